Context: an optimization exercise on an open-source flow, tuned for small area. The choices shown serve that exercise and are no tape-out recipe. RTL that was checked went through simulation tests only; none was proved equivalent to the original. The runs stand in the order in which they began. Some may have run side by side, so a run need not build on the results above it, and the first need not be the original design. The series may have gaps, and a smaller design here may also do less where the tests do not look. For runs 2 to 5, only the layout was checked, not whether the RTL still works. The flow treats the clock pin as an ideal source, which a real chip does not have. Power and IR drop assume default switching activity.

### flow/config.mk
export PLATFORM = sky130hd
export DESIGN_NAME = reg_file_mp
export DESIGN_NICKNAME = reg_file_mp
export VERILOG_FILES = /design/flow/design.v
export SDC_FILE = /design/flow/constraint.sdc
export NUM_CORES = 4
export LEC_CHECK = 0
export CAP_MARGIN = 20
export CORE_MARGIN = 2
export CORE_UTILIZATION = 45
export PLACE_DENSITY = 0.6
export SLEW_MARGIN = 20
### flow/constraint.sdc
create_clock -name core_clock -period 5.5 [get_ports {clk}]
set_input_delay 1.1000 -clock core_clock [delete_from_list [all_inputs] [get_ports {clk}]]
set_output_delay 1.1000 -clock core_clock [all_outputs]
set_load 0.01 [all_outputs]
### flow/design.v
module reg_file_mp #(
    parameter int DATA_W = 32,
    parameter int ADDR_W = 5,
    parameter int NUM_RD = 4
) (
    input  logic                     clk,
    input  logic                     rst,
    output logic                     ready,
    input  logic                     we0,
    input  logic [ADDR_W-1:0]        wa0,
    input  logic [DATA_W-1:0]        wd0,
    input  logic                     we1,
    input  logic [ADDR_W-1:0]        wa1,
    input  logic [DATA_W-1:0]        wd1,
    input  logic [NUM_RD*ADDR_W-1:0] ra,
    output logic [NUM_RD*DATA_W-1:0] rd
);
    localparam int DEPTH = 2 ** ADDR_W;
    typedef enum logic {
        CLEAR,
        RUN
    } state_t;
    state_t            state;
    logic [ADDR_W-1:0] clrCnt;
    logic [DATA_W-1:0] mem [DEPTH];
    logic wr0Ok;
    logic wr1Ok;
    assign wr1Ok = we1 && (wa1 != '0);
    assign wr0Ok = we0 && (wa0 != '0) && !(we1 && (wa1 == wa0));
    always_ff @(posedge clk) begin
        if (rst) begin
            state  <= CLEAR;
            clrCnt <= '0;
            ready  <= 1'b0;
        end else begin
            unique case (state)
                CLEAR: begin
                    mem[clrCnt] <= '0;
                    clrCnt      <= clrCnt + ADDR_W'(1);
                    if (clrCnt == ADDR_W'(DEPTH - 1)) begin
                        state <= RUN;
                        ready <= 1'b1;
                    end
                end
                RUN: begin
                    if (wr0Ok) mem[wa0] <= wd0;
                    if (wr1Ok) mem[wa1] <= wd1;
                end
                default: state <= CLEAR;
            endcase
        end
    end
    for (genvar k = 0; k < NUM_RD; k++) begin : gRd
        logic [ADDR_W-1:0] addr;
        logic [DATA_W-1:0] data;
        assign addr = ra[k*ADDR_W +: ADDR_W];
        always_comb begin
            data = mem[addr];
            if ((addr == '0) || !ready) data = '0;
        end
        assign rd[k*DATA_W +: DATA_W] = data;
    end
endmodule
### flow/run.sh
#!/bin/bash
# synth_recipe.tcl (not shown) runs the flow's synth.tcl, then flattens the netlist and writes it again
# the make line also repeats each setting of config.mk as NAME=value (left out here)
make -C /OpenROAD-flow-scripts/flow DESIGN_CONFIG=/design/flow/config.mk WORK_HOME=/design/flow/orfs CLKGATE_MAP_FILE= SYNTH_SCRIPT=/design/flow/synth_recipe.tcl finish
==> results of run 1 <==
==> final timing paths <==
| kind | from | endpoint | slack (ns) | cells past startpoint |
|---|---|---|---|---|
| worst max-delay path | ra[2] | rd[4] | 0.32 | 7 |
| worst max register to register | state | mem[13][14] | 2.09 | 4 |
| worst min-delay path | clrCnt[0] | clrCnt[0] | 0.63 | 2 |
| worst min register to register | clrCnt[0] | clrCnt[0] | 0.63 | 2 |
==> through the flow <==
step                worst slack (ns)  utilization [%]  cells
floorplan                      -1.03                -   4819
global placement               0.189             48.5   6951
detailed placement             0.381             48.6   6958
CTS                            0.379             51.1   7184
global route                   0.305             51.1   7208
finish                         0.315             51.1   7210
==> sequential cells by signal (all words and copies together), names as in the netlist <==
name / flops
clrCnt: 5
state: 1
mem: 1024
ready: 1
==> where the power goes <==
| part | switching [uW] | internal, uW |
|---|---|---|
| Clock | 3690 | 5380 |
| Combinational | 1220 | 944 |
| Sequential | 48.0 | 8570 |
| Total | 4950 | 14900 |
==> layout make-up <==
cell class	count	area share [%]
multi-input combinational	3089	50.5
antenna	17	0.0484
clock inverter	69	1.04
tap	2310	3.29
sequential	1031	35.1
inverter	34	0.145
clock buffer	157	3.89
timing repair buffer	503	5.98
==> layer usage <==
layer / up-vias / routed length [microns]
met2: 4229 / 143000
li1: 20553 / -
met3: 886 / 38200
met1: 28883 / 117000
met4: 2 / 21800
met5: - / 11
==> worst max-delay path, cell delays in order <==
cell	delay [ns]
clkdlybuf4s50_1	0.57
and2_1	0.51
a22oi_1	0.30
nand4_1	0.11
a41oi_1	0.73
buf_4	0.22
clkdlybuf4s50_1	0.53
==> layout by cell type (no fill, tap or decap), types with 10 or more instances in the layout <==
cell type / count
buf_12: 68
buf_4: 193
buf_2: 16
nor2_1: 20
o31ai_4: 13
nand2_4: 13
clkinv_1: 19
inv_6: 10
edfxtp_1: 1024
mux4_2: 992
inv_1: 34
a211oi_4: 28
mux2_2: 992
o22a_1: 124
clkdlybuf4s50_1: 198
buf_8: 15
a22oi_1: 20
clkbuf_16: 133
buf_6: 12
a21oi_1: 26
o221ai_1: 124
nand3_1: 15
clkinv_2: 14
diode_2: 17
o221ai_4: 14
clkbuf_1: 24
mux2i_1: 562
nand2_1: 25
bufinv_16: 20
nand3b_1: 16
==> cell families after synthesis <==
| logic type | after synthesis |
|---|---|
| buf+inv | 699 |
| mux | 2546 |
| xor+xnor | 8 |
| fa+ha+maj | 2 |
| compound gates | 366 |
| simple gates | 167 |
| flops | 1031 |
==> summary.md, run 1 <==
| Metric | Value |
|---|---|
| Outcome | `no timing/DRC/antenna violations` |
| Cts repair resizes | `0` |
| Worst-Margin Slew | `1.18 ns` |
| Total nets after synthesis | `4,919` |
| Synth cell types | `56` |
| Placed Instance Area | `83,500 sq um` |
| Skew final | `0.0219 ns` |
| Die Y | `420 microns` |
| CP required | `around 4.4 ns` |
| Clock slew at reported path FFs | `0.06 ns` |
| Die Wd | `420 microns` |
| Post-CTS Setup Repair Bufs | `0` |
| Flop and latch count out of synthesis | `1,031` |
| Gr usage total | `36.2%` |
| TNS Setup | `0 ns` |
| Slew headroom | `21.2%` |
| Post-synthesis simple-gate area fraction | `1.25%` |
| GRT overflow | `0` |
| Final Max Slew Viols | `0` |
| Vias in the first global route | `52,729` |
| Post-synth ARST share | `0%` |
| Adder-Cell Fraction of Synth Area | `0.0321%` |
| Syn Area/Cell | `16.2 sq um` |
| GR Layer Usage met2 | `53.8%` |
| Fraction of layout cells with a size suffix above 1 | `53.1%` |
| I/O Buffers | `226` |
| Detail Route Antenna Nets | `0` |
| Via-to-Cell Ratio | `7.57` |
| Startpoint types | `input pin` |
| Final Hold Fails | `0` |
| Synth area leader | `edfxtp_1` |
| Largest net degree at the start of global routing | `93` |
| CTS tree | `built` |
| Max Fclk | `0.193 GHz` |
| Crit. End Element | `primary output` |
| Antenna violations before repair | `21` |
| HP Class | `reg2reg` |
| Post-synth top cells | `1,024 x edfxtp_1, 992 x mux2_2, 992 x mux4_2` |
| Gate Count Post-Synth | `4,819` |
| Layout area overhead | `12.8%` |
| Row cnt | `between 150 and 200` |
| Total of max-cap violations | `0` |
| YS warnings | `1` |
| Sequential Area | `30,900 sq um` |
| H-Tree Level Count | `4` |
| Post-synth top flop | `edfxtp_1` |
| RSZ-0062 raised after global routing | `no` |
| Total Power | `approximately 20,000 uW` |
| Crit path DAT | `4.08 ns` |
| CP max FO | `16` |
| Pwr Density | `226 nW/um^2` |
| First-pass GRT wire length | `440,000 microns` |
| Drt total wl | `~320,000 microns` |
| Total Die Area | `177,000 sq um` |
| Layout net count | `4,890` |
| Finish-stage setup viols | `0` |
| Worst skew pair latency | `approximately 0.79 ns` |
| Initial Util | `45.4%` |
| Mux share of post-synthesis cell area | `50.2%` |
| Synth top area cells | `edfxtp_1 39%, mux4_2 29%, mux2_2 14%` |
| Met1 usage | `between 40% and 50%` |
| CTS Root Cell | `clkbuf_16` |
| Leak Pwr | `0.0296 uW` |
| Highest ir drop seen on vdd | `roughly 300 uV` |
| DR DRC count | `0` |
| Worst Hold Slack | `about 0.63 ns` |
| Count leader, synth | `edfxtp_1` |
| Placer Congestion | `around 0.9` |
| Sink Count | `1,031` |
| Gr busiest metal | `met2` |
| Dpl hpwl | `188,000 microns` |
| IO Pins | `227` |
| Clk buf depth | `3` |
| Final instance area | `87,900 sq um` |
| Largest family of logic cells by synthesized area | `multiplexers` |
| Setup CP Type | `in2out` |
| Number of synthesized flops with an enable pin | `1,024` |
| Fraction of the mapped netlist area in compound gates | `between 4 and 5%` |
| Xor/xnor share of the synthesized area | `0.0899%` |
| Post-synthesis sequential area ratio | `39.6%` |
| Multi-input logic area | `about 44,000 sq um` |
| Synth Cell Area | `78,000 sq um` |
| Post-route minimum period | `about 5.2 ns` |
| Core box area | `172,000 sq um` |
| Initial drt markers | `approximately 8,000` |
| CTS buffer count | `131` |
| Cts hold-fix bufs | `0` |
| FILL cells | `between 10,000 and 15,000` |
| Met3 global-route usage | `under 10%` |
| Via count | `54,553` |
| Synth top area share | `39.4%` |
| DR pass1 iterations | `6` |
| WL/cell | `44.4 microns` |
| Post-route clock period utilization | `94.3%` |
==> inputs of run 2 (changes only) <==
==> flow/design.v (replaced) <==
module reg_file_mp_aoi222 (
    input  logic a0, b0, a1, b1, a2, b2,
    output logic y
);
    assign y = ~((a0 & b0) | (a1 & b1) | (a2 & b2));
endmodule
module reg_file_mp_nand2 (
    input  logic a, b,
    output logic y
);
    assign y = ~(a & b);
endmodule
module reg_file_mp_or_n #(
    parameter int N = 11
) (
    input  logic [N-1:0] t,
    output logic         y
);
    assign y = ~&t;
endmodule
module reg_file_mp #(
    parameter int DATA_W = 32,
    parameter int ADDR_W = 5,
    parameter int NUM_RD = 4
) (
    input  logic                     clk,
    input  logic                     rst,
    output logic                     ready,
    input  logic                     we0,
    input  logic [ADDR_W-1:0]        wa0,
    input  logic [DATA_W-1:0]        wd0,
    input  logic                     we1,
    input  logic [ADDR_W-1:0]        wa1,
    input  logic [DATA_W-1:0]        wd1,
    input  logic [NUM_RD*ADDR_W-1:0] ra,
    output logic [NUM_RD*DATA_W-1:0] rd
);
    localparam int DEPTH = 2 ** ADDR_W;
    localparam int NT    = (DEPTH - 1 + 2) / 3;    
    logic [DATA_W-1:0] mem [DEPTH];
    logic wen;
    assign wen = ready && !rst;
    always_ff @(posedge clk) ready <= !rst;
    assign mem[0] = '0;
    for (genvar i = 1; i < DEPTH; i++) begin : gReg
        logic s0, s1, h;
        logic [DATA_W-1:0] dn;
        logic [DATA_W-1:0] q;
        assign s1 = wen && we1 && (wa1 == ADDR_W'(i));
        assign s0 = wen && we0 && (wa0 == ADDR_W'(i)) && !s1;
        assign h  = !rst && !s0 && !s1;
        for (genvar b = 0; b < DATA_W; b++) begin : gBit
            reg_file_mp_aoi222 uSel (
                .a0(s0), .b0(wd0[b]), .a1(s1), .b1(wd1[b]), .a2(h), .b2(q[b]), .y(dn[b])
            );
        end
        always_ff @(posedge clk) q <= ~dn;
        assign mem[i] = q;
    end
    for (genvar k = 0; k < NUM_RD; k++) begin : gRd
        logic [ADDR_W-1:0] addr;
        logic [DEPTH-1:0]  sel;
        assign addr = ra[k*ADDR_W +: ADDR_W];
        for (genvar i = 0; i < DEPTH; i++) begin : gSel
            assign sel[i] = (addr == ADDR_W'(i));
        end
        for (genvar b = 0; b < DATA_W; b++) begin : gBit
            logic [NT-1:0] t;
            for (genvar g = 0; g < NT; g++) begin : gGrp
                localparam int I0 = 3 * g + 1;
                if (I0 + 2 < DEPTH) begin : gFull
                    reg_file_mp_aoi222 uT (
                        .a0(sel[I0]),     .b0(mem[I0][b]),
                        .a1(sel[I0 + 1]), .b1(mem[I0 + 1][b]),
                        .a2(sel[I0 + 2]), .b2(mem[I0 + 2][b]),
                        .y(t[g])
                    );
                end else begin : gOne
                    reg_file_mp_nand2 uT (.a(sel[I0]), .b(mem[I0][b]), .y(t[g]));
                end
            end
            reg_file_mp_or_n #(.N(NT)) uOr (.t(t), .y(rd[k*DATA_W + b]));
        end
    end
endmodule
==> flow/flow/run.sh (new file) <==
#!/bin/bash
# Standard ORFS layout (standard.sh) with these changes:
#  - the register array is placed as a bit-sliced array by place_array.tcl before IO
#    placement, and global placement only places the remaining cells around it;
#  - ports are buffered with buf_2 instead of the default delay-cell buffer;
#  - CTS inserts no dummy loads.
set -euo pipefail
here=$(cd "$(dirname "$0")" && pwd)
export PRE_IO_PLACEMENT_TCL=$here/place_array.tcl
export POST_GLOBAL_PLACE_TCL=$here/release.tcl
export BUFFER_PORTS_ARGS="-buffer_cell sky130_fd_sc_hd__buf_2"
export CTS_ARGS="-sink_clustering_enable -repair_clock_nets -dont_use_dummy_load"
bash standard.sh > standard.log 2>&1
==> flow/flow/place_array.tcl (new file) <==
# Structured placement of the register-file array, run as ORFS's PRE_IO_PLACEMENT hook.
#
# The core rows are split into 32 horizontal bands, one per data bit. Each band is split
# into 11 columns, one per group of three registers (1-3, 4-6, ..., 28-30, 31). A tile
# (bit, group) holds, for each register of the group, the bit's flip-flop, its write
# AOI and inverter, and the four read AOIs (one per read port) that select among the
# group's registers for that bit. The gates that combine a read port's AOIs into rd are
# put in the same band near their inputs. Everything else (address decoders, port
# buffers) is left to global placement. The cells placed here are left FIRM so global
# placement works around them; the POST_GLOBAL_PLACE hook releases them again.

set block [ord::get_db_block]
set dbu [$block getDbUnitsPerMicron]

proc bare {name} { return [string map {"\\" ""} $name] }

# ---------------------------------------------------------------- rows and taps
set rows {}
foreach r [$block getRows] {
  lappend rows [list [lindex [$r getOrigin] 1] [lindex [$r getOrigin] 0] [$r getSiteCount] [$r getOrient] [[$r getSite] getWidth]]
}
set rows [lsort -integer -index 0 $rows]
set nrows [llength $rows]
set site_w [lindex $rows 0 4]
set row_x0 [lindex $rows 0 1]
set nsites [lindex $rows 0 2]

# occupancy: occ($r,$s) = 1 when taken
array set occ {}
set rowy {}
foreach r $rows { lappend rowy [lindex $r 0] }
foreach inst [$block getInsts] {
  if {![string match "*tapvpwrvgnd*" [[$inst getMaster] getName]]} continue
  set bb [$inst getBBox]
  set ri [lsearch -exact -integer $rowy [$bb yMin]]
  if {$ri < 0} continue
  set s0 [expr {([$bb xMin] - $row_x0) / $site_w}]
  set s1 [expr {([$bb xMax] - $row_x0 + $site_w - 1) / $site_w}]
  for {set s $s0} {$s < $s1} {incr s} { set occ($ri,$s) 1 }
}

proc width_sites {inst} {
  global site_w
  return [expr {([[$inst getMaster] getWidth] + $site_w - 1) / $site_w}]
}

proc is_free {r s w} {
  global occ nsites
  if {$s < 0 || $s + $w > $nsites} { return 0 }
  for {set k $s} {$k < $s + $w} {incr k} {
    if {[info exists occ($r,$k)]} { return 0 }
  }
  return 1
}

proc put {inst r s} {
  global occ rows row_x0 site_w
  set w [width_sites $inst]
  for {set k $s} {$k < $s + $w} {incr k} { set occ($r,$k) 1 }
  set row [lindex $rows $r]
  $inst setOrient [lindex $row 3]
  $inst setLocation [expr {$row_x0 + $s * $site_w}] [lindex $row 0]
  $inst setPlacementStatus FIRM
}

# ---------------------------------------------------------------- netlist analysis
proc driver_of {net} {
  if {$net eq "NULL" || $net eq ""} { return "" }
  foreach it [$net getITerms] {
    if {[$it isOutputSignal]} { return [$it getInst] }
  }
  return ""
}
proc in_nets {inst} {
  set l {}
  foreach it [$inst getITerms] {
    if {[$it isInputSignal] && [$it getNet] ne "NULL"} { lappend l [$it getNet] }
  }
  return $l
}
proc out_net {inst} {
  foreach it [$inst getITerms] {
    if {[$it isOutputSignal]} { return [$it getNet] }
  }
  return ""
}

# flops
array set flop_of_net {}   ;# Q net name -> {reg bit}
array set kind {}          ;# inst name -> role
set tiles [dict create]    ;# "b,g" -> list of insts in placement order
array set regbit {}
foreach inst [$block getInsts] {
  set n [bare [$inst getName]]
  if {![regexp {^gReg\[(\d+)\]\.q\[(\d+)\]} $n -> i b]} continue
  set regbit($i,$b) $inst
  set flop_of_net([[out_net $inst] getName]) [list $i $b]
}

array set wcell {}
for {set i 1} {$i < 32} {incr i} {
  for {set b 0} {$b < 32} {incr b} {
    set f $regbit($i,$b)
    set dnet ""
    foreach it [$f getITerms] { if {[[$it getMTerm] getName] eq "D"} { set dnet [$it getNet] } }
    set inv [driver_of $dnet]
    set aoi [driver_of [lindex [in_nets $inv] 0]]
    set wcell($i,$b) [list $aoi $inv $f]
    set kind([$inv getName]) core
    set kind([$aoi getName]) core
    set kind([$f getName]) core
  }
}

# read cells: any other cell with a flop Q input
array set rcell_tile {}    ;# inst name -> {b g}
set rcells {}
foreach inst [$block getInsts] {
  if {[info exists kind([$inst getName])]} continue
  set regs {}
  set bit -1
  foreach net [in_nets $inst] {
    if {[info exists flop_of_net([$net getName])]} {
      lassign $flop_of_net([$net getName]) i b
      lappend regs $i
      set bit $b
    }
  }
  if {[llength $regs] == 0} continue
  set g [expr {([tcl::mathfunc::min {*}$regs] - 1) / 3}]
  set rcell_tile([$inst getName]) [list $bit $g]
  set kind([$inst getName]) core
  lappend rcells $inst
}

# read trees: walk back from each rd port to the read cells
array set tree_port {}     ;# tree gate name -> bit
set tree_order {}          ;# gates, leaves first
foreach bt [$block getBTerms] {
  set pn [bare [$bt getName]]
  if {![regexp {^rd\[(\d+)\]$} $pn -> k]} continue
  set b [expr {$k % 32}]
  set root [driver_of [$bt getNet]]
  if {$root eq "" || [info exists kind([$root getName])]} continue
  # DFS post-order
  set stack [list [list $root 0]]
  set seen [dict create]
  while {[llength $stack]} {
    lassign [lindex $stack end] g done
    set stack [lrange $stack 0 end-1]
    if {$done} { lappend tree_order $g; set tree_port([$g getName]) $b; continue }
    if {[dict exists $seen [$g getName]]} continue
    dict set seen [$g getName] 1
    lappend stack [list $g 1]
    foreach net [in_nets $g] {
      set d [driver_of $net]
      if {$d eq "" || [info exists kind([$d getName])]} continue
      if {[string match "*dfxtp*" [[$d getMaster] getName]]} continue
      # only follow gates private to this tree (single fanout)
      if {[llength [$net getITerms]] != 2} continue
      lappend stack [list $d 0]
    }
  }
}
foreach g $tree_order { set kind([$g getName]) tree }

puts "place_array: [llength $rcells] read cells, [llength $tree_order] tree gates, $nrows rows"

# ---------------------------------------------------------------- geometry
set nb 32
set ng 11
set band_rows [expr {$nrows / $nb}]
# column widths in sites, proportional to the cell width each column needs
array set colw {}
set tot 0
for {set g 0} {$g < $ng} {incr g} {
  set w 0
  foreach rc $rcells { if {[lindex $rcell_tile([$rc getName]) 0] == 0 && [lindex $rcell_tile([$rc getName]) 1] == $g} { incr w [width_sites $rc] } }
  for {set i [expr {3*$g+1}]} {$i <= min(3*$g+3, 31)} {incr i} {
    foreach c $wcell($i,0) { incr w [width_sites $c] }
  }
  set colw($g) $w
  incr tot $w
}
array set colx {}
set x 0
for {set g 0} {$g < $ng} {incr g} {
  set colx($g) [expr {int(double($x) * $nsites / $tot)}]
  incr x $colw($g)
}
set colx($ng) $nsites

# ---------------------------------------------------------------- pack tiles
proc pack_tile {cells r0 r1 s0 s1} {
  set need 0
  foreach c $cells { incr need [width_sites $c] }
  set cap 0
  for {set r $r0} {$r < $r1} {incr r} {
    for {set s $s0} {$s < $s1} {incr s} { if {[is_free $r $s 1]} { incr cap } }
  }
  set n [llength $cells]
  set gap [expr {max(0, int((0.88 * $cap - $need) / max($n, 1)))}]
  set r $r0
  set s $s0
  foreach c $cells {
    set w [width_sites $c]
    while 1 {
      if {$s + $w > $s1} {
        incr r
        set s $s0
        if {$r >= $r1} { error "place_array: tile rows $r0-$r1 sites $s0-$s1 overflow" }
        continue
      }
      if {[is_free $r $s $w]} break
      incr s
    }
    put $c $r $s
    incr s [expr {$w + $gap}]
  }
}

for {set b 0} {$b < $nb} {incr b} {
  set r0 [expr {$b * $band_rows}]
  set r1 [expr {$r0 + $band_rows}]
  for {set g 0} {$g < $ng} {incr g} {
    set reads {}
    foreach rc $rcells { if {$rcell_tile([$rc getName]) eq [list $b $g]} { lappend reads $rc } }
    set cells {}
    set k 0
    for {set i [expr {3*$g+1}]} {$i <= min(3*$g+3, 31)} {incr i} {
      lassign $wcell($i,$b) aoi inv f
      lappend cells $aoi $inv $f
      if {$k < [llength $reads]} { lappend cells [lindex $reads $k]; incr k }
    }
    foreach rc [lrange $reads $k end] { lappend cells $rc }
    pack_tile $cells $r0 $r1 $colx($g) $colx([expr {$g+1}])
  }
}

# ---------------------------------------------------------------- tree gates
proc inst_x {inst} { return [lindex [$inst getLocation] 0] }
proc nearest_slot {inst r0 r1 tx} {
  global nsites row_x0 site_w
  set w [width_sites $inst]
  set ts [expr {int(($tx - $row_x0) / $site_w)}]
  for {set d 0} {$d < $nsites} {incr d} {
    foreach s [list [expr {$ts + $d}] [expr {$ts - $d}]] {
      for {set r $r0} {$r < $r1} {incr r} {
        if {[is_free $r $s $w]} { return [list $r $s] }
      }
    }
  }
  error "place_array: no room for [$inst getName]"
}
foreach g $tree_order {
  set b $tree_port([$g getName])
  set xs {}
  foreach net [in_nets $g] {
    set d [driver_of $net]
    if {$d ne ""} { lappend xs [inst_x $d] }
  }
  set tx [expr {[tcl::mathop::+ {*}$xs] / double([llength $xs])}]
  set r0 [expr {$b * $band_rows}]
  lassign [nearest_slot $g $r0 [expr {$r0 + $band_rows}] $tx] r s
  put $g $r $s
}
puts "place_array: done"
==> flow/flow/release.tcl (new file) <==
# POST_GLOBAL_PLACE hook: let later steps resize and legalize the cells place_array.tcl fixed.
foreach inst [[ord::get_db_block] getInsts] {
  if {[$inst getPlacementStatus] eq "FIRM"} { $inst setPlacementStatus PLACED }
}
==> flow/standard.sh (new file) <==
#!/bin/bash
# synth_recipe.tcl (not shown) runs the flow's synth.tcl, then flattens the netlist and writes it again
# the make line also repeats each setting of config.mk as NAME=value (left out here)
make -C /OpenROAD-flow-scripts/flow DESIGN_CONFIG=/design/flow/config.mk WORK_HOME=/design/flow/orfs CLKGATE_MAP_FILE= SYNTH_SCRIPT=/design/flow/synth_recipe.tcl "${@:-finish}"
--- a/flow/config.mk
+++ b/flow/config.mk
@@ -6,7 +6,10 @@
 export NUM_CORES = 4
 export LEC_CHECK = 0
-export CAP_MARGIN = 20
-export CORE_MARGIN = 2
-export CORE_UTILIZATION = 45
+export CAP_MARGIN = 10
+export CORE_AREA = 2.3 2.72 287.3 351.92
+export DIE_AREA = 0 0 289.6 354.6
+export GPL_TIMING_DRIVEN = 0
 export PLACE_DENSITY = 0.6
-export SLEW_MARGIN = 20
+export SLEW_MARGIN = 10
+export SYNTH_HIERARCHICAL = 1
+export SYNTH_MINIMUM_KEEP_SIZE = 0
removed: flow/run.sh
==> summary.md, run 2 <==
| Metric | Value |
|---|---|
| Synth top area cells | `a222oi_1 44%, dfxtp_1 38%, inv_1 7.2%` |
| Post-synthesis sequential area ratio | `38.4% (-1.2 points)` |
| Post-synth top flop | `dfxtp_1` |
| Initial Util | `52.2% (+6.8 points)` |
| Post-synth ARST share | `0% (unchanged)` |
| Number of synthesized flops with an enable pin | `0 (-100%)` |
| Outcome | `did not finish` |
| Die Y | `355 microns (-16%)` |
| Die Wd | `290 microns (-31%)` |
| Post-synth top cells | `2,272 x a222oi_1, 993 x dfxtp_1, 993 x inv_1` |
| Syn Area/Cell | `9.83 sq um (-39%)` |
| Gate Count Post-Synth | `5,265 (+9.3%)` |
| Row cnt | `128 (-16%)` |
| YS warnings | `9 (+8)` |
| Fail Step | `I/O pin placement (3_2_place_iop)` |
| Synth Cell Area | `51,700 sq um (-34%)` |
| Synth cell types | `25 (-55%)` |
| Total nets after synthesis | `5,363 (+9.0%)` |
| Flop and latch count out of synthesis | `993 (-3.7%)` |
| Err | `Error: io_placement.tcl, 21 can't read "site_w": no such variable` |
| Synth top area share | `43.9% (+4.5 points)` |
| Count leader, synth | `a222oi_1` |
| Synth area leader | `a222oi_1` |
## run 2: Yosys stat by module (local to each module, per instance), excerpt
module | copies in the design | flops+latches | cell area, sq um
reg_file_mp | 1 | 993 | 25500
reg_file_mp_aoi222 | 2272 | 0 | 10.0
reg_file_mp_nand2 | 128 | 0 | 3.75
## run 2: cells by family after synthesis
logic type / after synthesis / synth area share [%]
compound gates: 2284 / 44.1
buf+inv: 1028 / 7.48
flops: 993 / 38.4
simple gates: 960 / 9.98
==> inputs of run 3 (changes only) <==
--- a/flow/flow/place_array.tcl
+++ b/flow/flow/place_array.tcl
@@ -9,4 +9,10 @@
 # buffers) is left to global placement. The cells placed here are left FIRM so global
 # placement works around them; the POST_GLOBAL_PLACE hook releases them again.
+
+# Run at global level even when ORFS sources this from inside a proc.
+if {[info level] > 0} {
+  uplevel #0 [list source [info script]]
+  return
+}
 
 set block [ord::get_db_block]
==> summary.md, run 3 <==
| Metric | Value |
|---|---|
| Outcome | `did not finish` |
| Fail Step | `global placement (3_3_place_gp)` |
| Err | `[ERROR GPL-0305] RePlAce diverged during gradient descent calculation, resulting in an invalid step length (Inf or NaN). This is often caused by numerical instability ...` |
| Row cnt | `128 (unchanged)` |
| Synth top area share | `43.9% (unchanged)` |
| Synth area leader | `a222oi_1` |
| Gate Count Post-Synth | `5,265 (unchanged)` |
| Post-synthesis sequential area ratio | `38.4% (unchanged)` |
| Initial Util | `52.2% (unchanged)` |
| Post-synth top flop | `dfxtp_1` |
| Total nets after synthesis | `5,363 (unchanged)` |
| Post-synth ARST share | `0% (unchanged)` |
| Synth cell types | `25 (unchanged)` |
| Syn Area/Cell | `9.83 sq um (unchanged)` |
| IO Pins | `roughly 230` |
| Die Y | `355 microns (unchanged)` |
| Post-synth top cells | `2,272 x a222oi_1, 993 x dfxtp_1, 993 x inv_1` |
| Die Wd | `290 microns (unchanged)` |
| Number of synthesized flops with an enable pin | `0 (unchanged)` |
| YS warnings | `9 (unchanged)` |
| Synth top area cells | `a222oi_1 44%, dfxtp_1 38%, inv_1 7.2%` |
| I/O Buffers | `214` |
| Count leader, synth | `a222oi_1` |
| Flop and latch count out of synthesis | `993 (unchanged)` |
| Synth Cell Area | `51,700 sq um (unchanged)` |
[run 3: cell counts after synthesis]
No cell type changed its count.
[run 3: kinds of logic after synthesis]
| logic type | Yosys count | share of synthesized area [%] |
|---|---|---|
| buffers and inverters | 1028 | 7.48 |
| DFF | 993 | 38.4 |
| AOI/OAI and AO/OA | 2284 | 44.1 |
| and+or+nand+nor | 960 | 9.98 |
[run 3: Yosys stat by module, one instance, submodules excluded, excerpt]
module              cells  flip-flops and latches
reg_file_mp          2353                     993
reg_file_mp_nand2       1                       0
reg_file_mp_aoi222      1                       0
==> inputs of run 4 (changes only) <==
--- a/flow/config.mk
+++ b/flow/config.mk
@@ -9,6 +9,7 @@
 export CORE_AREA = 2.3 2.72 287.3 351.92
 export DIE_AREA = 0 0 289.6 354.6
+export GPL_ROUTABILITY_DRIVEN = 0
 export GPL_TIMING_DRIVEN = 0
-export PLACE_DENSITY = 0.6
+export PLACE_DENSITY = 0.85
 export SLEW_MARGIN = 10
 export SYNTH_HIERARCHICAL = 1
==> summary.md, run 4 <==
| Metric | Value |
|---|---|
| Outcome | `did not finish` |
| Fail Step | `global routing (5_1_grt)` |
| Err | `[ERROR GRT-0116] Global routing finished with congestion. Check the congestion regions in the DRC Viewer.` |
| Dpl hpwl | `259,000 microns` |
| I/O Buffers | `214 (unchanged)` |
| Post-synth top flop | `dfxtp_1` |
| Gate Count Post-Synth | `5,265 (unchanged)` |
| Die Wd | `290 microns (unchanged)` |
| Post-synth top cells | `2,272 x a222oi_1, 993 x dfxtp_1, 993 x inv_1` |
| Post-synthesis sequential area ratio | `38.4% (unchanged)` |
| Number of synthesized flops with an enable pin | `0 (unchanged)` |
| Die Y | `355 microns (unchanged)` |
| Initial Util | `52.2% (unchanged)` |
| Synth top area share | `43.9% (unchanged)` |
| Dpl ws | `-0.0691 ns` |
| Synth top area cells | `a222oi_1 44%, dfxtp_1 38%, inv_1 7.2%` |
| Largest net degree at the start of global routing | `35` |
| YS warnings | `9 (unchanged)` |
| Synth area leader | `a222oi_1` |
| Synth Cell Area | `51,700 sq um (unchanged)` |
| CTS Root Cell | `clkbuf_16` |
| Count leader, synth | `a222oi_1` |
| Synth cell types | `25 (unchanged)` |
| H-Tree Level Count | `3` |
| Cts hold-fix bufs | `0` |
| IO Pins | `227 (unchanged)` |
| CTS buffer count | `approximately 110` |
| Flop and latch count out of synthesis | `993 (unchanged)` |
| Post-CTS Setup Repair Bufs | `0` |
| Syn Area/Cell | `9.83 sq um (unchanged)` |
| Row cnt | `128 (unchanged)` |
| Gr usage total | `63.6%` |
| Clk buf depth | `3` |
| Sink Count | `993` |
| Total nets after synthesis | `5,363 (unchanged)` |
| Vias in the first global route | `67,980` |
| First-pass GRT wire length | `477,000 microns` |
| GRT overflow | `157` |
| Post-synth ARST share | `0% (unchanged)` |
run 4: repair_timing:
action                     CTS
cloned                       0
resized for setup            3
setup endpoints to repair   14
run 4: power groups by stage:
stage	clock [uW]	sequential, uW	combinational (uW)
2_1_floorplan	0	7470	354
3_3_place_gp	0	7490	859
3_5_place_dp	0	7490	1010
4_1_cts	6190	7330	1020
run 4: modules after synthesis (local to each module, per instance), excerpt:
module,copies in the design,flip-flops and latches,cell area [sq um]
reg_file_mp,1,993,25500
reg_file_mp_aoi222,2272,0,10.0
reg_file_mp_nand2,128,0,3.75
run 4: kinds of logic after synthesis:
family	Yosys count	synth area share (%)
flip-flops	993	38.4
AND/OR/NAND/NOR	960	9.98
AO/OA/AOI/OAI	2284	44.1
buffers and inverters	1028	7.48
run 4: worst max path at each step:
stage                      to  slack (ns)
4_1_cts                rd[43]        0.02
3_5_place_dp          rd[105]       -0.07
3_3_place_gp   gReg[25].q[31]       -3.95
2_1_floorplan   gReg[13].q[0]        0.48
run 4: per-layer routing:
| metal | global-route usage, % | overflow |
|---|---|---|
| met5 | 40.9 | 6 |
| met4 | 30.7 | 15 |
| met3 | 58.3 | 80 |
| met2 | 74.0 | 10 |
| met1 | 72.9 | 46 |
run 4: through the flow:
stage	TNS [ns]	instances	util (%)	instance area, sq um
floorplan	0	5265	-	51800
global placement	-1825.90	6779	54.9	54500
detailed placement	-0.198	6991	58.7	58200
CTS	0	7092	61.3	60800
==> inputs of run 5 (changes only) <==
==> flow/flow/run.sh (replaced) <==
#!/bin/bash
# Standard ORFS layout with these changes: ports buffered with buf_2 instead of the
# default delay-cell buffer; CTS without dummy loads and with clkbuf_8 leaf clusters;
# global routing offered less of met1/met2 (fastroute.tcl); AOI cells padded in
# detailed placement (route_prep.tcl).
set -euo pipefail
export BUFFER_PORTS_ARGS="-buffer_cell sky130_fd_sc_hd__buf_2"
export CTS_ARGS="-sink_clustering_enable -repair_clock_nets -dont_use_dummy_load -buf_list sky130_fd_sc_hd__clkbuf_8 -sink_clustering_size 25 -sink_clustering_max_diameter 50"
here=$(cd "$(dirname "$0")" && pwd)
export FASTROUTE_TCL=$here/fastroute.tcl
export PRE_GLOBAL_ROUTE_TCL=$here/grt_prep.tcl
export PRE_DETAIL_PLACE_TCL=$here/route_prep.tcl
export PRE_CTS_TCL=$here/route_prep.tcl
bash standard.sh > standard.log 2>&1
==> flow/flow/fastroute.tcl (new file) <==
# Global routing layers as the platform's fastroute.tcl, but with less of met1 and met2
# offered to the global router, so that horizontal wires go to met3 and pin access on
# met1 is left room.
set_global_routing_layer_adjustment $::env(MIN_ROUTING_LAYER)-$::env(MAX_ROUTING_LAYER) 0.2
set_global_routing_layer_adjustment met1 0.5
set_global_routing_layer_adjustment met2 0.3

set_routing_layers -clock $::env(MIN_CLK_ROUTING_LAYER)-$::env(MAX_ROUTING_LAYER)
set_routing_layers -signal $::env(MIN_ROUTING_LAYER)-$::env(MAX_ROUTING_LAYER)
==> flow/flow/grt_prep.tcl (new file) <==
source [file join [file dirname [info script]] route_prep.tcl]
source [file join [file dirname [info script]] fastroute.tcl]
==> flow/flow/route_prep.tcl (new file) <==
# Detailed-placement padding for the read/write AOI cells, whose six inputs sit in one
# row of li1 pins: two free sites on each side leave met2 tracks for their pin access.
set_placement_padding -masters [list sky130_fd_sc_hd__a222oi_1] -left 2 -right 2
==> flow/config.mk (replaced) <==
export PLATFORM = sky130hd
export DESIGN_NAME = reg_file_mp
export DESIGN_NICKNAME = reg_file_mp
export VERILOG_FILES = /design/flow/design.v
export SDC_FILE = /design/flow/constraint.sdc
export NUM_CORES = 4
export LEC_CHECK = 0
export CAP_MARGIN = 0
export CELL_PAD_IN_SITES_DETAIL_PLACEMENT = 0
export CELL_PAD_IN_SITES_GLOBAL_PLACEMENT = 2
export CORE_MARGIN = 2
export CORE_UTILIZATION = 40
export PLACE_DENSITY = 0.55
export SLEW_MARGIN = 0
export SYNTH_HIERARCHICAL = 1
export SYNTH_MINIMUM_KEEP_SIZE = 0
removed: flow/flow/place_array.tcl
removed: flow/flow/release.tcl
==> summary.md, run 5 <==
| Metric | Value |
|---|---|
| Synth top area share | `43.9% (unchanged)` |
| Synth top area cells | `a222oi_1 44%, dfxtp_1 38%, inv_1 7.2%` |
| Antenna violations before repair | `81` |
| CTS buffer count | `138 (+31%)` |
| I/O Buffers | `226 (+5.6%)` |
| Placed Instance Area | `59,600 sq um (+2.4%)` |
| Gate Count Post-Synth | `5,265 (unchanged)` |
| Post-synth ARST share | `0% (unchanged)` |
| Post-CTS Setup Repair Bufs | `0 (unchanged)` |
| Row cnt | `131 (+2.3%)` |
| Cts repair resizes | `0 (-3)` |
| Fail Step | `global routing (5_1_grt)` |
| Sink Count | `993 (unchanged)` |
| Dpl ws | `0.357 ns (+0.426 ns)` |
| Total nets after synthesis | `5,363 (unchanged)` |
| Initial Util | `40.4% (-12 points)` |
| Outcome | `did not finish` |
| Syn Area/Cell | `9.83 sq um (unchanged)` |
| Post-synthesis sequential area ratio | `38.4% (unchanged)` |
| Synth Cell Area | `51,700 sq um (unchanged)` |
| Dpl hpwl | `235,000 microns (-9.4%)` |
| Post-synth top cells | `2,272 x a222oi_1, 993 x dfxtp_1, 993 x inv_1` |
| Number of synthesized flops with an enable pin | `0 (unchanged)` |
| Flop and latch count out of synthesis | `993 (unchanged)` |
| Placer Congestion | `1.09` |
| IO Pins | `227 (unchanged)` |
| Err | `[ERROR DPL-0033] detailed placement checks failed during check placement.` |
| Synth area leader | `a222oi_1` |
| Die Wd | `364 microns (+26%)` |
| Cts hold-fix bufs | `0 (unchanged)` |
| Die Y | `364 microns (+2.6%)` |
| Post-synth top flop | `dfxtp_1` |
| Count leader, synth | `a222oi_1` |
| Synth cell types | `25 (unchanged)` |
| Largest net degree at the start of global routing | `34` |
| YS warnings | `9 (unchanged)` |
## run 5: cell counts after synthesis
No cell type changed its count.
## run 5: cell families after synthesis
group / after synthesis / synth area share [%]
and+or+nand+nor: 960 / 9.98
buffers and inverters: 1028 / 7.48
AOI/OAI and AO/OA: 2284 / 44.1
DFF: 993 / 38.4
## run 5: how the worst min path moves through the flow
stage	start	slack, ns	endpoint
floorplan	gReg[10].q[0]	0.51	gReg[10].q[0]
global placement	gReg[29].q[3]	0.53	gReg[29].q[3]
detailed placement	gReg[23].q[18]	0.55	gReg[23].q[18]
CTS	rst	0.50	ready
## run 5: power groups by stage
| stage | clock network, uW | registers (uW) | logic, uW |
|---|---|---|---|
| detailed placement | 0 | 7490 | 1310 |
| global placement | 0 | 7490 | 1300 |
| CTS | 5120 | 7330 | 1310 |
| floorplan | 0 | 7470 | 354 |
## run 5: per-module statistics from Yosys, one instance, submodules excluded, a selection
module | cell area (sq um) | copies in the design
reg_file_mp | 25500 | 1
reg_file_mp_nand2 | 3.75 | 128
reg_file_mp_aoi222 | 10.0 | 2272
## run 5: per-stage QoR
step / hold slack, ns / cells
3_5_place_dp: 0.552 / 7488
3_3_place_gp: 0.532 / 7488
2_1_floorplan: 0.512 / 5265
4_1_cts: 0.496 / 7626
==> inputs of run 6 (changes only) <==
==> flow/design.v (replaced) <==
module reg_file_mp_aoi222 (
    input  logic a0, b0, a1, b1, a2, b2,
    output logic y
);
    assign y = ~((a0 & b0) | (a1 & b1) | (a2 & b2));
endmodule
module reg_file_mp_oai22 (
    input  logic a0, b0, a1, b1,
    output logic y
);
    assign y = ~((a0 | b0) & (a1 | b1));
endmodule
module reg_file_mp_nor2 (
    input  logic a, b,
    output logic y
);
    assign y = ~(a | b);
endmodule
module reg_file_mp_or_n #(
    parameter int N = 16
) (
    input  logic [N-1:0] t,
    output logic         y
);
    assign y = |t;
endmodule
module reg_file_mp #(
    parameter int DATA_W = 32,
    parameter int ADDR_W = 5,
    parameter int NUM_RD = 4
) (
    input  logic                     clk,
    input  logic                     rst,
    output logic                     ready,
    input  logic                     we0,
    input  logic [ADDR_W-1:0]        wa0,
    input  logic [DATA_W-1:0]        wd0,
    input  logic                     we1,
    input  logic [ADDR_W-1:0]        wa1,
    input  logic [DATA_W-1:0]        wd1,
    input  logic [NUM_RD*ADDR_W-1:0] ra,
    output logic [NUM_RD*DATA_W-1:0] rd
);
    localparam int DEPTH = 2 ** ADDR_W;
    localparam int NT    = DEPTH / 2;    
    logic [DATA_W-1:0] memn [DEPTH];
    logic wen;
    assign wen = ready && !rst;
    always_ff @(posedge clk) ready <= !rst;
    assign memn[0] = '1;
    for (genvar i = 1; i < DEPTH; i++) begin : gReg
        logic s0, s1, h;
        logic [DATA_W-1:0] dn;
        logic [DATA_W-1:0] qn;
        assign s1 = wen && we1 && (wa1 == ADDR_W'(i));
        assign s0 = wen && we0 && (wa0 == ADDR_W'(i)) && !s1;
        assign h  = !rst && !s0 && !s1;
        for (genvar b = 0; b < DATA_W; b++) begin : gBit
            reg_file_mp_aoi222 uSel (
                .a0(s0), .b0(wd0[b]), .a1(s1), .b1(wd1[b]), .a2(h), .b2(~qn[b]), .y(dn[b])
            );
        end
        always_ff @(posedge clk) qn <= dn;
        assign memn[i] = qn;
    end
    for (genvar k = 0; k < NUM_RD; k++) begin : gRd
        logic [ADDR_W-1:0] addr;
        logic [DEPTH-1:0]  seln;
        assign addr = ra[k*ADDR_W +: ADDR_W];
        for (genvar i = 0; i < DEPTH; i++) begin : gSel
            assign seln[i] = !(addr == ADDR_W'(i));
        end
        for (genvar b = 0; b < DATA_W; b++) begin : gBit
            logic [NT-1:0] t;
            for (genvar g = 0; g < NT; g++) begin : gGrp
                localparam int I0 = 2 * g + 1;
                if (I0 + 1 < DEPTH) begin : gPair
                    reg_file_mp_oai22 uT (
                        .a0(seln[I0]),     .b0(memn[I0][b]),
                        .a1(seln[I0 + 1]), .b1(memn[I0 + 1][b]),
                        .y(t[g])
                    );
                end else begin : gOne
                    reg_file_mp_nor2 uT (.a(seln[I0]), .b(memn[I0][b]), .y(t[g]));
                end
            end
            reg_file_mp_or_n #(.N(NT)) uOr (.t(t), .y(rd[k*DATA_W + b]));
        end
    end
endmodule
==> flow/flow/run.sh (replaced) <==
#!/bin/bash
# Standard ORFS layout with these changes: ports buffered with buf_2 instead of the
# default delay-cell buffer; CTS without dummy loads and with clkbuf_8 leaf clusters;
# global routing offered less of met1/met2 (fastroute.tcl).
set -euo pipefail
export BUFFER_PORTS_ARGS="-buffer_cell sky130_fd_sc_hd__buf_2"
export CTS_ARGS="-sink_clustering_enable -repair_clock_nets -dont_use_dummy_load -buf_list sky130_fd_sc_hd__clkbuf_8 -sink_clustering_size 25 -sink_clustering_max_diameter 50"
here=$(cd "$(dirname "$0")" && pwd)
export FASTROUTE_TCL=$here/fastroute.tcl
export PRE_GLOBAL_ROUTE_TCL=$here/fastroute.tcl
bash standard.sh > standard.log 2>&1
--- a/flow/config.mk
+++ b/flow/config.mk
@@ -7,5 +7,5 @@
 export LEC_CHECK = 0
 export CAP_MARGIN = 0
-export CELL_PAD_IN_SITES_DETAIL_PLACEMENT = 0
+export CELL_PAD_IN_SITES_DETAIL_PLACEMENT = 1
 export CELL_PAD_IN_SITES_GLOBAL_PLACEMENT = 2
 export CORE_MARGIN = 2
removed: flow/flow/grt_prep.tcl
removed: flow/flow/route_prep.tcl
==> summary.md, run 6 <==
| Metric | Value |
|---|---|
| Detail Route Antenna Nets | `0` |
| Post-synthesis sequential area ratio | `38.3% (-0.12 points)` |
| Total of max-cap violations | `4` |
| Pwr Density | `228 nW/um^2` |
| Commonest cells after routing, fill and taps aside | `1,920 x o22ai_1, 993 x inv_1, 993 x dfxtp_1` |
| Count leader, synth | `o22ai_1` |
| Adder-Cell Fraction of Synth Area | `0% (unchanged)` |
| Number of synthesized flops with an enable pin | `0 (unchanged)` |
| Via count | `79,387` |
| CTS Root Cell | `clkbuf_8` |
| HP Class | `in2reg` |
| DR pass1 iterations | `17` |
| Hold endpoint | `ready` |
| Post-synthesis simple-gate area fraction | `11.9% (+1.9 points)` |
| Largest family of logic cells by synthesized area | `compound AO/OA/AOI/OAI gates` |
| Leak Pwr | `0.0270 uW` |
| FILL cells | `15,308` |
| Placer Congestion | `1.14 (+4.2%)` |
| CTS tree | `built` |
| Cts repair resizes | `0 (unchanged)` |
| Flop and latch count out of synthesis | `993 (unchanged)` |
| Skew final | `0.0673 ns` |
| Gr usage total | `81.5%` |
| Max Fclk | `0.182 GHz` |
| Reg-to-Reg Start | `ready` |
| Synth cell types | `32 (+28%)` |
| Hold Path Origin | `rst` |
| Worst r2r dst | `gReg[29].qn[23]` |
| Total Die Area | `133,000 sq um` |
| Post-synth top cells | `1,920 x o22ai_1, 993 x dfxtp_1, 993 x inv_1` |
| Most common cell after layout, fill and taps aside | `o22ai_1` |
| Die Wd | `364 microns (+0.16%)` |
| Drt total wl | `457,000 microns` |
| Worst skew pair latency | `1.02 ns` |
| First-pass GRT wire length | `633,000 microns` |
| Crit path DAT | `4.41 ns` |
| Layout Utilization | `around half` |
| Initial drt markers | `13,653` |
| Post-route clock period utilization | `100%` |
| H-Tree Level Count | `4` |
| Sequential Area | `19,900 sq um` |
| Finish-stage setup viols | `2` |
| Mux share of post-synthesis cell area | `0% (unchanged)` |
| Sink Count | `993 (unchanged)` |
| Outcome | `failed layout checks` |
| Xor/xnor share of the synthesized area | `0% (unchanged)` |
| Startpoint types | `input pin` |
| CP max FO | `17` |
| CTS buffer count | `142 (+2.9%)` |
| Blocking Checks | `capacitance limit, slew limit` |
| Synth Cell Area | `51,900 sq um (+0.33%)` |
| Final Hold Fails | `0` |
| Top Registers | `gReg.qn: 992 flops, ready: 1 flops` |
| Post-route minimum period | `roughly 5.5 ns` |
| Cts hold-fix bufs | `0 (unchanged)` |
| Post-synth top flop | `dfxtp_1` |
| Max reg flops | `between 900 and 1,000` |
| Syn Area/Cell | `8.62 sq um (-12%)` |
| Layout area overhead | `20.5%` |
| Post-CTS Setup Repair Bufs | `0 (unchanged)` |
| Antenna violations before repair | `85` |
| Synth area leader | `dfxtp_1` |
| DP Cell Count | `8,386 (+12%)` |
| DR DRC count | `0` |
| Fin worst setup slack | `-0.00794 ns` |
| TNS Setup | `-0.0144 ns` |
| Total nets after synthesis | `6,123 (+14%)` |
| RSZ-0062 raised after global routing | `no` |
| WL/cell | `about 53 microns` |
| IO Pins | `227 (unchanged)` |
| Gate Count Post-Synth | `6,025 (+14%)` |
| GRT overflow | `0` |
| Initial Util | `40.2% (-0.23 points)` |
| Row cnt | `132 (+0.76%)` |
| Die Y | `364 microns (+0.16%)` |
| Core box area | `129,000 sq um` |
| Most flops, register | `gReg.qn` |
| Multi-input logic area | `29,200 sq um` |
| R2R cell count | `5` |
| Vias in the first global route | `81,754` |
| Dpl ws | `0.494 ns (+0.137 ns)` |
| Setup CP Type | `in2out` |
| Post-synth ARST share | `0% (unchanged)` |
| Layout net count | `6,886` |
| Crit. End Element | `primary output` |
| Clock slew at reported path FFs | `approximately 0.060 ns` |
| Fraction of layout cells with a size suffix above 1 | `15.0%` |
| Synth top area cells | `dfxtp_1 38%, o22ai_1 23%, a222oi_1 19%` |
| CP required | `between 4 and 5 ns` |
| Largest net degree at the start of global routing | `34` |
| Via-to-Cell Ratio | `9.18` |
| YS warnings | `9 (unchanged)` |
| Reg2Reg Setup Slack | `1.29 ns` |
| Synth top area share | `38.3% (-5.7 points)` |
| Non-Filler Instances | `~8,700` |
| Clk buf depth | `3` |
| Highest ir drop seen on vdd | `281 uV` |
| Slew headroom | `-4.92%` |
| Worst-Margin Slew | `1.56 ns` |
| WHS Path Cells | `2` |
| Final Max Slew Viols | `39` |
| Dpl hpwl | `274,000 microns (+17%)` |
| Fraction of the mapped netlist area in compound gates | `42.4% (-1.7 points)` |
| I/O Buffers | `226 (unchanged)` |
run 6: cell count changes after synthesis, moves of 104 or more:
| cell | previous run | this run |
|---|---|---|
| a222oi_1 | 2272 | 992 |
| nand4_1 | 257 | 129 |
| nor4_1 | 2 | 514 |
| nand3_1 | 133 | 29 |
| o22ai_1 | 0 | 1920 |
| or3_1 | 136 | 0 |
run 6: layout make-up:
| cell class | instances | share of cell area [%] |
|---|---|---|
| Antenna cell | 123 | 0.492 |
| Clock buffer | 142 | 3.12 |
| Inverter | 993 | 5.96 |
| Multi-Input combinational cell | 4011 | 46.8 |
| Sequential cell | 993 | 31.8 |
| Tap cell | 1742 | 3.49 |
| Timing Repair Buffer | 647 | 8.39 |
run 6: kinds of logic after synthesis:
logic type             Yosys count
AO/OA/AOI/OAI                 2920
AND/OR/NAND/NOR               1091
buffers and inverters         1021
flip-flops                     993
run 6: layer usage:
metal | up-vias | GRT usage (%) | wire length [microns]
li1 | 28213 | - | -
met1 | 37265 | 85.7 | 139000
met2 | 9790 | 88.1 | 157000
met3 | 3961 | 77.8 | 99700
met4 | 158 | 73.5 | 56000
met5 | - | 57.3 | 5330
run 6: metrics by stage:
stage | total power [uW] | hold slack (ns) | area, sq um
5_1_grt | 14400 | 0.457 | 62500
3_3_place_gp | 8820 | 0.502 | 60300
6_report | 14300 | 0.437 | 62500
4_1_cts | 13900 | 0.410 | 62200
3_5_place_dp | 8840 | 0.513 | 60300
2_1_floorplan | 7840 | 0.487 | 51900
run 6: worst max-delay path by stage:
stage | from | endpoint
2_1_floorplan | rst | gReg[13].qn[0]
3_3_place_gp | ra[2] | rd[31]
3_5_place_dp | ra[2] | rd[31]
4_1_cts | ra[2] | rd[31]
5_1_grt | ra[19] | rd[117]
6_report | ra[4] | rd[3]
run 6: critical path, cell delays in order:
cell	delay, ns
buf_2	0.16
nor2b_1	0.25
nor2b_1	0.22
nand2_2	0.45
buf_12	0.26
o22ai_1	0.10
nor4_1	1.29
buf_4	0.26
nand4_1	0.08
buf_2	0.18
run 6: where the power goes:
part           total [uW]  internal, uW  switching (uW)
clock network        5380          2270            3110
registers            7340          7250            89.1
logic                1570           256            1320
run 6: modules after synthesis (local to each module, per instance), a selection:
module | cell area (sq um) | times used | cells | flops+latches
reg_file_mp | 25500 | 1 | 2345 | 993
reg_file_mp_oai22 | 6.26 | 1920 | 1 | 0
reg_file_mp_nor2 | 3.75 | 128 | 1 | 0
reg_file_mp_aoi222 | 10.0 | 992 | 1 | 0
==> inputs of run 7 (changes only) <==
==> flow/flow/run.sh (replaced) <==
#!/bin/bash
# Standard ORFS layout with these changes: ports buffered with buf_2 instead of the
# default delay-cell buffer; CTS without dummy loads, clkbuf_4/8 in clusters of up to 20;
# global routing offered less of met1/met2 (fastroute.tcl); repair buffers up to
# buf_6 only (dontuse.tcl).
set -euo pipefail
export BUFFER_PORTS_ARGS="-buffer_cell sky130_fd_sc_hd__buf_2"
export CTS_ARGS="-sink_clustering_enable -repair_clock_nets -dont_use_dummy_load -buf_list {sky130_fd_sc_hd__clkbuf_4 sky130_fd_sc_hd__clkbuf_8} -sink_clustering_size 20 -sink_clustering_max_diameter 40"
here=$(cd "$(dirname "$0")" && pwd)
export FASTROUTE_TCL=$here/fastroute.tcl
export PRE_GLOBAL_ROUTE_TCL=$here/grt_prep.tcl
export PRE_GLOBAL_PLACE_TCL=$here/dontuse.tcl
export PRE_RESIZE_TCL=$here/dontuse.tcl
export PRE_CTS_TCL=$here/dontuse.tcl
bash standard.sh > standard.log 2>&1
==> flow/flow/dontuse.tcl (new file) <==
# Keep the resizer to buffers up to buf_6 when it repairs long select and data nets.
set_dont_use [list sky130_fd_sc_hd__buf_8 sky130_fd_sc_hd__buf_12 sky130_fd_sc_hd__buf_16]
==> flow/flow/grt_prep.tcl (new file) <==
source [file join [file dirname [info script]] dontuse.tcl]
source [file join [file dirname [info script]] fastroute.tcl]
--- a/flow/config.mk
+++ b/flow/config.mk
@@ -6,5 +6,5 @@
 export NUM_CORES = 4
 export LEC_CHECK = 0
-export CAP_MARGIN = 0
+export CAP_MARGIN = 10
 export CELL_PAD_IN_SITES_DETAIL_PLACEMENT = 1
 export CELL_PAD_IN_SITES_GLOBAL_PLACEMENT = 2
@@ -12,5 +12,5 @@
 export CORE_UTILIZATION = 40
 export PLACE_DENSITY = 0.55
-export SLEW_MARGIN = 0
+export SLEW_MARGIN = 10
 export SYNTH_HIERARCHICAL = 1
 export SYNTH_MINIMUM_KEEP_SIZE = 0
==> summary.md, run 7 <==
| Metric | Value |
|---|---|
| Post-route minimum period | `5.71 ns (+0.200 ns)` |
| Number of synthesized flops with an enable pin | `0 (unchanged)` |
| Placed Instance Area | `59,400 sq um (-1.5%)` |
| DP Cell Count | `8,601 (+2.6%)` |
| Via count | `80,495 (+1.4%)` |
| Leak Pwr | `0.0270 uW (-0.28%)` |
| Setup CP Type | `in2out` |
| Crit-path slowest cell | `buf_2` |
| Post-route clock period utilization | `104% (+3.6 points)` |
| Worst-path cell chain | `buf_2 -> buf_2 -> nor3_1 -> nand2_2 -> buf_2 -> buf_2 -> o22ai_1 -> nor4_1 -> nand4_1 -> buf_2` |
| Clock slew at reported path FFs | `0.04 ns (-0.02 ns)` |
| Synth cell types | `32 (unchanged)` |
| Die Y | `364 microns (unchanged)` |
| WL/cell | `52.0 microns (-1.6%)` |
| YS warnings | `9 (unchanged)` |
| Pwr Density | `240 nW/um^2 (+5.0%)` |
| Slew headroom | `-0.946% (+4.0 points)` |
| Cts hold-fix bufs | `0 (unchanged)` |
| Skew final | `0.0678 ns (+0.000501 ns)` |
| Gate Count Post-Synth | `6,025 (unchanged)` |
| Synth Cell Area | `51,900 sq um (unchanged)` |
| Crit. Startpoint | `ra[1]` |
| Max Fclk | `0.175 GHz (-3.5%)` |
| Post-synth top flop | `dfxtp_1` |
| Worst Hold Slack | `0.526 ns (+0.0894 ns)` |
| Gr usage total | `82.1% (+0.60 points)` |
| Cts repair resizes | `0 (unchanged)` |
| Blocking Checks | `capacitance limit, slew limit, setup timing` |
| Antenna violations before repair | `91 (+7.1%)` |
| Row cnt | `132 (unchanged)` |
| DR pass1 iterations | `15 (-2)` |
| R2R cell count | `4 (-1)` |
| Startpoint types | `input pin` |
| Post-CTS Setup Repair Bufs | `0 (unchanged)` |
| Syn Area/Cell | `8.62 sq um (unchanged)` |
| Largest net degree at the start of global routing | `32 (-5.9%)` |
| Die Wd | `364 microns (unchanged)` |
| Total nets after synthesis | `6,123 (unchanged)` |
| Total Die Area | `133,000 sq um (unchanged)` |
| Worst r2r dst | `gReg[16].qn[14]` |
| Initial drt markers | `14,711 (+7.7%)` |
| HP Class | `reg2reg` |
| Fraction of layout cells with a size suffix above 1 | `18.1% (+3.1 points)` |
| Most flops, register | `gReg.qn` |
| DR DRC count | `0 (unchanged)` |
| Crit path capture | `rd[25]` |
| CP max stage delay | `0.91 ns (-0.38 ns)` |
| Final instance area | `62,300 sq um (-0.41%)` |
| Sink Count | `993 (unchanged)` |
| Most common cell after layout, fill and taps aside | `o22ai_1` |
| GRT overflow | `0 (unchanged)` |
| Layout net count | `7,141 (+3.7%)` |
| Reg-to-Reg Start | `ready` |
| Post-synthesis sequential area ratio | `38.3% (unchanged)` |
| Flop and latch count out of synthesis | `993 (unchanged)` |
| IO Pins | `227 (unchanged)` |
| Highest ir drop seen on vdd | `271 uV (-3.7%)` |
| Max reg flops | `992 (unchanged)` |
| Worst Path Buf+Inv | `5 (+1)` |
| CTS buffer count | `178 (+25%)` |
| Core box area | `129,000 sq um (unchanged)` |
| Top Registers | `gReg.qn: 992 flops, ready: 1 flops` |
| Total of max-cap violations | `2 (-2)` |
| Post-synth top cells | `1,920 x o22ai_1, 993 x dfxtp_1, 993 x inv_1` |
| CP required | `4.40 ns (about the same)` |
| Worst skew pair latency | `0.94 ns (-0.08 ns)` |
| Non-Filler Instances | `8,923 (+3.1%)` |
| Most frequent CP cell | `buf_2` |
| CP top delay family | `buffers and inverters` |
| Reg2Reg Setup Slack | `1.32 ns (+0.03 ns)` |
| Via-to-Cell Ratio | `9.02 (-1.7%)` |
| I/O Buffers | `226 (unchanged)` |
| Synth top area share | `38.3% (unchanged)` |
| Commonest cells after routing, fill and taps aside | `1,920 x o22ai_1, 993 x inv_1, 993 x dfxtp_1` |
| Post-synth ARST share | `0% (unchanged)` |
| First-pass GRT wire length | `641,000 microns (+1.2%)` |
| Dpl hpwl | `306,000 microns (+12%)` |
| Outcome | `failed layout checks` |
| Crit. End Element | `primary output` |
| Synth area leader | `dfxtp_1` |
| Worst-Margin Slew | `1.51 ns (-0.0506 ns)` |
| Fin worst setup slack | `-0.208 ns (-0.200 ns)` |
| Layout area overhead | `20.0%` |
| Final Hold Fails | `0 (unchanged)` |
| Drt total wl | `464,000 microns (+1.4%)` |
| Synth top area cells | `dfxtp_1 38%, o22ai_1 23%, a222oi_1 19%` |
| Placer Congestion | `1.19 (+5.1%)` |
| Crit path DAT | `4.61 ns (+0.20 ns)` |
| Detail Route Antenna Nets | `0 (unchanged)` |
| Layout Utilization | `48.2% (-0.20 points)` |
| Finish-stage setup viols | `15 (+13)` |
| Initial Util | `40.2% (unchanged)` |
| CP max FO | `15 (-2)` |
| Vias in the first global route | `84,289 (+3.1%)` |
| Count leader, synth | `o22ai_1` |
| Final Max Slew Viols | `21 (-46%)` |
| CTS tree | `built` |
| Worst path depth | `10 (unchanged)` |
==> run 7: changes by cell type in the layout (fill, tap and decap cells not counted), moves of 2 or more <==
cell	previous run	this run
buf_6	0	2
clkbuf_8	142	178
buf_4	344	1
clkbuf_16	0	4
buf_2	226	859
diode_2	123	140
nor3_2	43	40
nor3_4	2	5
buf_12	76	0
==> run 7: final cells by class <==
type / instances / area [sq um]
multi-input cells: 4011 / 29300
diodes: 140 / 350
well taps: 1742 / 2180
repair buffers: 866 / 4430
fillers: 15631 / 66900
inverters: 993 / 3730
flip-flops and latches: 993 / 19900
clock buffers: 178 / 2450
==> run 7: modules after synthesis (local to each module, per instance), a selection <==
module	cell area [sq um]	times used
reg_file_mp_oai22	6.26	1920
reg_file_mp_nor2	3.75	128
reg_file_mp_aoi222	10.0	992
reg_file_mp	25500	1
==> run 7: logic make-up (layout without fill, tap and decap cells) <==
| family | after synthesis | count (layout) | share of synthesized area [%] |
|---|---|---|---|
| AO/OA/AOI/OAI | 2920 | 2920 | 42.4 |
| buffers and inverters | 1021 | 2037 | 7.43 |
| flip-flops | 993 | 993 | 38.3 |
| other | 0 | 140 | 0 |
| AND/OR/NAND/NOR | 1091 | 1091 | 11.9 |
==> run 7: power breakdown <==
part | internal [uW] | total [uW] | switching [uW]
logic | 221 | 1560 | 1340
registers | 7260 | 7350 | 92.3
clock network | 2820 | 6030 | 3210
total | 10300 | 14900 | 4650
==> run 7: tightest hold or removal path: stages (launching register included) <==
cell,delay [ns]
dfxtp_1,0.33
inv_1,0.06
a222oi_1,0.07
==> run 7: per-stage QoR <==
step / setup WS [ns] / power, uW / setup TNS, ns
final: -0.208 / 14900 / -1.45
after global routing: -0.00292 / 15100 / -0.00292
after CTS: 0.317 / 14500 / 0
after detailed placement: 0.327 / 8810 / 0
after global placement: 0.327 / 8790 / 0
after floorplan: 0.589 / 7840 / 0
==> run 7: worst min-delay path by stage <==
stage,cells after the start,endpoint,startpoint,slack (ns)
6_report,2,gReg[21].qn[27],gReg[21].qn[27],0.53
5_1_grt,2,gReg[25].qn[11],gReg[25].qn[11],0.55
4_1_cts,2,gReg[13].qn[7],gReg[13].qn[7],0.52
3_5_place_dp,2,gReg[13].qn[7],gReg[13].qn[7],0.51
3_3_place_gp,2,gReg[25].qn[11],gReg[25].qn[11],0.50
2_1_floorplan,2,gReg[11].qn[0],gReg[11].qn[0],0.49
==> run 7: per-layer routing <==
layer,vias to the layer above,share of wire (%),global-route usage (%)
met3,4019,23,78.5
met4,189,12,75.5
li1,28764,-,-
met1,37477,30,86.1
met5,-,1.2,60.3
met2,10046,34,87.8
==> inputs of run 8 (changes only) <==
==> flow/flow/run.sh (replaced) <==
#!/bin/bash
# Standard ORFS layout with these changes: ports buffered with buf_2 instead of the
# default delay-cell buffer; CTS without dummy loads, clkbuf_4/8 in clusters of up to 20;
# global routing offered less of met1/met2 (fastroute.tcl).
set -euo pipefail
export BUFFER_PORTS_ARGS="-buffer_cell sky130_fd_sc_hd__buf_2"
export CTS_ARGS="-sink_clustering_enable -repair_clock_nets -dont_use_dummy_load -buf_list {sky130_fd_sc_hd__clkbuf_4 sky130_fd_sc_hd__clkbuf_8} -sink_clustering_size 20 -sink_clustering_max_diameter 40"
here=$(cd "$(dirname "$0")" && pwd)
export FASTROUTE_TCL=$here/fastroute.tcl
export PRE_GLOBAL_ROUTE_TCL=$here/fastroute.tcl
bash standard.sh > standard.log 2>&1
--- a/flow/config.mk
+++ b/flow/config.mk
@@ -6,5 +6,5 @@
 export NUM_CORES = 4
 export LEC_CHECK = 0
-export CAP_MARGIN = 10
+export CAP_MARGIN = 20
 export CELL_PAD_IN_SITES_DETAIL_PLACEMENT = 1
 export CELL_PAD_IN_SITES_GLOBAL_PLACEMENT = 2
@@ -12,5 +12,6 @@
 export CORE_UTILIZATION = 40
 export PLACE_DENSITY = 0.55
-export SLEW_MARGIN = 10
+export SETUP_SLACK_MARGIN = 0.15
+export SLEW_MARGIN = 20
 export SYNTH_HIERARCHICAL = 1
 export SYNTH_MINIMUM_KEEP_SIZE = 0
removed: flow/flow/dontuse.tcl
removed: flow/flow/grt_prep.tcl
==> summary.md, run 8 <==
| Metric | Value |
|---|---|
| Most common cell after layout, fill and taps aside | `o22ai_1` |
| Number of synthesized flops with an enable pin | `0 (unchanged)` |
| DR DRC count | `0 (unchanged)` |
| Outcome | `no timing/DRC/antenna violations` |
| Switching power | `4630 uW (-0.36%)` |
| Post-synth top flop | `dfxtp_1` |
| DRT met1 WL | `139,000 microns (-0.43%)` |
| First-pass GRT wire length | `637,000 microns (-0.66%)` |
| Share of total power in the clock network | `40.3% (about the same)` |
| Row cnt | `132 (unchanged)` |
| Post-route clock period utilization | `97.7% (-6.1 points)` |
| Total Die Area | `133,000 sq um (unchanged)` |
| Layout net count | `6,928 (-3.0%)` |
| Post-synth top cells | `1,920 x o22ai_1, 993 x dfxtp_1, 993 x inv_1` |
| GRT overflow | `0 (unchanged)` |
| CP max stage delay | `0.94 ns (+0.03 ns)` |
| Comb pwr share | `10.6% (about the same)` |
| Post-synthesis sequential area ratio | `38.3% (unchanged)` |
| Sink Count | `993 (unchanged)` |
| Drt total wl | `457,000 microns (-1.4%)` |
| Reg power frac | `49.1% (about the same)` |
| HP Class | `in2reg` |
| Cts hold-fix bufs | `0 (unchanged)` |
| Leak Pwr | `0.0273 uW (+1.4%)` |
| YS warnings | `9 (unchanged)` |
| CP required | `4.40 ns (about the same)` |
| Synth top area cells | `dfxtp_1 38%, o22ai_1 23%, a222oi_1 19%` |
| Worst-Margin Slew | `1.32 ns (-0.188 ns)` |
| Syn Area/Cell | `8.62 sq um (unchanged)` |
| Mux share of post-synthesis cell area | `0% (unchanged)` |
| CTS Root Cell | `clkbuf_8` |
| Worst-path cell chain | `buf_2 -> nor2b_1 -> nor2b_1 -> nand2_2 -> buf_4 -> o22ai_1 -> nor4_1 -> nand4_1 -> buf_2` |
| Crit. Startpoint | `ra[16]` |
| Final Hold Fails | `0 (unchanged)` |
| CTS tree | `built` |
| Via count | `79,485 (-1.3%)` |
| Initial Util | `40.2% (unchanged)` |
| Slew headroom | `11.6% (+13 points)` |
| Antenna violations before repair | `92 (+1.1%)` |
| Met2 routed WL | `157,000 microns (+0.15%)` |
| I/O Buffers | `226 (unchanged)` |
| CP max FO | `16 (+1)` |
| Max Fclk | `0.186 GHz (+6.3%)` |
| Total nets after synthesis | `6,123 (unchanged)` |
| Die Wd | `364 microns (unchanged)` |
| TNS Setup | `0 ns (+1.45 ns)` |
| Final Max Slew Viols | `0 (-100%)` |
| Switching share of power | `31.0% (-0.13 points)` |
| Worst Hold Slack | `0.460 ns (-0.0658 ns)` |
| Max reg flops | `992 (unchanged)` |
| H-Tree Level Count | `4` |
| Hold Path Origin | `rst` |
| Most flops, register | `gReg.qn` |
| Flop and latch count out of synthesis | `993 (unchanged)` |
| Post-CTS Setup Repair Bufs | `0 (unchanged)` |
| Vias in the first global route | `82,250 (-2.4%)` |
| Worst skew pair latency | `1.00 ns (+0.06 ns)` |
| Reg-to-Reg Start | `ready` |
| Fraction of the mapped netlist area in compound gates | `42.4% (unchanged)` |
| Synth Cell Area | `51,900 sq um (unchanged)` |
| Via-to-Cell Ratio | `9.12 (+1.1%)` |
| Fraction of layout cells with a size suffix above 1 | `15.6% (-2.5 points)` |
| Commonest cells after routing, fill and taps aside | `1,920 x o22ai_1, 993 x inv_1, 993 x dfxtp_1` |
| Detail Route Antenna Nets | `0 (unchanged)` |
| Placer Congestion | `1.14 (-4.9%)` |
| Largest net degree at the start of global routing | `34 (+6.3%)` |
| Skew final | `0.0614 ns (-0.00640 ns)` |
| Crit-path slowest cell | `nor4_1` |
| Gate Count Post-Synth | `6,025 (unchanged)` |
| Pwr Density | `236 nW/um^2 (-1.5%)` |
| Adder-Cell Fraction of Synth Area | `0% (unchanged)` |
| Core box area | `129,000 sq um (unchanged)` |
| Count leader, synth | `o22ai_1` |
| DP Cell Count | `8,386 (-2.5%)` |
| Cts repair resizes | `0 (unchanged)` |
| IO Pins | `227 (unchanged)` |
| Startpoint types | `input pin` |
| Clk buf depth | `3` |
| Synth area leader | `dfxtp_1` |
| Xor/xnor share of the synthesized area | `0% (unchanged)` |
| DR pass1 iterations | `14 (-1)` |
| Met3 wire len | `98,900 microns (-5.3%)` |
| Non-Filler Instances | `8,719 (-2.3%)` |
| Top routing layer used | `met5` |
| Top Registers | `gReg.qn: 992 flops, ready: 1 flops` |
| Post-route minimum period | `5.37 ns (-0.336 ns)` |
| Total of max-cap violations | `0 (-2)` |
| Layout area overhead | `21.8%` |
| Gr usage total | `81.7% (-0.39 points)` |
| Finish-stage setup viols | `0 (-15)` |
| Setup CP Type | `in2out` |
| Initial drt markers | `13,539 (-8.0%)` |
| CTS buffer count | `177 (-0.56%)` |
| Dpl hpwl | `273,000 microns (-11%)` |
| WL/cell | `52.4 microns (+0.91%)` |
| Largest family of logic cells by synthesized area | `compound AO/OA/AOI/OAI gates` |
| Crit. End Element | `primary output` |
| Crit path DAT | `4.27 ns (-0.34 ns)` |
| Synth cell types | `32 (unchanged)` |
| Synth top area share | `38.3% (unchanged)` |
| Post-synth ARST share | `0% (unchanged)` |
| Clock slew at reported path FFs | `0.06 ns (+0.02 ns)` |
| Die Y | `364 microns (unchanged)` |
| Highest ir drop seen on vdd | `230 uV (-15%)` |
| RSZ-0062 raised after global routing | `no` |
| Post-synthesis simple-gate area fraction | `11.9% (unchanged)` |
| Int Pwr | `10,300 uW (+0.23%)` |
[run 8: through the flow]
| step | total power [uW] | cell area, sq um | setup WS, ns | util [%] |
|---|---|---|---|---|
| 4_1_cts | 14600 | 62700 | 0.482 | 48.6 |
| 3_5_place_dp | 8840 | 60300 | 0.504 | 46.7 |
| 6_report | 15000 | 63200 | 0.128 | 49.0 |
| 3_3_place_gp | 8820 | 60300 | 0.589 | 46.7 |
| 2_1_floorplan | 7840 | 51900 | 0.589 | - |
| 5_1_grt | 15100 | 63100 | 0.233 | 48.9 |
[run 8: per-layer routing]
layer | up-vias | GRT usage, %
met2 | 9695 | 88.7
met5 | - | 58.9
li1 | 28320 | -
met4 | 189 | 73.8
met1 | 37399 | 85.1
met3 | 3882 | 78.2
[run 8: path summary, 6_finish.rpt]
check                     to  slack (ns)  depth (start not counted)
max                  rd[119]        0.13                          9
max reg2reg  gReg[27].qn[29]        1.81                          5
min reg2reg   gReg[13].qn[8]        0.52                          2
min                    ready        0.46                          2
[run 8: final cells by class]
| type | count | area, sq um |
|---|---|---|
| Clock buffer | 177 | 2440 |
| Timing Repair Buffer | 654 | 5340 |
| Multi-Input combinational cell | 4011 | 29300 |
| Inverter | 993 | 3730 |
| Fill cell | 15286 | 65900 |
| Tap cell | 1742 | 2180 |
| Antenna cell | 149 | 373 |
| Sequential cell | 993 | 19900 |
[run 8: cells by family (layout without fill, tap and decap cells)]
kind of cell           count (synthesis)  count (layout)
AOI/OAI and AO/OA                   2920            2920
buffers and inverters               1021            1824
DFF                                  993             993
other                                  0             149
and+or+nand+nor                     1091            1091
[run 8: worst max-delay path, delay by kind of cell]
| family | cells | cell delay (ns) |
|---|---|---|
| AO/OA/AOI/OAI | 1 | 0.17 |
| AND/OR/NAND/NOR | 5 | 1.96 |
| buffers and inverters | 3 | 1.00 |
[run 8: power groups by stage]
stage / clock [uW] / sequential, uW / combinational, uW
final: 6020 / 7350 / 1580
after global routing: 6220 / 7350 / 1500
after CTS: 5890 / 7340 / 1350
after detailed placement: 0 / 7490 / 1350
after global placement: 0 / 7490 / 1330
after floorplan: 0 / 7470 / 370
[run 8: per-module statistics from Yosys, one instance, submodules excluded, excerpt]
module              flops+latches  cell area [sq um]  copies in the design  cells inside
reg_file_mp_nor2                0               3.75                   128             1
reg_file_mp_oai22               0               6.26                  1920             1
reg_file_mp_aoi222              0               10.0                   992             1
reg_file_mp                   993              25500                     1          2345
==> inputs of run 9 (changes only) <==
==> flow/design.v (replaced) <==
module reg_file_mp #(
    parameter int DATA_W = 32,
    parameter int ADDR_W = 5,
    parameter int NUM_RD = 4
) (
    input  logic                     clk,
    input  logic                     rst,
    output logic                     ready,
    input  logic                     we0,
    input  logic [ADDR_W-1:0]        wa0,
    input  logic [DATA_W-1:0]        wd0,
    input  logic                     we1,
    input  logic [ADDR_W-1:0]        wa1,
    input  logic [DATA_W-1:0]        wd1,
    input  logic [NUM_RD*ADDR_W-1:0] ra,
    output logic [NUM_RD*DATA_W-1:0] rd
);
    localparam int DEPTH = 2 ** ADDR_W;
    typedef enum logic {
        CLEAR,
        RUN
    } state_t;
    state_t            state;
    logic [ADDR_W-1:0] clrCnt;
    logic [DATA_W-1:0] mem [DEPTH];
    logic wr0Ok;
    logic wr1Ok;
    assign wr1Ok = we1 && (wa1 != '0);
    assign wr0Ok = we0 && (wa0 != '0) && !(we1 && (wa1 == wa0));
    always_ff @(posedge clk) begin
        if (rst) begin
            state  <= CLEAR;
            clrCnt <= '0;
            ready  <= 1'b0;
        end else begin
            unique case (state)
                CLEAR: begin
                    mem[clrCnt] <= '0;
                    clrCnt      <= clrCnt + ADDR_W'(1);
                    if (clrCnt == ADDR_W'(DEPTH - 1)) begin
                        state <= RUN;
                        ready <= 1'b1;
                    end
                end
                RUN: begin
                    if (wr0Ok) mem[wa0] <= wd0;
                    if (wr1Ok) mem[wa1] <= wd1;
                end
                default: state <= CLEAR;
            endcase
        end
    end
    for (genvar k = 0; k < NUM_RD; k++) begin : gRd
        logic [ADDR_W-1:0] addr;
        logic [DATA_W-1:0] data;
        assign addr = ra[k*ADDR_W +: ADDR_W];
        always_comb begin
            data = mem[addr];
            if ((addr == '0) || !ready) data = '0;
        end
        assign rd[k*DATA_W +: DATA_W] = data;
    end
endmodule
==> flow/flow/run.sh (replaced) <==
#!/bin/bash
# Standard ORFS layout with two changes: ports buffered with buf_2 instead of the
# default delay-cell buffer; CTS without dummy loads, clkbuf_4/8 in clusters of up to 20.
set -euo pipefail
export BUFFER_PORTS_ARGS="-buffer_cell sky130_fd_sc_hd__buf_2"
export CTS_ARGS="-sink_clustering_enable -repair_clock_nets -dont_use_dummy_load -buf_list {sky130_fd_sc_hd__clkbuf_4 sky130_fd_sc_hd__clkbuf_8} -sink_clustering_size 20 -sink_clustering_max_diameter 40"
bash standard.sh > standard.log 2>&1
==> flow/config.mk (replaced) <==
export PLATFORM = sky130hd
export DESIGN_NAME = reg_file_mp
export DESIGN_NICKNAME = reg_file_mp
export VERILOG_FILES = /design/flow/design.v
export SDC_FILE = /design/flow/constraint.sdc
export NUM_CORES = 4
export LEC_CHECK = 0
export CAP_MARGIN = 20
export CORE_MARGIN = 2
export CORE_UTILIZATION = 45
export PLACE_DENSITY = 0.6
export SETUP_SLACK_MARGIN = 0.1
export SLEW_MARGIN = 20
removed: flow/flow/fastroute.tcl
==> summary.md, run 9 <==
| Metric | Value |
|---|---|
| Outcome | `no timing/DRC/antenna violations` |
| Post-synthesis sequential area ratio | `39.6% (+1.3 points)` |
| Sequential Area | `30,900 sq um (+55%)` |
| Layout Utilization | `49.3% (+0.35 points)` |
| Crit-path slowest cell | `nand3_4` |
| Crit path DAT | `4.04 ns (-0.23 ns)` |
| Final Hold Fails | `0 (unchanged)` |
| Via-to-Cell Ratio | `7.60 (-17%)` |
| Post-synthesis simple-gate area fraction | `1.25% (-11 points)` |
| Max reg flops | `1,024 (+3.2%)` |
| Cts hold-fix bufs | `0 (unchanged)` |
| Reg power frac | `50.9% (+1.8 points)` |
| Initial drt markers | `7,712 (-43%)` |
| Drt total wl | `316,000 microns (-31%)` |
| Pwr Density | `200 nW/um^2 (-15%)` |
| Dpl hpwl | `187,000 microns (-32%)` |
| Flop and latch count out of synthesis | `1,031 (+3.8%)` |
| Slew headroom | `18.4% (+6.8 points)` |
| Post-route clock period utilization | `93.5% (-4.1 points)` |
| Total nets after synthesis | `4,919 (-20%)` |
| Post-route minimum period | `5.14 ns (-0.228 ns)` |
| CTS buffer count | `195 (+10%)` |
| Fraction of the mapped netlist area in compound gates | `4.34% (-38 points)` |
| Share of total power in the clock network | `36.8% (-3.5 points)` |
| Placer Congestion | `0.906 (-20%)` |
| Xor/xnor share of the synthesized area | `0.0899% (+0.090 points)` |
| CTS tree | `built` |
| Mux share of post-synthesis cell area | `50.2% (+50 points)` |
| Adder-Cell Fraction of Synth Area | `0.0321% (+0.032 points)` |
| Core box area | `172,000 sq um (+33%)` |
| Gr usage total | `35.7% (-46 points)` |
| Multi-input logic area | `44,400 sq um (+51%)` |
| Worst-Margin Slew | `1.22 ns (-0.0969 ns)` |
| YS warnings | `1 (-8)` |
| Commonest cells after routing, fill and taps aside | `1,024 x edfxtp_1, 992 x mux4_2, 992 x mux2_2` |
| CP max FO | `27 (+11)` |
| Total of max-cap violations | `0 (unchanged)` |
| Crit. End Element | `primary output` |
| Final Max Slew Viols | `0 (unchanged)` |
| Synth top area cells | `edfxtp_1 39%, mux4_2 29%, mux2_2 14%` |
| Comb pwr share | `12.3% (+1.7 points)` |
| Top Registers | `mem: 1024 flops, clrCnt: 5 flops` |
| Total Die Area | `177,000 sq um (+33%)` |
| CP required | `4.40 ns (about the same)` |
| Fraction of layout cells with a size suffix above 1 | `57.4% (+42 points)` |
| Post-CTS Setup Repair Bufs | `0 (unchanged)` |
| WHS Path Cells | `2 (unchanged)` |
| Synth top area share | `39.4% (+1.1 points)` |
| Syn Area/Cell | `16.2 sq um (+88%)` |
| Largest family of logic cells by synthesized area | `multiplexers` |
| DR DRC count | `0 (unchanged)` |
| R2R cell count | `5 (unchanged)` |
| Hold Path Origin | `rst` |
| Reg2Reg Setup Slack | `1.76 ns (-0.05 ns)` |
| Setup CP Type | `reg2out` |
| DR pass1 iterations | `6 (-8)` |
| Synth Cell Area | `78,000 sq um (+50%)` |
| RSZ-0062 raised after global routing | `no` |
| Sink Count | `1,031 (+3.8%)` |
| Worst-path cell chain | `nand3_4 -> o221ai_1 -> buf_2` |
| Worst Hold Slack | `0.494 ns (+0.0340 ns)` |
| Highest ir drop seen on vdd | `267 uV (+16%)` |
| Die Y | `420 microns (+15%)` |
| Row cnt | `152 (+15%)` |
| Max Fclk | `0.194 GHz (+4.4%)` |
| Post-synth top flop | `edfxtp_1` |
| Reg-to-Reg Start | `state` |
| Switching power | `4400 uW (-5.1%)` |
| Detail Route Antenna Nets | `0 (unchanged)` |
| Layout area overhead | `8.73%` |
| Number of synthesized flops with an enable pin | `1,024 (+1,024)` |
| Skew final | `0.0894 ns (+0.0280 ns)` |
| Vias in the first global route | `53,645 (-35%)` |
| GRT overflow | `0 (unchanged)` |
| Post-synth ARST share | `0% (unchanged)` |
| Via count | `54,380 (-32%)` |
| Worst skew pair latency | `0.97 ns (-0.03 ns)` |
| First-pass GRT wire length | `435,000 microns (-32%)` |
| Cts repair resizes | `0 (unchanged)` |
| Hold endpoint | `state` |
| Synth cell types | `56 (+75%)` |
| Largest net degree at the start of global routing | `85 (+150%)` |
| Antenna violations before repair | `21 (-77%)` |
| Most common cell after layout, fill and taps aside | `edfxtp_1` |
| Gate Count Post-Synth | `4,819 (-20%)` |
| H-Tree Level Count | `4 (unchanged)` |
| FILL cells | `14,734 (-3.6%)` |
| CP max stage delay | `1.02 ns (+0.08 ns)` |
| Clk buf depth | `3 (unchanged)` |
| Synth area leader | `edfxtp_1` |
| Layout net count | `4,924 (-29%)` |
| Worst Path Buf+Inv | `1 (-2)` |
| I/O Buffers | `226 (unchanged)` |
| Die Wd | `420 microns (+15%)` |
| Most flops, register | `mem` |
| Startpoint types | `flop` |
| WL/cell | `44.2 microns (-16%)` |
| CTS Root Cell | `clkbuf_8` |
| IO Pins | `227 (unchanged)` |
| Leak Pwr | `0.0289 uW (+5.6%)` |
| Initial Util | `45.4% (+5.2 points)` |
| Count leader, synth | `edfxtp_1` |
| Finish-stage setup viols | `0 (unchanged)` |
| Clock slew at reported path FFs | `0.06 ns (about the same)` |
| Worst r2r dst | `mem[26][23]` |
| CP top delay family | `simple AND/OR/NAND/NOR gates` |
| Int Pwr | `12,500 uW (+22%)` |
| Post-synth top cells | `1,024 x edfxtp_1, 992 x mux2_2, 992 x mux4_2` |
| HP Class | `in2reg` |
| Switching share of power | `25.9% (-5.0 points)` |
run 9: cell count changes in the layout (fill, tap and decap cells not counted), sizes merged, moves of 512 or more:
cell,change
edfxtp,+1024
dfxtp,-986
a222oi,-992
mux2,+992
mux4,+992
inv,-959
o22ai,-1920
nor4,-512
mux2i,+562
run 9: power by group through the flow:
stage          clock (uW)  combinational, uW  sequential, uW
5_1_grt              6590               2140            8630
2_1_floorplan           0               1450            8770
3_5_place_dp            0               2050            8780
6_report             6240               2080            8630
3_3_place_gp            0               2050            8780
4_1_cts              6280               2060            8630
run 9: worst max-delay path by stage:
stage,from,to,slack [ns],cells after the start
after global routing,ready,rd[68],0.41,3
after floorplan,wa0[0],mem[5][0],-1.03,7
final,ready,rd[80],0.36,3
after detailed placement,ra[0],rd[23],0.82,8
after global placement,ra[0],rd[23],0.82,8
after CTS,ready,rd[68],0.54,3
run 9: per-layer routing:
metal / vias up / global-route usage [%] / wire length, microns
met5: - / 0 / 13
met4: 2 / 22.5 / 22100
met3: 928 / 9.45 / 37500
met2: 4183 / 52.6 / 141000
met1: 28778 / 47.0 / 116000
li1: 20489 / - / -
run 9: final cells by class:
class                           count  share of cell area, %
Antenna cell                       21                 0.0620
Multi-Input combinational cell   3089                   52.3
Sequential cell                  1031                   36.4
Inverter                           34                  0.151
Clock buffer                      195                   3.17
Tap cell                         2310                   3.41
Timing Repair Buffer              473                   4.44
run 9: logic make-up after synthesis:
family,count (synthesis)
AO/OA/AOI/OAI,366
AND/OR/NAND/NOR,167
buffers and inverters,699
XOR/XNOR,8
adder cells (fa/ha/maj),2
flip-flops,1031
multiplexers,2546
run 9: through the flow:
stage / cell area (sq um) / TNS [ns] / total power (uW) / instances / setup WS, ns
2_1_floorplan: 78000 / -99.24 / 10200 / 4819 / -1.03
3_3_place_gp: 81900 / 0 / 10800 / 6924 / 0.823
5_1_grt: 84800 / 0 / 17400 / 7149 / 0.415
3_5_place_dp: 81900 / 0 / 10800 / 6925 / 0.818
4_1_cts: 84600 / 0 / 17000 / 7120 / 0.538
6_report: 84800 / 0 / 16900 / 7153 / 0.356

[what the ideal ports hide]
Ports are ideal in the flow. The routed layouts listed here were re-timed in OpenROAD.
Step 1: set_driving_cell puts a clkbuf_16 on clk and a buf_2 on each other input, an assumption about the parent block.
Step 2 adds t to the input delays and takes it off the output delays; t is the mean of the earliest and latest rising clock arrival at the registers after step 1. Input paths then give back, and output paths get back, about the clock's delay inside the block.
Three values: no drivers, after step 1, after step 2; two values: the first two.
| run | shift t [ns] | setup slack, ns | worst setup path at the end | worst register clock-pin slew, ns | pins driven straight from the clock port |
|---|---|---|---|---|---|
| run 1 | 0.871 | 0.315 / 0.225 / 0.225 | input to output | 0.06 / 0.06 | 1 |
| run 6 | 1.048 | -0.008 / -0.134 / -0.134 | input to output | 0.11 / 0.11 | 1 |
| run 7 | 1.018 | -0.208 / -0.240 / -0.240 | input to output | 0.09 / 0.09 | 1 |
| run 8 | 1.032 | 0.128 / -0.031 / -0.031 | input to output | 0.09 / 0.09 | 1 |
| run 9 | 1.011 | 0.356 / 0.283 / 0.669 | input to output | 0.08 / 0.08 | 1 |
Met with ideal ports but missed after step 2: setup timing in run 8. For run 8, which loses most, drivers alone change the setup slack by -0.159 ns; drivers and shift together by -0.159 ns.
